This design comes from an exercise in tuning for small area on the open sky130 flow, not from production work. RTL that was checked went through simulation tests only; none was proved equivalent to the original. The runs stand in the order in which they began. Some may have run side by side, so a run need not build on the results above it, and the first need not be the original design. Not every run is shown, and edits may drop behaviour that the tests do not exercise. Only the layout flow was run in run 2; the RTL was not checked for function there. Power and IR drop assume default switching activity.

==> flow/design.v <==
package fta_bus_pkg;
  typedef enum logic [2:0] {
    CLASSIC = 3'b000,
    FIXED   = 3'b001,
    INCR    = 3'b010,
    ERC     = 3'b111
  } fta_cycle_type_t;
  typedef enum logic [1:0] {
    OKAY    = 2'b00,
    DECERR  = 2'b01,
    PROTERR = 2'b10,
    ERR     = 2'b11
  } fta_tranerr_t;
  typedef struct packed {
    logic            cyc;
    logic            stb;
    logic            we;
    fta_cycle_type_t cti;
    logic [2:0]      pri;
    logic [7:0]      tid;
    logic [15:0]     asid;
    logic [31:0]     adr;
    logic [31:0]     sel;
    logic [255:0]    dat;
    logic            ctag;
  } fta_cmd_request256_t;
  typedef struct packed {
    logic         ack;
    logic         next;
    logic         stall;
    logic         rty;
    fta_tranerr_t err;
    logic [2:0]   pri;
    logic [7:0]   tid;
    logic [15:0]  asid;
    logic [31:0]  adr;
    logic [255:0] dat;
    logic         ctag;
  } fta_cmd_response256_t;
endpackage
import fta_bus_pkg::*;
module fta_credit_gate256 #(
  parameter int DEPTH = 8
) (
  input  logic                              clk_i,
  input  logic                              rst_i,
  input  fta_bus_pkg::fta_cmd_request256_t  m_req,
  output logic                              m_stall_o,
  output fta_bus_pkg::fta_cmd_request256_t  s_req,
  input  fta_bus_pkg::fta_cmd_response256_t s_resp,
  output fta_bus_pkg::fta_cmd_response256_t m_resp,
  input  logic                              m_pop_i,
  output logic                              ovf_o
);
  localparam int CW = $clog2(DEPTH) + 1;
  localparam int PW = $clog2(DEPTH);
  localparam logic [CW-1:0] FULL = CW'(DEPTH);
  typedef struct packed {
    logic [255:0] dat;
    logic [7:0]   tid;
    logic [15:0]  asid;
    logic [31:0]  adr;
    logic         ctag;
  } entry_t;
  logic [312:0]  mem [DEPTH];   
  logic [CW-1:0] res;
  logic [CW-1:0] cnt;
  logic [PW-1:0] wr_ptr;
  logic [PW-1:0] rd_ptr;
  logic req_present;
  logic credit_req;
  logic accept;
  logic take_credit;
  logic pop;
  logic capture;
  logic unused_resp_bits;
  entry_t head;
  always_comb begin
    req_present = m_req.cyc & m_req.stb;
    credit_req  = ~m_req.we | (m_req.cti == ERC);
    m_stall_o   = req_present & credit_req & (res == FULL);
    accept      = req_present & ~m_stall_o;
    take_credit = accept & credit_req;
    pop         = m_pop_i & (cnt != '0);
    capture     = s_resp.ack & (cnt != FULL) & (res != '0) & (cnt != res);
  end
  assign unused_resp_bits = ^{s_resp.next, s_resp.stall, s_resp.rty,
                              s_resp.err, s_resp.pri};
  always_ff @(posedge clk_i or posedge rst_i) begin
    if (rst_i) begin
      res    <= '0;
      cnt    <= '0;
      wr_ptr <= '0;
      rd_ptr <= '0;
      ovf_o  <= 1'b0;
    end else begin
      if (take_credit && !pop) begin
        res <= res + CW'(1);
      end else if (!take_credit && pop) begin
        res <= res - CW'(1);
      end
      if (capture && !pop) begin
        cnt <= cnt + CW'(1);
      end else if (!capture && pop) begin
        cnt <= cnt - CW'(1);
      end
      if (capture) begin
        wr_ptr <= wr_ptr + PW'(1);
      end
      if (pop) begin
        rd_ptr <= rd_ptr + PW'(1);
      end
      if (s_resp.ack && !capture) begin
        ovf_o <= 1'b1;
      end
    end
  end
  always_ff @(posedge clk_i) begin
    if (capture) begin
      mem[wr_ptr] <= {s_resp.dat, s_resp.tid, s_resp.asid, s_resp.adr,
                      s_resp.ctag};
    end
  end
  always_ff @(posedge clk_i or posedge rst_i) begin
    if (rst_i) begin
      s_req <= '0;
    end else if (accept) begin
      s_req <= m_req;
    end else begin
      s_req.cyc <= 1'b0;
      s_req.stb <= 1'b0;
    end
  end
  assign head = mem[rd_ptr];
  always_comb begin
    m_resp      = '0;
    m_resp.ack  = (cnt != '0);
    m_resp.err  = OKAY;
    m_resp.pri  = 3'd7;
    m_resp.dat  = head.dat;
    m_resp.tid  = head.tid;
    m_resp.asid = head.asid;
    m_resp.adr  = head.adr;
    m_resp.ctag = head.ctag;
  end
endmodule
module fta_credit_gate_top (
  input  logic         clk_i,
  input  logic         rst_i,
  input  logic         m_req_cyc,
  input  logic         m_req_stb,
  input  logic         m_req_we,
  input  logic [2:0]   m_req_cti,
  input  logic [2:0]   m_req_pri,
  input  logic [7:0]   m_req_tid,
  input  logic [15:0]  m_req_asid,
  input  logic [31:0]  m_req_adr,
  input  logic [31:0]  m_req_sel,
  input  logic [255:0] m_req_dat,
  input  logic         m_req_ctag,
  output logic         m_stall_o,
  output logic         s_req_cyc,
  output logic         s_req_stb,
  output logic         s_req_we,
  output logic [2:0]   s_req_cti,
  output logic [2:0]   s_req_pri,
  output logic [7:0]   s_req_tid,
  output logic [15:0]  s_req_asid,
  output logic [31:0]  s_req_adr,
  output logic [31:0]  s_req_sel,
  output logic [255:0] s_req_dat,
  output logic         s_req_ctag,
  input  logic         s_resp_ack,
  input  logic         s_resp_next,
  input  logic         s_resp_stall,
  input  logic         s_resp_rty,
  input  logic [1:0]   s_resp_err,
  input  logic [2:0]   s_resp_pri,
  input  logic [7:0]   s_resp_tid,
  input  logic [15:0]  s_resp_asid,
  input  logic [31:0]  s_resp_adr,
  input  logic [255:0] s_resp_dat,
  input  logic         s_resp_ctag,
  output logic         m_resp_ack,
  output logic         m_resp_next,
  output logic         m_resp_stall,
  output logic         m_resp_rty,
  output logic [1:0]   m_resp_err,
  output logic [2:0]   m_resp_pri,
  output logic [7:0]   m_resp_tid,
  output logic [15:0]  m_resp_asid,
  output logic [31:0]  m_resp_adr,
  output logic [255:0] m_resp_dat,
  output logic         m_resp_ctag,
  input  logic         m_pop_i,
  output logic         ovf_o
);
  fta_bus_pkg::fta_cmd_request256_t  m_req;
  fta_bus_pkg::fta_cmd_request256_t  s_req;
  fta_bus_pkg::fta_cmd_response256_t s_resp;
  fta_bus_pkg::fta_cmd_response256_t m_resp;
  assign m_req = {m_req_cyc, m_req_stb, m_req_we, m_req_cti, m_req_pri,
                  m_req_tid, m_req_asid, m_req_adr, m_req_sel, m_req_dat,
                  m_req_ctag};
  assign s_req_cyc  = s_req.cyc;
  assign s_req_stb  = s_req.stb;
  assign s_req_we   = s_req.we;
  assign s_req_cti  = s_req.cti;
  assign s_req_pri  = s_req.pri;
  assign s_req_tid  = s_req.tid;
  assign s_req_asid = s_req.asid;
  assign s_req_adr  = s_req.adr;
  assign s_req_sel  = s_req.sel;
  assign s_req_dat  = s_req.dat;
  assign s_req_ctag = s_req.ctag;
  assign s_resp = {s_resp_ack, s_resp_next, s_resp_stall, s_resp_rty,
                   s_resp_err, s_resp_pri, s_resp_tid, s_resp_asid,
                   s_resp_adr, s_resp_dat, s_resp_ctag};
  assign m_resp_ack   = m_resp.ack;
  assign m_resp_next  = m_resp.next;
  assign m_resp_stall = m_resp.stall;
  assign m_resp_rty   = m_resp.rty;
  assign m_resp_err   = m_resp.err;
  assign m_resp_pri   = m_resp.pri;
  assign m_resp_tid   = m_resp.tid;
  assign m_resp_asid  = m_resp.asid;
  assign m_resp_adr   = m_resp.adr;
  assign m_resp_dat   = m_resp.dat;
  assign m_resp_ctag  = m_resp.ctag;
  fta_credit_gate256 #(.DEPTH(8)) u_gate (
    .clk_i     (clk_i),
    .rst_i     (rst_i),
    .m_req     (m_req),
    .m_stall_o (m_stall_o),
    .s_req     (s_req),
    .s_resp    (s_resp),
    .m_resp    (m_resp),
    .m_pop_i   (m_pop_i),
    .ovf_o     (ovf_o)
  );
endmodule
==> flow/run.sh <==
#!/bin/bash
# synth_recipe.tcl (not shown) runs the flow's synth.tcl, then flattens the netlist and writes it again
# the make line also repeats each setting of config.mk as NAME=value (left out here)
make -C /OpenROAD-flow-scripts/flow DESIGN_CONFIG=/design/flow/config.mk WORK_HOME=/design/flow/orfs CLKGATE_MAP_FILE= SYNTH_SCRIPT=/design/flow/synth_recipe.tcl finish
==> flow/config.mk <==
export PLATFORM = sky130hd
export DESIGN_NAME = fta_credit_gate_top
export DESIGN_NICKNAME = fta_credit_gate_top
export VERILOG_FILES = /design/flow/design.v
export SDC_FILE = /design/flow/constraint.sdc
export NUM_CORES = 4
export LEC_CHECK = 0
export ABC_AREA = 1
export CAP_MARGIN = 20
export CORE_MARGIN = 2
export CORE_UTILIZATION = 40
export SLEW_MARGIN = 20
==> flow/constraint.sdc <==
create_clock -name core_clock -period 6.0 [get_ports {clk_i}]
set_input_delay 1.2000 -clock core_clock [delete_from_list [all_inputs] [get_ports {clk_i}]]
set_output_delay 1.2000 -clock core_clock [all_outputs]
set_load 0.01 [all_outputs]
==> flow_metrics.py, run 1 <==
metrics = {
    "sta": {
        "rsz0062_at_grt": "no",
        "hold_viol": 0,
        "maxSlewHeadroom_pct": 30.5,
        "layout_setup_ws_ns": 0.539,
        "max_freq_ghz": 0.183,
        "whs_ns": 0.467,
        "slew_violations": 0,
        "setup_viol": 0,
        "min_period_ns": 5.46,
        "period_share_pct": 91.0,
        "skew_ns": 0.0656,
        "tightest_slew_ns": 1.04,
    },
    "layout": {
        "final_nets": 11300,
        "drive_gt1_share_pct": 5.72,
        "syn_to_final_growth_pct": 24.8,
        "utilization_pct": 50.2,
        "design_area_um2": 140000,
    },
    "global_routing": {
        "grt_max_degree": 175,
        "grt-ovfl-total": 0,
        "track_usage_pct": 29.3,
        "grt_pass1_vias": 73300,
        "antenna_found_initial": 215,
        "grt_first_pass_wirelength_mm": 585,
    },
    "die": {
        "initial_utilization_pct": 40.2,
        "chipHeight_um": 534,
        "row_count": 194,
        "die_w_um": 534,
        "boundaryPins": 1357,
        "coreArea_um2": 279000,
        "die-area_um2": 285000,
    },
    "synth": {
        "synth_top_area_cell": "edfxtp_1",
        "synth-seq-cells": 2873,
        "synthTopCellsByArea": "edfxtp_1, dfrtp_1, nor2_1",
        "async_flop_share_pct": 12.8,
        "synth_flop_cell": "edfxtp_1",
        "ys.warnings.count": 1,
        "synth_cell_types": 21,
        "synth.top_cell.area_share_pct": 66.9,
        "synthTopCellsByCount": "edfxtp_1, nor2_1, nand2_1",
        "synth_most_common_cell": "edfxtp_1",
        "synthesis.area_um2": 112000,
        "synthCells": 9383,
        "seq_area_frac_synth_pct": 75.1,
        "synth-edff-count": 2504,
        "synth_area_per_cell_um2": 12.0,
    },
    "drt": {
        "avgRoutedWirePerCell_um": 29.4,
        "drt-pass1-iter-count": 5,
        "wl_mm": 430,
        "drt_iter0_markers": 7848,
        "drc": 0,
        "antenna_left": 0,
        "vias": 77900,
        "vias_per_cell": 5.32,
    },
    "job": {
        "cap_violations": 0,
    },
    "clocking": {
        "cts_root_buf": "clkbuf_16",
        "cts_buffer_depth": 4,
        "post_cts_buffers": 0,
        "numCtsBuffers": 317,
        "clk_latency_ns": 0.89,
        "path_clk_slew_ns": 0.06,
        "cts_sinks": 2873,
        "cts_tree": "done",
        "cts_resized": 0,
        "hold_buffers": 0,
        "ctsHtreeMaxLevel": 5,
    },
    "place": {
        "place_ws_ns": 1.45,
        "place.gp.congestion": 1.03,
        "io_buffers": 1340,
        "placed_area_um2": 130000,
        "hpwl_mm": 290,
    },
    "critical_path": {
        "max_stage_delay_ns": 0.91,
        "cpMaxStageDelayCell": "dfrtp_4",
        "path_cells": "buf_4 -> buf_4 -> o21ai_0 -> o21ai_0 -> nand2_1 -> nand2_1 -> clkdlybuf4s50_1",
        "cp_top_family": "buffers and inverters",
        "cp.arrival_ns": 4.26,
        "start_kind": "flip-flop",
        "required_ns": 4.80,
        "critPathKind": "flip-flop to primary output",
        "end_kind": "primary output",
        "path_buf_inv": 3,
        "cp_max_fo": 58,
    },
    "power": {
        "total_leakage_power_uw": 0.0503,
        "power_density_nw_per_um2": 507,
        "vdd_drop_max_v": 0.000430,
    },
    "min_path": {
        "hold_class": "flip-flop to flip-flop",
    },
    "outcome": {
        "status": "finished clean",
    },
}
-- cell families (layout without fill, tap and decap cells) --
family / after synthesis / count (layout) / synth area share, %
and+or+nand+nor: 3971 / 3971 / 13.7
DFF: 2873 / 2873 / 75.1
AOI/OAI and AO/OA: 1882 / 1882 / 8.38
buffers and inverters: 638 / 2093 / 2.62
adders and majority gates: 10 / 10 / 0.125
xor gates and xnor gates: 7 / 7 / 0.0546
other: 2 / 87 / 0.00668
-- tightest hold or removal path, cell delays in order (launching register included) --
cell	delay [ns]
dfrtp_1	0.34
nand2_1	0.06
nand2_1	0.05
-- cell usage in the layout (no fill, tap or decap), types with 6 or more instances in the layout --
cell type        netlist  final
edfxtp_1            2504   2504
nor2_1              1897   1888
nand2_1             1705   1702
clkdlybuf4s50_1        0   1340
o21ai_0              992    992
o21ai_1              890    890
dfrtp_1              369    366
nand3_1              367    365
clkbuf_16              0    327
buf_12                 0     84
diode_2                0     79
clkbuf_1             377     75
buf_4                 11     73
clkinv_1               0     55
clkinv_2               0     48
inv_1                 24     22
bufinv_16              0     21
clkbuf_8               0     15
clkinvlp_4             0     11
nor2_4                 0      9
ha_1                   8      8
conb_1                 2      8
clkinv_8               0      8
inv_6                  0      6
-- through the flow --
stage	cells	TNS (ns)	total power, uW
CTS	14600	0	71600
floorplan	9389	-1743.66	39800
global placement	14000	0	52200
finish	14600	0	71100
global route	14600	0	74600
detailed placement	14000	0	52500
-- layer usage --
layer | wire [um] | share of wire, % | up-vias | GRT usage (%)
met2 | 195000 | 45 | 3104 | 45.2
li1 | - | - | 35300 | -
met5 | 958 | 0.22 | - | 0
met3 | 41200 | 9.6 | 822 | 9.69
met1 | 163000 | 38 | 38600 | 35.5
met4 | 30200 | 7.0 | 140 | 18.4
-- state kept, by name, indices dropped and copies added, names as in the netlist --
| name | count |
|---|---|
| u_gate.cnt | 4 |
| u_gate.mem | 2504 |
| u_gate.ovf_o | 1 |
| u_gate.rd_ptr | 3 |
| u_gate.res | 4 |
| u_gate.s_req | 354 |
| u_gate.wr_ptr | 3 |
-- worst paths after layout --
path                                   from                 end  slack (ns)  depth (start not counted)
hold / removal             u_gate.s_req[34]    u_gate.s_req[34]        0.47                          2
min in group asynchronous             rst_i   u_gate.s_req[308]        0.82                          2
setup / recovery           u_gate.rd_ptr[0]      m_resp_dat[93]        0.54                          7
max in group asynchronous             rst_i    u_gate.rd_ptr[0]        3.66                          3
setup reg to reg              u_gate.res[0]  u_gate.mem[2][108]        2.93                          7
hold reg to reg            u_gate.s_req[34]    u_gate.s_req[34]        0.47                          2
-- cell type report --
type / instances / area [um2]
tap: 3724 / 4660
antenna: 79 / 198
sequential: 2873 / 84400
inverter: 26 / 124
timing repair buffer: 1497 / 15600
fill: 23900 / 139000
multi-input combinational: 5878 / 25100
clock buffer: 417 / 8670
clock inverter: 153 / 1410
-- power by group --
| part | switching (uW) | internal, uW |
|---|---|---|
| clock network | 7920 | 11100 |
| logic | 17100 | 9060 |
| registers | 1130 | 24800 |
==> run 2: changes to the inputs <==
--- a/flow/design.v
+++ b/flow/design.v
@@ -67,6 +67,9 @@
   logic [CW-1:0] cnt;
   logic [PW-1:0] wr_ptr;
   logic [PW-1:0] rd_ptr;
+  logic [DEPTH-1:0] wr_sel;
+  logic [DEPTH-1:0] rd_sel;
+  logic [312:0]  head_w;
   logic req_present;
   logic credit_req;
   logic accept;
@@ -82,7 +85,7 @@
     accept      = req_present & ~m_stall_o;
     take_credit = accept & credit_req;
     pop         = m_pop_i & (cnt != '0);
-    capture     = s_resp.ack & (cnt != FULL) & (res != '0) & (cnt != res);
+    capture     = s_resp.ack & (cnt != res);
   end
   assign unused_resp_bits = ^{s_resp.next, s_resp.stall, s_resp.rty,
                               s_resp.err, s_resp.pri};
@@ -115,23 +118,42 @@
       end
     end
   end
+  always_comb begin
+    for (int i = 0; i < DEPTH; i++) begin
+      wr_sel[i] = capture & (wr_ptr == PW'(i));
+      rd_sel[i] = (rd_ptr == PW'(i));
+    end
+  end
   always_ff @(posedge clk_i) begin
-    if (capture) begin
-      mem[wr_ptr] <= {s_resp.dat, s_resp.tid, s_resp.asid, s_resp.adr,
-                      s_resp.ctag};
+    for (int i = 0; i < DEPTH; i++) begin
+      if (wr_sel[i]) begin
+        mem[i] <= {s_resp.dat, s_resp.tid, s_resp.asid, s_resp.adr,
+                   s_resp.ctag};
+      end
     end
   end
   always_ff @(posedge clk_i or posedge rst_i) begin
     if (rst_i) begin
-      s_req <= '0;
-    end else if (accept) begin
-      s_req <= m_req;
-    end else begin
       s_req.cyc <= 1'b0;
       s_req.stb <= 1'b0;
-    end
-  end
-  assign head = mem[rd_ptr];
+    end else begin
+      s_req.cyc <= accept;
+      s_req.stb <= accept;
+    end
+  end
+  always_ff @(posedge clk_i) begin
+    {s_req.we, s_req.cti, s_req.pri, s_req.tid, s_req.asid, s_req.adr,
+     s_req.sel, s_req.dat, s_req.ctag} <=
+      {m_req.we, m_req.cti, m_req.pri, m_req.tid, m_req.asid, m_req.adr,
+       m_req.sel, m_req.dat, m_req.ctag};
+  end
+  always_comb begin
+    head_w = '0;
+    for (int i = 0; i < DEPTH; i++) begin
+      head_w = head_w | (mem[i] & {313{rd_sel[i]}});
+    end
+  end
+  assign head = head_w;
   always_comb begin
     m_resp      = '0;
     m_resp.ack  = (cnt != '0);
==> flow/flow/run.sh (new file) <==
#!/bin/bash
# Own layout flow: the standard synthesis, then the combinational logic
# (not the registers) re-mapped to cells with a stronger area-oriented abc
# script, then the standard ORFS layout with smaller port buffers and a
# leaner clock tree.  Each tool writes its log into this folder.
set -euo pipefail
HERE=$(pwd)
FLOWDIR=$HERE/flow
RES=$HERE/orfs/results/$FLOW_PLATFORM/fta_credit_gate_top/base
OBJ=$HERE/orfs/objects/$FLOW_PLATFORM/fta_credit_gate_top/base
LIB=$FLOW_HOME/platforms/$FLOW_PLATFORM/lib/sky130_fd_sc_hd__tt_025C_1v80.lib

# 1. standard synthesis, unchanged
bash standard.sh synth > log_1_synth.txt 2>&1

# 2. re-map the combinational logic; registers, their names and cells stay
cp $RES/1_2_yosys.v $HERE/std_1_2_yosys.v
DU=$(grep -o -- "-dont_use [A-Za-z0-9_]*" $HERE/orfs/logs/$FLOW_PLATFORM/fta_credit_gate_top/base/1_2_yosys.log | sort -u | tr '\n' ' ')
sed -e "s#@LIB@#$LIB#g" -e "s#@IN@#$HERE/std_1_2_yosys.v#" -e "s#@TOP@#$FLOW_TOP#" \
    -e "s#@ABCSCRIPT@#$FLOWDIR/remap.abc#" -e "s#@DU@#$DU#" -e "s#@CONSTR@#$OBJ/abc.constr#" \
    -e "s#@OUT@#$HERE/remap_1_2_yosys.v#" $FLOWDIR/remap.ys.in > $HERE/remap.ys
yosys -l $HERE/log_2_remap.txt -q $HERE/remap.ys > /dev/null 2>&1
cp $HERE/remap_1_2_yosys.v $RES/1_2_yosys.v
rm -f $RES/1_synth.odb $RES/1_synth.sdc

# 3. layout
export BUFFER_PORTS_ARGS="-buffer_cell sky130_fd_sc_hd__buf_1"
export CTS_ARGS="-sink_clustering_enable -repair_clock_nets -dont_use_dummy_load ${CTS_EXTRA:-}"
bash standard.sh finish > log_3_layout.txt 2>&1
==> flow/flow/remap.abc (new file) <==
strash
&get -n
&dch -f
&nf -R 1000
&put
==> flow/flow/remap.ys.in (new file) <==
read_liberty -ignore_miss_func @LIB@
read_verilog @IN@
hierarchy -top @TOP@
blackbox =sky130_fd_sc_hd__*df* =sky130_fd_sc_hd__conb_1
flatten
opt_clean -purge
abc -script @ABCSCRIPT@ -liberty @LIB@ @DU@ -constr @CONSTR@ -D 6000
opt_clean -purge
hilomap -singleton -hicell sky130_fd_sc_hd__conb_1 HI -locell sky130_fd_sc_hd__conb_1 LO
insbuf -buf sky130_fd_sc_hd__buf_4 A X
splitnets
opt_clean -purge
stat -liberty @LIB@
write_verilog -noattr -noexpr -nohex -nodec @OUT@
==> flow/standard.sh (new file) <==
#!/bin/bash
# synth_recipe.tcl (not shown) runs the flow's synth.tcl, then flattens the netlist and writes it again
# the make line also repeats each setting of config.mk as NAME=value (left out here)
make -C /OpenROAD-flow-scripts/flow DESIGN_CONFIG=/design/flow/config.mk WORK_HOME=/design/flow/orfs CLKGATE_MAP_FILE= SYNTH_SCRIPT=/design/flow/synth_recipe.tcl "${@:-finish}"
--- a/flow/config.mk
+++ b/flow/config.mk
@@ -8,5 +8,5 @@
 export ABC_AREA = 1
 export CAP_MARGIN = 20
 export CORE_MARGIN = 2
-export CORE_UTILIZATION = 40
+export CORE_UTILIZATION = 60
 export SLEW_MARGIN = 20
removed: flow/run.sh
==> flow_metrics.py, run 2 <==
metrics = {
    "outcome": {
        "status": "finished clean",
    },
    "drt": {
        "vias_per_cell": 6.96,
        "drt-pass1-iter-count": 10,
        "drc": 0,
        "drt_iter0_markers": 11800,
        "antenna_left": 0,
        "vias": 57000,
        "avgRoutedWirePerCell_um": 42.1,
        "wl_mm": 344,
    },
    "sta": {
        "max_freq_ghz": 0.200,
        "maxSlewHeadroom_pct": 21.9,
        "skew_ns": 0.0566,
        "tightest_slew_ns": 1.18,
        "period_share_pct": 83.4,
        "hold_viol": 0,
        "rsz0062_at_grt": "no",
        "finalSetupTns_ns": 0,
        "setup_viol": 0,
        "layout_setup_ws_ns": 0.996,
        "whs_ns": 0.312,
        "min_period_ns": 5.00,
        "slew_violations": 0,
    },
    "layout": {
        "drive_gt1_share_pct": 6.80,
        "reg.largest.list": "u_gate.mem: 2504 flops, u_gate.s_req: 353 flops",
        "final_common_cell": "edfxtp_1",
        "top_register": "u_gate.mem",
        "layout_common_cells": "edfxtp_1, buf_1, a222oi_1",
        "largest_reg_flops": 2504,
        "final_nets": 6724,
        "final_cells": 8184,
        "fillers": 9692,
        "utilization_pct": 71.4,
        "syn_to_final_growth_pct": 17.8,
    },
    "clocking": {
        "post_cts_buffers": 0,
        "path_clk_slew_ns": 0.05,
        "cts_buffer_depth": 4,
        "cts_root_buf": "clkbuf_16",
        "cts_resized": 0,
        "ctsHtreeMaxLevel": 5,
        "clk_latency_ns": 0.91,
        "cts_tree": "done",
        "hold_buffers": 0,
        "cts_sinks": 2872,
        "numCtsBuffers": 295,
    },
    "global_routing": {
        "grt-ovfl-total": 0,
        "track_usage_pct": 42.5,
        "grt_max_degree": 148,
        "grtUsageMet3_pct": 25.7,
        "met1_usage_pct": 58.4,
        "met2_usage_pct": 54.8,
        "grt_pass1_vias": 51300,
        "grt_first_pass_wirelength_mm": 449,
        "grt_busiest_layer": "met1",
        "antenna_found_initial": 175,
    },
    "critical_path": {
        "required_ns": 4.80,
        "max_stage_delay_ns": 1.01,
        "path_cells": "and3b_4 -> buf_4 -> a222oi_1 -> nand3_1 -> buf_1",
        "end_kind": "primary output",
        "cpMaxStageDelayCell": "and3b_4",
        "cp.arrival_ns": 3.80,
        "cp_top_family": "simple AND/OR/NAND/NOR gates",
        "critPathKind": "flip-flop to primary output",
        "start_kind": "flip-flop",
        "cp_max_fo": 44,
        "path_buf_inv": 2,
    },
    "power": {
        "vdd_drop_max_v": 0.000525,
        "power_density_nw_per_um2": 512,
        "total_leakage_power_uw": 0.0349,
    },
    "job": {
        "cap_violations": 0,
    },
    "synth": {
        "synthCells": 4312,
        "synthesis.area_um2": 93700,
        "synth_area_per_cell_um2": 21.7,
        "ys.warnings.count": 2,
    },
    "die": {
        "row_count": 144,
        "coreArea_um2": 155000,
        "chipHeight_um": 399,
        "boundaryPins": 1357,
        "initial_utilization_pct": 60.6,
        "die-area_um2": 159000,
        "die_w_um": 399,
    },
    "place": {
        "io_buffers": 1340,
        "place_inst": 7792,
        "hpwl_mm": 231,
        "place.gp.congestion": 1.06,
        "place_ws_ns": 1.92,
    },
    "min_path": {
        "hold_class": "input pin to asynchronous set/reset pin",
    },
}
-- run 2: routing by layer --
layer | part of all wire (%) | routed length, um | vias up
li1 | - | - | 22600
met1 | 35 | 121000 | 28900
met2 | 40 | 138000 | 4694
met3 | 20 | 68800 | 730
met4 | 4.2 | 14300 | 132
met5 | 0.48 | 1670 | -
-- run 2: final cells by class --
| class | count | area [um2] | area share [%] |
|---|---|---|---|
| flip-flops and latches | 2872 | 82600 | 74.9 |
| inverters | 2 | 7.51 | 0.00680 |
| multi-input cells | 1436 | 11100 | 10.1 |
| diodes | 97 | 243 | 0.220 |
| repair buffers | 1438 | 6420 | 5.81 |
| well taps | 2044 | 2560 | 2.32 |
| clock buffers | 295 | 7380 | 6.69 |
-- run 2: path summary, 6_finish.rpt --
kind                                           to             start  slack, ns  cells after the start
worst max-delay path                m_resp_tid[7]  u_gate.rd_ptr[0]        1.0                      5
min in group core_clock         u_gate.s_req[327]     m_req_asid[6]       0.38                      1
max in group asynchronous           u_gate.res[2]             rst_i       5.33                      2
worst max register to register  u_gate.mem[3][78]     u_gate.res[0]       3.00                      6
worst min-delay path             u_gate.wr_ptr[1]             rst_i       0.31                      2
worst min register to register       u_gate.ovf_o      u_gate.ovf_o       0.49                      1
-- run 2: per-stage QoR --
| step | area, um2 | total power, uW |
|---|---|---|
| 4_1_cts | 110000 | 56300 |
| 2_1_floorplan | 93800 | 34000 |
| 3_3_place_gp | 103000 | 41100 |
| 3_5_place_dp | 103000 | 41200 |
| 5_1_grt | 110000 | 57800 |
| 6_report | 110000 | 56500 |
-- run 2: where the power goes --
| group | internal, uW | switching [uW] | leakage, uW |
|---|---|---|---|
| sequential | 24800 | 817 | 0.0259 |
| clock | 8620 | 6740 | 0.00364 |
| combinational | 3990 | 11500 | 0.00532 |
==> run 3: changes to the inputs <==
--- a/flow/design.v
+++ b/flow/design.v
@@ -132,21 +132,20 @@
       end
     end
   end
+  logic         s_req_v;
+  logic [351:0] s_req_pl;
   always_ff @(posedge clk_i or posedge rst_i) begin
     if (rst_i) begin
-      s_req.cyc <= 1'b0;
-      s_req.stb <= 1'b0;
+      s_req_v <= 1'b0;
     end else begin
-      s_req.cyc <= accept;
-      s_req.stb <= accept;
+      s_req_v <= accept;
     end
   end
   always_ff @(posedge clk_i) begin
-    {s_req.we, s_req.cti, s_req.pri, s_req.tid, s_req.asid, s_req.adr,
-     s_req.sel, s_req.dat, s_req.ctag} <=
-      {m_req.we, m_req.cti, m_req.pri, m_req.tid, m_req.asid, m_req.adr,
-       m_req.sel, m_req.dat, m_req.ctag};
-  end
+    s_req_pl <= {m_req.we, m_req.cti, m_req.pri, m_req.tid, m_req.asid,
+                 m_req.adr, m_req.sel, m_req.dat, m_req.ctag};
+  end
+  assign s_req = {s_req_v, s_req_v, s_req_pl};
   always_comb begin
     head_w = '0;
     for (int i = 0; i < DEPTH; i++) begin
--- a/flow/flow/run.sh
+++ b/flow/flow/run.sh
@@ -25,5 +25,5 @@
 
 # 3. layout
 export BUFFER_PORTS_ARGS="-buffer_cell sky130_fd_sc_hd__buf_1"
-export CTS_ARGS="-sink_clustering_enable -repair_clock_nets -dont_use_dummy_load ${CTS_EXTRA:-}"
+export CTS_ARGS="-sink_clustering_enable -repair_clock_nets -dont_use_dummy_load -buf_list sky130_fd_sc_hd__clkbuf_8 -sink_clustering_size 18 -sink_clustering_max_diameter 60"
 bash standard.sh finish > log_3_layout.txt 2>&1
--- a/flow/config.mk
+++ b/flow/config.mk
@@ -8,5 +8,5 @@
 export ABC_AREA = 1
 export CAP_MARGIN = 20
 export CORE_MARGIN = 2
-export CORE_UTILIZATION = 60
+export CORE_UTILIZATION = 55
 export SLEW_MARGIN = 20
==> flow_metrics.py, run 3 <==
metrics = {
    "outcome": {
        "status": "finished clean",
    },
    "critical_path": {
        "path_buf_inv": 2,
        "end_kind": "primary output",
        "start_kind": "flip-flop",
        "max_stage_delay_ns": 1.11,
        "required_ns": 4.80,
        "cp_max_fo": 49,
        "path_cells": "and3b_4 -> buf_4 -> a22oi_1 -> nand3_1 -> buf_1",
        "cpMaxStageDelayCell": "and3b_4",
        "critPathKind": "flip-flop to primary output",
        "cp.arrival_ns": 4.06,
        "cp_top_family": "simple AND/OR/NAND/NOR gates",
    },
    "sta": {
        "slew_violations": 0,
        "max_freq_ghz": 0.190,
        "finalSetupTns_ns": 0,
        "hold_viol": 0,
        "period_share_pct": 87.7,
        "maxSlewHeadroom_pct": 22.4,
        "setup_viol": 0,
        "skew_ns": 0.0779,
        "min_period_ns": 5.26,
        "rsz0062_at_grt": "no",
        "tightest_slew_ns": 1.16,
    },
    "clocking": {
        "numCtsBuffers": 191,
        "cts_buffer_depth": 3,
        "post_cts_buffers": 0,
        "cts_resized": 0,
        "ctsHtreeMaxLevel": 4,
        "hold_buffers": 0,
        "cts_root_buf": "clkbuf_8",
        "cts_tree": "done",
        "path_clk_slew_ns": 0.11,
        "cts_sinks": 2872,
        "clk_latency_ns": 0.99,
    },
    "layout": {
        "final_nets": 6629,
        "largest_reg_flops": 2504,
        "top_register": "u_gate.mem",
        "final_cells": 8268,
        "reg.largest.list": "u_gate.mem: 2504 flops, u_gate.s_req_pl: 352 flops",
        "drive_gt1_share_pct": 5.31,
        "design_area_um2": 106000,
        "final_common_cell": "edfxtp_1",
        "syn_to_final_growth_pct": 13.2,
        "fillers": 12200,
        "layout_common_cells": "edfxtp_1, buf_1, a222oi_1",
    },
    "global_routing": {
        "antenna_found_initial": 182,
        "grt_first_pass_wirelength_mm": 471,
        "met2_usage_pct": 55.8,
        "grt_pass1_vias": 51100,
        "grtUsageMet3_pct": 19.2,
        "grt-ovfl-total": 0,
        "grt_max_degree": 126,
        "grt_busiest_layer": "met1",
        "track_usage_pct": 41.0,
        "met1_usage_pct": 56.4,
    },
    "drt": {
        "wl_mm": 362,
        "antenna_left": 0,
        "avgRoutedWirePerCell_um": 43.7,
        "drt-pass1-iter-count": 9,
        "drt_iter0_markers": 11200,
        "vias_per_cell": 6.85,
        "drc": 0,
        "vias": 56600,
    },
    "die": {
        "coreArea_um2": 169000,
        "chipHeight_um": 417,
        "die-area_um2": 174000,
        "initial_utilization_pct": 55.3,
        "die_w_um": 417,
        "row_count": 151,
        "boundaryPins": 1357,
    },
    "job": {
        "cap_violations": 0,
    },
    "place": {
        "io_buffers": 1340,
        "place_inst": 7975,
        "hpwl_mm": 250,
        "placed_area_um2": 103000,
        "place.gp.congestion": 1.12,
    },
    "synth": {
        "synthesis.area_um2": 93700,
        "synth_area_per_cell_um2": 21.7,
        "synthCells": 4312,
        "ys.warnings.count": 2,
    },
    "power": {
        "power_density_nw_per_um2": 472,
        "vdd_drop_max_v": 0.000429,
        "total_leakage_power_uw": 0.0327,
    },
    "min_path": {
        "hold_class": "input pin to asynchronous set/reset pin",
    },
}
==> run 3: cell types whose count changed in the layout (fill, tap and decap cells not counted) <==
| cell | change |
|---|---|
| buf_12 | +8 |
| buf_4 | +1 |
| clkbuf_16 | -295 |
| clkbuf_8 | +191 |
| diode_2 | +5 |
==> run 3: worst paths after layout <==
path | from | endpoint | slack (ns) | cells after the start
max | u_gate.rd_ptr[0] | m_resp_dat[208] | 0.74 | 5
min | rst_i | u_gate.wr_ptr[1] | 0.20 | 2
max reg2reg | u_gate.cnt[0] | u_gate.mem[5][252] | 2.92 | 6
min reg2reg | u_gate.cnt[3] | u_gate.cnt[3] | 0.53 | 1
max in group asynchronous | rst_i | u_gate.res[2] | 5.42 | 2
min in group core_clock | m_req_asid[8] | u_gate.s_req_pl[329] | 0.29 | 1
==> run 3: power breakdown <==
part           switching (uW)  internal (uW)  total, uW  leakage [uW]
clock network            5760           2850       8610       0.00137
registers                 807          24700      25500        0.0259
logic                   11800           4040      15800       0.00539
total                   18400          31600      50000        0.0327
==> run 3: routing by layer <==
metal,share of wire (%),up-vias,wire (um)
met4,5.2,130,18900
met2,42,4262,152000
met5,0.28,-,1030
li1,-,22300,-
met1,36,29200,129000
met3,17,780,60500
==> run 3: final cells by class <==
type	count	area [um2]	area share, %
sequential	2872	82600	78.0
multi-input combinational	1436	11100	10.5
clock buffer	191	2630	2.48
inverter	2	7.51	0.00708
tap	2218	2780	2.62
antenna	102	255	0.241
timing repair buffer	1447	6580	6.21
==> run 3: through the flow <==
stage / total power, uW / util (%) / hold WS (ns) / worst slack (ns)
3_5_place_dp: 41700 / 60.9 / 0.518 / 1.78
5_1_grt: 51300 / 62.5 / 0.161 / 0.653
2_1_floorplan: 34000 / - / 0.479 / -3.77
3_3_place_gp: 41600 / 60.9 / 0.508 / 1.79
6_report: 50000 / 62.6 / 0.196 / 0.739
4_1_cts: 50000 / 62.5 / 0.0881 / 0.658
==> run 4: changes to the inputs <==
--- a/flow/flow/run.sh
+++ b/flow/flow/run.sh
@@ -25,5 +25,5 @@
 
 # 3. layout
 export BUFFER_PORTS_ARGS="-buffer_cell sky130_fd_sc_hd__buf_1"
-export CTS_ARGS="-sink_clustering_enable -repair_clock_nets -dont_use_dummy_load -buf_list sky130_fd_sc_hd__clkbuf_8 -sink_clustering_size 18 -sink_clustering_max_diameter 60"
+export CTS_ARGS="-sink_clustering_enable -repair_clock_nets -dont_use_dummy_load -buf_list sky130_fd_sc_hd__clkbuf_8 -sink_clustering_size 16 -sink_clustering_max_diameter 50"
 bash standard.sh finish > log_3_layout.txt 2>&1
--- a/flow/config.mk
+++ b/flow/config.mk
@@ -6,7 +6,7 @@
 export NUM_CORES = 4
 export LEC_CHECK = 0
 export ABC_AREA = 1
-export CAP_MARGIN = 20
+export CAP_MARGIN = 10
 export CORE_MARGIN = 2
-export CORE_UTILIZATION = 55
-export SLEW_MARGIN = 20
+export CORE_UTILIZATION = 65
+export SLEW_MARGIN = 10
==> flow_metrics.py, run 4 <==
metrics = {
    "sta": {
        "skew_ns": 0.0789,
        "tightest_slew_ns": 1.19,
        "maxSlewHeadroom_pct": 20.4,
        "rsz0062_at_grt": "no",
        "max_freq_ghz": 0.197,
        "setup_viol": 0,
        "min_period_ns": 5.07,
        "layout_setup_ws_ns": 0.932,
        "hold_viol": 0,
        "slew_violations": 0,
        "period_share_pct": 84.5,
    },
    "power": {
        "power_density_nw_per_um2": 473,
        "p_sw_share_pct": 36.2,
        "p_clk_share_pct": 17.7,
        "total_leakage_power_uw": 0.0327,
        "vdd_drop_max_v": 0.000412,
        "switching_power_uw": 18100,
        "combPwrFrac_pct": 30.9,
        "intPower_uw": 31800,
        "power_frac_seq_pct": 51.3,
        "total_power_uw": 49900,
    },
    "clocking": {
        "ctsHtreeMaxLevel": 4,
        "cts_root_buf": "clkbuf_8",
        "numCtsBuffers": 212,
        "cts_buffer_depth": 3,
        "post_cts_buffers": 0,
        "cts_tree": "done",
        "hold_buffers": 0,
        "path_clk_slew_ns": 0.10,
        "clk_latency_ns": 0.98,
        "cts_resized": 0,
        "cts_sinks": 2872,
    },
    "global_routing": {
        "grt_max_degree": 122,
        "grt_first_pass_wirelength_mm": 445,
        "antenna_found_initial": 169,
        "track_usage_pct": 45.9,
        "grt_pass1_vias": 50900,
        "grt-ovfl-total": 0,
    },
    "layout": {
        "drive_gt1_share_pct": 5.46,
        "final_cells": 7959,
        "syn_to_final_growth_pct": 12.9,
        "final_common_cell": "edfxtp_1",
        "layout_common_cells": "edfxtp_1, buf_1, a222oi_1",
        "final_nets": 6638,
        "top_register": "u_gate.mem",
        "utilization_pct": 73.8,
        "reg.largest.list": "u_gate.mem: 2504 flops, u_gate.s_req_pl: 352 flops",
        "largest_reg_flops": 2504,
    },
    "die": {
        "initial_utilization_pct": 65.4,
        "row_count": 139,
        "chipHeight_um": 384,
        "boundaryPins": 1357,
        "die_w_um": 384,
        "coreArea_um2": 143000,
        "die-area_um2": 147000,
    },
    "synth": {
        "synthCells": 4312,
        "ys.warnings.count": 2,
        "synthesis.area_um2": 93700,
        "synth_area_per_cell_um2": 21.7,
    },
    "critical_path": {
        "cpMaxStageDelayCell": "and3_4",
        "cp_top_family": "simple AND/OR/NAND/NOR gates",
        "path_cells": "and3_4 -> buf_4 -> a222oi_1 -> nand3_1 -> buf_1",
        "end_kind": "primary output",
        "cp_max_fo": 42,
        "path_buf_inv": 2,
        "rr_worst_depth": 6,
        "cp.depth": 5,
        "required_ns": 4.80,
        "start_kind": "flip-flop",
        "max_stage_delay_ns": 0.88,
        "cp.arrival_ns": 3.87,
        "critPathKind": "flip-flop to primary output",
    },
    "drt": {
        "avgRoutedWirePerCell_um": 43.0,
        "vias_per_cell": 7.11,
        "wl_mm": 342,
        "vias": 56600,
        "antenna_left": 0,
        "drt-pass1-iter-count": 13,
        "drt_iter0_markers": 12300,
        "drc": 0,
    },
    "place": {
        "place_inst": 7648,
        "hpwl_mm": 235,
        "place_ws_ns": 1.99,
        "io_buffers": 1340,
        "place.gp.congestion": 1.13,
    },
    "job": {
        "cap_violations": 0,
    },
    "min_path": {
        "hold_class": "input pin to asynchronous set/reset pin",
    },
    "outcome": {
        "status": "finished clean",
    },
}
## run 4: area by class of cell
| class | instances | area, um2 |
|---|---|---|
| flip-flops and latches | 2872 | 82600 |
| fillers | 8527 | 37600 |
| multi-input cells | 1436 | 11100 |
| repair buffers | 1435 | 6380 |
| clock buffers | 212 | 2920 |
| well taps | 1903 | 2380 |
| diodes | 99 | 248 |
| inverters | 2 | 7.51 |
## run 4: worst paths after layout
path	start	to	slack (ns)
min	rst_i	u_gate.rd_ptr[1]	0.25
max	u_gate.rd_ptr[0]	m_resp_adr[16]	0.93
max reg2reg	u_gate.res[0]	u_gate.mem[1][153]	2.89
min reg2reg	u_gate.ovf_o	u_gate.ovf_o	0.49
max in group asynchronous	rst_i	u_gate.wr_ptr[1]	5.39
min in group core_clock	m_req_dat[180]	u_gate.s_req_pl[181]	0.30
## run 4: routing by layer
| metal | wire, um | share of wire [%] | global-route usage (%) | vias up |
|---|---|---|---|---|
| li1 | - | - | - | 22300 |
| met1 | 111000 | 32 | 60.9 | 28200 |
| met2 | 134000 | 39 | 57.1 | 5087 |
| met3 | 78700 | 23 | 33.1 | 861 |
| met4 | 17900 | 5.2 | 19.7 | 154 |
| met5 | 987 | 0.29 | 0 | - |
## run 4: stage by stage
| step | area, um2 | hold WS, ns | TNS [ns] |
|---|---|---|---|
| finish | 106000 | 0.245 | 0 |
| global route | 106000 | 0.231 | 0 |
| CTS | 105000 | 0.196 | 0 |
| detailed placement | 103000 | 0.474 | 0 |
| global placement | 103000 | 0.476 | 0 |
| floorplan | 93800 | 0.479 | -5886.08 |
## run 4: power groups by stage
stage          logic (uW)  clock network (uW)  registers (uW)
2_1_floorplan        7690                   0           26300
5_1_grt             15700                9460           25800
6_report            15400                8860           25600
4_1_cts             15200                8800           25600
3_5_place_dp        15100                   0           26000
3_3_place_gp        15100                   0           25900
==> run 5: changes to the inputs <==
--- a/flow/design.v
+++ b/flow/design.v
@@ -62,7 +62,7 @@
     logic [31:0]  adr;
     logic         ctag;
   } entry_t;
-  logic [312:0]  mem [DEPTH];   
+  logic [DEPTH-1:0][312:0] mem;   
   logic [CW-1:0] res;
   logic [CW-1:0] cnt;
   logic [PW-1:0] wr_ptr;
@@ -124,14 +124,13 @@
       rd_sel[i] = (rd_ptr == PW'(i));
     end
   end
-  always_ff @(posedge clk_i) begin
-    for (int i = 0; i < DEPTH; i++) begin
-      if (wr_sel[i]) begin
-        mem[i] <= {s_resp.dat, s_resp.tid, s_resp.asid, s_resp.adr,
-                   s_resp.ctag};
-      end
-    end
-  end
+  fta_resp_store #(.DEPTH(DEPTH)) u_store (
+    .clk_i (clk_i),
+    .ld_i  (wr_sel),
+    .kp_i  (~wr_sel),
+    .d_i   ({s_resp.dat, s_resp.tid, s_resp.asid, s_resp.adr, s_resp.ctag}),
+    .q_o   (mem)
+  );
   logic         s_req_v;
   logic [351:0] s_req_pl;
   always_ff @(posedge clk_i or posedge rst_i) begin
@@ -164,6 +163,23 @@
     m_resp.adr  = head.adr;
     m_resp.ctag = head.ctag;
   end
+endmodule
+module fta_resp_store #(
+  parameter int DEPTH = 8
+) (
+  input  logic                    clk_i,
+  input  logic [DEPTH-1:0]        ld_i,
+  input  logic [DEPTH-1:0]        kp_i,
+  input  logic [312:0]            d_i,
+  output logic [DEPTH-1:0][312:0] q_o
+);
+  logic [DEPTH-1:0][312:0] mem;
+  always_ff @(posedge clk_i) begin
+    for (int i = 0; i < DEPTH; i++) begin
+      mem[i] <= (d_i & {313{ld_i[i]}}) | (mem[i] & {313{kp_i[i]}});
+    end
+  end
+  assign q_o = mem;
 endmodule
 module fta_credit_gate_top (
   input  logic         clk_i,
==> flow/flow/run.sh (replaced) <==
#!/bin/bash
# Own layout flow: the standard synthesis, then its combinational logic
# (never the registers) rebuilt: the storage load-or-keep choice and the
# FIFO read mux as fixed cell structures, the rest re-mapped with a
# stronger area-oriented abc script; then the standard ORFS layout with
# smaller port buffers and a leaner clock tree.  Each tool writes its log
# into this folder.
set -euo pipefail
HERE=$(pwd)
FLOWDIR=$HERE/flow
RES=$HERE/orfs/results/$FLOW_PLATFORM/fta_credit_gate_top/base
OBJ=$HERE/orfs/objects/$FLOW_PLATFORM/fta_credit_gate_top/base
LIB=$FLOW_HOME/platforms/$FLOW_PLATFORM/lib/sky130_fd_sc_hd__tt_025C_1v80.lib

# 1. standard synthesis, unchanged
bash standard.sh synth > log_1_synth.txt 2>&1

# 2. storage flops: the load-or-keep choice as one a22o cell per flop
cp $RES/1_2_yosys.v $HERE/std_1_2_yosys.v
python3 $FLOWDIR/netfix.py store $HERE/std_1_2_yosys.v $HERE/store_1_2_yosys.v > $HERE/log_2a_store.txt 2>&1

# 2b. re-map the other combinational logic; registers, their names and
#     cells, and the a22o cells of step 2 stay
DU=$(grep -o -- "-dont_use [A-Za-z0-9_]*" $HERE/orfs/logs/$FLOW_PLATFORM/fta_credit_gate_top/base/1_2_yosys.log | sort -u | tr '\n' ' ')
sed -e "s#@LIB@#$LIB#g" -e "s#@IN@#$HERE/store_1_2_yosys.v#" -e "s#@TOP@#$FLOW_TOP#" \
    -e "s#@ABCSCRIPT@#$FLOWDIR/remap.abc#" -e "s#@DU@#$DU#" -e "s#@CONSTR@#$OBJ/abc.constr#" \
    -e "s#@OUT@#$HERE/remap_1_2_yosys.v#" $FLOWDIR/remap.ys.in > $HERE/remap.ys
yosys -l $HERE/log_2b_remap.txt -q $HERE/remap.ys > /dev/null 2>&1

# 2c. rebuild the FIFO read mux as a fixed AND-OR cell structure
python3 $FLOWDIR/netfix.py mux $HERE/remap_1_2_yosys.v $HERE/mux_1_2_yosys.v > $HERE/log_2c_mux.txt 2>&1
cp $HERE/mux_1_2_yosys.v $RES/1_2_yosys.v
rm -f $RES/1_synth.odb $RES/1_synth.sdc

# 3. layout
export BUFFER_PORTS_ARGS="-buffer_cell sky130_fd_sc_hd__buf_1"
export CTS_ARGS="-sink_clustering_enable -repair_clock_nets -dont_use_dummy_load -buf_list sky130_fd_sc_hd__clkbuf_8 -sink_clustering_size 18 -sink_clustering_max_diameter 60"
bash standard.sh finish > log_3_layout.txt 2>&1
==> flow/flow/netfix.py (new file) <==
#!/usr/bin/env python3
"""Structural fixes on the mapped netlist of fta_credit_gate_top.

usage: netfix.py store IN.v OUT.v   (before the abc re-map)
       netfix.py mux   IN.v OUT.v   (after the abc re-map)

store: each FIFO storage flop u_gate.u_store.mem[N] (row N / 313, bit
       N % 313) gets D = a22o(d, wr_sel[row], Q, kp[row]), the load-or-keep
       choice of the RTL as one cell.
mux:   each m_resp payload bit, the FIFO head, is rebuilt as
       nand3(a222oi(rows 0..2), a222oi(rows 3..5), a22oi(rows 6, 7)) with
       one shared 3-to-8 decoder of rd_ptr.
The old drivers are disconnected and every cell left without a reader is
removed.  Registers are never touched.
"""
import re
import sys
from collections import defaultdict

P = 'sky130_fd_sc_hd__'
OUT_PINS = {'X', 'Y', 'Q', 'Q_N', 'HI', 'LO', 'SUM', 'COUT'}
W = 313
FIELDS = [('ctag', 1), ('adr', 32), ('asid', 16), ('tid', 8), ('dat', 256)]


def field(b):
    """Entry bit b -> (field name, bit index) in {dat, tid, asid, adr, ctag}."""
    for name, width in FIELDS:
        if b < width:
            return name, (None if width == 1 else b)
        b -= width
    raise ValueError(b)


def port(prefix, b):
    name, i = field(b)
    return '%s_%s' % (prefix, name) if i is None else '%s_%s[%d]' % (prefix, name, i)


mode, fin, fout = sys.argv[1:4]
src = open(fin).read()
m = re.search(r'^module .*?;\n', src, re.S | re.M)
head_end = m.end()
endm = src.rindex('endmodule')
body = src[head_end:endm]

inst_re = re.compile(r'^  (\S+) (\\\S+ |\S+) \((.*?)\n  \);\n', re.S | re.M)
pin_re = re.compile(r'\.(\w+)\((.*?)\)(?:,)?\s*$', re.M)

decls = []
insts = []
pos = 0
for mm in inst_re.finditer(body):
    decls.append(body[pos:mm.start()])
    pos = mm.end()
    pins = [(p, n.strip()) for p, n in pin_re.findall(mm.group(3))]
    insts.append([mm.group(1), mm.group(2).strip(), pins])
other = ''.join(decls) + body[pos:]
assert 'assign' not in other, 'unexpected assign statements'

ports = set()
for line in src[:head_end + len(other)].splitlines():
    mo = re.match(r'\s*output (?:\[(\d+):(\d+)\] )?(\S+);', line)
    if mo:
        if mo.group(1):
            for i in range(int(mo.group(2)), int(mo.group(1)) + 1):
                ports.add('%s[%d]' % (mo.group(3), i))
        ports.add(mo.group(3))

new_wires = []
new_insts = []
cnt = [0]


def cell(typ, pins):
    cnt[0] += 1
    new_insts.append([P + typ, '\\nf_%s_c%d' % (mode, cnt[0]), pins])


def wire(n):
    w = '\\nf_%s_%s' % (mode, n)
    new_wires.append(w)
    return w


# storage flops: (row, bit) -> instance
store = {}
rd = {}
for inst in insts:
    typ, name, pins = inst
    mk = re.match(r'\\u_gate\.u_store\.mem\[(\d+)\]', name)
    if mk:
        n = int(mk.group(1))
        store[(n // W, n % W)] = inst
    mr = re.match(r'\\u_gate\.rd_ptr\[(\d)\]', name)
    if mr:
        rd[int(mr.group(1))] = dict(pins)['Q']
assert len(store) == 8 * W, len(store)
assert sorted(rd) == [0, 1, 2], rd

if mode == 'store':
    nets = {n for _, _, pins in insts for _, n in pins}
    for r in range(8):
        assert '\\u_gate.wr_sel[%d]' % r in nets, r
        assert '\\u_gate.u_store.kp_i [%d]' % r in nets, r
    for (r, b), inst in sorted(store.items()):
        pd = dict(inst[2])
        dn = wire('d%d_%d' % (r, b))
        cell('a22o_1', [('A1', port('s_resp', b)), ('A2', '\\u_gate.wr_sel[%d]' % r),
                        ('B1', pd['Q']), ('B2', '\\u_gate.u_store.kp_i [%d]' % r),
                        ('X', dn)])
        inst[2] = [(p, dn if p == 'D' else n) for p, n in inst[2]]
elif mode == 'mux':
    targets = {port('m_resp', b) for b in range(W)}
    found = set()
    for inst in insts:
        newpins = []
        for p, n in inst[2]:
            if p in OUT_PINS and n in targets:
                found.add(n)
                n = wire('old_%d' % len(found))
            newpins.append((p, n))
        inst[2] = newpins
    assert found == targets, targets - found
    rn = {}
    for i in range(3):
        rn[i] = wire('rdn%d' % i)
        cell('inv_1', [('A', rd[i]), ('Y', rn[i])])
    sel = []
    for k in range(8):
        s = wire('sel%d' % k)
        a = [rd[i] if (k >> i) & 1 else rn[i] for i in range(3)]
        cell('and3_1', [('A', a[0]), ('B', a[1]), ('C', a[2]), ('X', s)])
        sel.append(s)
    for b in range(W):
        q = [dict(store[(k, b)][2])['Q'] for k in range(8)]
        n1, n2, n3 = (wire('b%d_%d' % (b, t)) for t in range(3))
        cell('a222oi_1', [('A1', q[0]), ('A2', sel[0]), ('B1', q[1]), ('B2', sel[1]),
                          ('C1', q[2]), ('C2', sel[2]), ('Y', n1)])
        cell('a222oi_1', [('A1', q[3]), ('A2', sel[3]), ('B1', q[4]), ('B2', sel[4]),
                          ('C1', q[5]), ('C2', sel[5]), ('Y', n2)])
        cell('a22oi_1', [('A1', q[6]), ('A2', sel[6]), ('B1', q[7]), ('B2', sel[7]),
                         ('Y', n3)])
        cell('nand3_1', [('A', n1), ('B', n2), ('C', n3), ('Y', port('m_resp', b))])
else:
    raise SystemExit('unknown mode ' + mode)

allinst = insts + new_insts
removed = 0
while True:
    readers = defaultdict(int)
    for typ, name, pins in allinst:
        for p, n in pins:
            if p not in OUT_PINS:
                readers[n] += 1
    keep = []
    for inst in allinst:
        outs = [n for p, n in inst[2] if p in OUT_PINS]
        seq = bool(re.search(r'df|conb', inst[0]))
        if not seq and outs and all(readers[n] == 0 and n not in ports for n in outs):
            removed += 1
            continue
        keep.append(inst)
    if len(keep) == len(allinst):
        break
    allinst = keep


def escn(n):
    # escaped identifiers end with a space; a bus bit "\name [i]" already has one
    if n.startswith('\\'):
        return n + ' ' if ' ' not in n else n
    return n


with open(fout, 'w') as f:
    f.write(src[:head_end])
    f.write(other.rstrip('\n') + '\n')
    for w in new_wires:
        f.write('  wire %s ;\n' % w)
    for typ, name, pins in allinst:
        f.write('  %s %s (\n' % (typ, escn(name)))
        f.write(',\n'.join('    .%s(%s)' % (p, escn(n)) for p, n in pins))
        f.write('\n  );\n')
    f.write('endmodule\n')
print('netfix %s: %d cells added, %d dead cells removed' % (mode, len(new_insts), removed))
==> flow/flow/remap.ys.in (replaced) <==
read_liberty -ignore_miss_func @LIB@
read_verilog @IN@
hierarchy -top @TOP@
blackbox =sky130_fd_sc_hd__*df* =sky130_fd_sc_hd__conb_1 =sky130_fd_sc_hd__a22o_1
flatten
opt_clean -purge
abc -script @ABCSCRIPT@ -liberty @LIB@ @DU@ -constr @CONSTR@ -D 6000
opt_clean -purge
hilomap -singleton -hicell sky130_fd_sc_hd__conb_1 HI -locell sky130_fd_sc_hd__conb_1 LO
insbuf -buf sky130_fd_sc_hd__buf_1 A X
splitnets
opt_clean -purge
stat -liberty @LIB@
write_verilog -noattr -noexpr -nohex -nodec @OUT@
--- a/flow/config.mk
+++ b/flow/config.mk
@@ -6,7 +6,9 @@
 export NUM_CORES = 4
 export LEC_CHECK = 0
 export ABC_AREA = 1
-export CAP_MARGIN = 10
+export CAP_MARGIN = 20
 export CORE_MARGIN = 2
-export CORE_UTILIZATION = 65
-export SLEW_MARGIN = 10
+export CORE_UTILIZATION = 55
+export SLEW_MARGIN = 20
+export SYNTH_HIERARCHICAL = 1
+export SYNTH_MINIMUM_KEEP_SIZE = 0
==> flow_metrics.py, run 5 <==
metrics = {
    "global_routing": {
        "antenna_found_initial": 108,
        "track_usage_pct": 37.7,
        "grt_max_degree": 133,
        "grt_pass1_vias": 73700,
        "grt_first_pass_wirelength_mm": 485,
        "grt-ovfl-total": 0,
    },
    "sta": {
        "period_share_pct": 83.5,
        "maxSlewHeadroom_pct": 23.4,
        "min_period_ns": 5.01,
        "max_freq_ghz": 0.199,
        "hold_viol": 0,
        "rsz0062_at_grt": "no",
        "finalSetupTns_ns": 0,
        "setup_viol": 0,
        "skew_ns": 0.0494,
        "tightest_slew_ns": 1.15,
        "layout_setup_ws_ns": 0.987,
        "slew_violations": 0,
    },
    "layout": {
        "largest_reg_flops": 2504,
        "drive_gt1_share_pct": 4.25,
        "top_register": "u_gate.u_store.mem",
        "reg.largest.list": "u_gate.u_store.mem: 2504 flops, u_gate.s_req_pl: 352 flops",
        "layout_common_cells": "dfxtp_1, a22o_1, buf_1",
        "syn_to_final_growth_pct": 13.9,
        "final_nets": 9089,
        "final_common_cell": "dfxtp_1",
    },
    "job": {
        "cap_violations": 0,
    },
    "clocking": {
        "cts_resized": 0,
        "clk_latency_ns": 0.99,
        "numCtsBuffers": 185,
        "hold_buffers": 0,
        "cts_tree": "done",
        "ctsHtreeMaxLevel": 4,
        "path_clk_slew_ns": 0.11,
        "post_cts_buffers": 0,
        "cts_buffer_depth": 3,
        "cts_root_buf": "clkbuf_8",
        "cts_sinks": 2872,
    },
    "critical_path": {
        "cp_common_cell": "buf_4",
        "end_kind": "primary output",
        "cpMaxStageDelayCell": "and3_4",
        "regToRegSetupSlack_ns": 2.04,
        "max_stage_delay_ns": 0.91,
        "required_ns": 4.80,
        "cp_max_fo": 45,
        "path_buf_inv": 3,
        "start_kind": "flip-flop",
        "critPathKind": "flip-flop to primary output",
        "rr_worst_depth": 8,
        "timing.rr.end": "u_gate.u_store.mem[560]",
        "r2r_start": "u_gate.res[0]",
        "cp.arrival_ns": 3.81,
        "path_cells": "and3_4 -> buf_4 -> buf_4 -> a22oi_1 -> nand3_1 -> buf_1",
        "cp_top_family": "simple AND/OR/NAND/NOR gates",
    },
    "power": {
        "power_density_nw_per_um2": 634,
        "switching_power_uw": 25100,
        "total_power_uw": 65100,
        "vdd_drop_max_v": 0.000417,
        "combPwrFrac_pct": 38.5,
        "p_clk_share_pct": 13.2,
        "p_sw_share_pct": 38.5,
        "total_leakage_power_uw": 0.0428,
        "intPower_uw": 40100,
        "power_frac_seq_pct": 48.3,
    },
    "die": {
        "die_w_um": 409,
        "coreArea_um2": 163000,
        "row_count": 148,
        "boundaryPins": 1357,
        "chipHeight_um": 409,
        "initial_utilization_pct": 55.4,
        "die-area_um2": 167000,
    },
    "outcome": {
        "status": "finished clean",
    },
    "drt": {
        "antenna_left": 0,
        "drt_iter0_markers": 11900,
        "vias": 76300,
        "drt-pass1-iter-count": 10,
        "drc": 0,
        "vias_per_cell": 7.17,
        "wl_mm": 336,
        "avgRoutedWirePerCell_um": 31.6,
    },
    "min_path": {
        "hold_class": "input pin to asynchronous set/reset pin",
    },
    "place": {
        "io_buffers": 1340,
        "place_ws_ns": 1.69,
        "hpwl_mm": 186,
        "place.gp.congestion": 0.799,
    },
    "synth": {
        "ys.warnings.count": 8,
        "synth_area_per_cell_um2": 13.4,
        "synthesis.area_um2": 90200,
        "synthCells": 6735,
    },
}
## run 5: worst max path at each step
stage | startpoint | end | slack (ns) | depth (start not counted)
6_report | u_gate.rd_ptr[0] | m_resp_dat[229] | 0.99 | 6
5_1_grt | u_gate.rd_ptr[0] | m_resp_dat[73] | 0.98 | 6
4_1_cts | u_gate.rd_ptr[2] | m_resp_dat[75] | 1.05 | 6
3_5_place_dp | s_resp_ack | u_gate.u_store.mem[560] | 1.69 | 7
3_3_place_gp | s_resp_ack | u_gate.u_store.mem[361] | 1.76 | 7
2_1_floorplan | s_resp_ack | u_gate.u_store.mem[1878] | -10.28 | 4
## run 5: area by class of cell
| cell class | count | area [um2] |
|---|---|---|
| antenna | 69 | 173 |
| clock buffer | 185 | 2550 |
| fill | 13000 | 60000 |
| inverter | 13 | 109 |
| multi-input combinational | 3848 | 32700 |
| sequential | 2872 | 57600 |
| tap | 2175 | 2720 |
| timing repair buffer | 1490 | 6940 |
## run 5: power groups by stage
| stage | clock network (uW) | logic [uW] | registers (uW) |
|---|---|---|---|
| 6_report | 8600 | 25100 | 31500 |
| 3_3_place_gp | 0 | 23900 | 31300 |
| 4_1_cts | 8690 | 24500 | 31300 |
| 3_5_place_dp | 0 | 24400 | 31600 |
| 5_1_grt | 9330 | 26100 | 32300 |
| 2_1_floorplan | 0 | 15600 | 30600 |
## run 5: per-stage QoR
step | instances | utilization [%] | area, um2 | hold WS [ns]
after floorplan | 6741 | - | 90300 | 0.438
after global placement | 10400 | 61.4 | 100000 | 0.450
after detailed placement | 10400 | 61.4 | 100000 | 0.451
after CTS | 10600 | 63.0 | 103000 | 0.0994
after global routing | 10600 | 63.1 | 103000 | 0.161
final | 10700 | 63.1 | 103000 | 0.166
## run 5: layer usage
metal	part of all wire (%)	vias up	track usage (%)
met2	46	4848	59.4
met5	0.068	-	0
met3	11	643	7.80
met4	3.9	36	17.0
met1	39	38500	49.9
li1	-	32300	-
==> run 6: changes to the inputs <==
--- a/flow/design.v
+++ b/flow/design.v
@@ -62,7 +62,7 @@
     logic [31:0]  adr;
     logic         ctag;
   } entry_t;
-  logic [DEPTH-1:0][312:0] mem;   
+  logic [312:0]  mem [DEPTH];   
   logic [CW-1:0] res;
   logic [CW-1:0] cnt;
   logic [PW-1:0] wr_ptr;
@@ -124,13 +124,14 @@
       rd_sel[i] = (rd_ptr == PW'(i));
     end
   end
-  fta_resp_store #(.DEPTH(DEPTH)) u_store (
-    .clk_i (clk_i),
-    .ld_i  (wr_sel),
-    .kp_i  (~wr_sel),
-    .d_i   ({s_resp.dat, s_resp.tid, s_resp.asid, s_resp.adr, s_resp.ctag}),
-    .q_o   (mem)
-  );
+  always_ff @(posedge clk_i) begin
+    for (int i = 0; i < DEPTH; i++) begin
+      if (wr_sel[i]) begin
+        mem[i] <= {s_resp.dat, s_resp.tid, s_resp.asid, s_resp.adr,
+                   s_resp.ctag};
+      end
+    end
+  end
   logic         s_req_v;
   logic [351:0] s_req_pl;
   always_ff @(posedge clk_i or posedge rst_i) begin
@@ -163,23 +164,6 @@
     m_resp.adr  = head.adr;
     m_resp.ctag = head.ctag;
   end
-endmodule
-module fta_resp_store #(
-  parameter int DEPTH = 8
-) (
-  input  logic                    clk_i,
-  input  logic [DEPTH-1:0]        ld_i,
-  input  logic [DEPTH-1:0]        kp_i,
-  input  logic [312:0]            d_i,
-  output logic [DEPTH-1:0][312:0] q_o
-);
-  logic [DEPTH-1:0][312:0] mem;
-  always_ff @(posedge clk_i) begin
-    for (int i = 0; i < DEPTH; i++) begin
-      mem[i] <= (d_i & {313{ld_i[i]}}) | (mem[i] & {313{kp_i[i]}});
-    end
-  end
-  assign q_o = mem;
 endmodule
 module fta_credit_gate_top (
   input  logic         clk_i,
==> flow/run.sh (new file) <==
#!/bin/bash
# synth_recipe.tcl (not shown) runs the flow's synth.tcl, then flattens the netlist and writes it again
# the make line also repeats each setting of config.mk as NAME=value (left out here)
make -C /OpenROAD-flow-scripts/flow DESIGN_CONFIG=/design/flow/config.mk WORK_HOME=/design/flow/orfs CLKGATE_MAP_FILE= SYNTH_SCRIPT=/design/flow/synth_recipe.tcl finish
--- a/flow/config.mk
+++ b/flow/config.mk
@@ -9,6 +9,7 @@
 export CAP_MARGIN = 20
 export CORE_MARGIN = 2
 export CORE_UTILIZATION = 55
+export CTS_BUF_LIST = sky130_fd_sc_hd__clkbuf_8
+export CTS_CLUSTER_DIAMETER = 60
+export CTS_CLUSTER_SIZE = 18
 export SLEW_MARGIN = 20
-export SYNTH_HIERARCHICAL = 1
-export SYNTH_MINIMUM_KEEP_SIZE = 0
removed: flow/flow/run.sh
removed: flow/flow/netfix.py
removed: flow/flow/remap.abc
removed: flow/flow/remap.ys.in
removed: flow/standard.sh
==> flow_metrics.py, run 6 <==
metrics = {
    "outcome": {
        "status": "finished clean",
    },
    "critical_path": {
        "start_kind": "flip-flop",
        "cpMaxStageDelayCell": "dfrtp_4",
        "r2r_start": "u_gate.cnt[1]",
        "cp.arrival_ns": 4.61,
        "critPathKind": "flip-flop to primary output",
        "timing.rr.end": "u_gate.mem[4][254]",
        "rr_worst_depth": 8,
        "end_kind": "primary output",
        "regToRegSetupSlack_ns": 3.03,
        "cp_max_fo": 79,
        "max_stage_delay_ns": 1.04,
        "required_ns": 4.80,
        "cp_common_cell": "nand2_1",
        "path_cells": "nand2_1 -> inv_8 -> buf_4 -> nand2_1 -> o21ai_0 -> nor2_1 -> nand4_1 -> clkdlybuf4s50_1",
    },
    "synth": {
        "synth_area_per_cell_um2": 14.1,
        "synthTopCellsByCount": "edfxtp_1, nand2_1, nand3_1",
        "async_flop_share_pct": 0.557,
        "synth-edff-count": 2504,
        "seq_area_frac_synth_pct": 81.7,
        "synth_top_area_cell": "edfxtp_1",
        "synthCells": 7165,
        "synthTopCellsByArea": "edfxtp_1, nand2_1, dfxtp_1",
        "ys.warnings.count": 2,
        "synth.top_cell.area_share_pct": 74.3,
        "synthesis.area_um2": 101000,
        "synth-seq-cells": 2872,
        "synth_cell_types": 27,
        "synth_flop_cell": "edfxtp_1",
        "synth_most_common_cell": "edfxtp_1",
    },
    "clocking": {
        "cts_tree": "done",
        "hold_buffers": 0,
        "cts_resized": 0,
        "clk_latency_ns": 1.02,
        "cts_buffer_depth": 3,
        "path_clk_slew_ns": 0.11,
        "numCtsBuffers": 197,
        "cts_root_buf": "clkbuf_8",
        "ctsHtreeMaxLevel": 4,
        "cts_sinks": 2872,
        "post_cts_buffers": 0,
    },
    "min_path": {
        "hold_class": "flip-flop to flip-flop",
        "hp-start": "u_gate.ovf_o",
        "hold_depth": 1,
        "min_to": "u_gate.ovf_o",
    },
    "sta": {
        "slew_violations": 0,
        "max_freq_ghz": 0.172,
        "maxSlewHeadroom_pct": 31.2,
        "tightest_slew_ns": 1.03,
        "setup_viol": 0,
        "layout_setup_ws_ns": 0.190,
        "finalSetupTns_ns": 0,
        "rsz0062_at_grt": "no",
        "whs_ns": 0.495,
        "skew_ns": 0.0459,
        "hold_viol": 0,
        "period_share_pct": 96.8,
        "min_period_ns": 5.81,
    },
    "layout": {
        "final_cells": 11200,
        "syn_to_final_growth_pct": 20.7,
        "final_common_cell": "edfxtp_1",
        "reg.largest.list": "u_gate.mem: 2504 flops, u_gate.s_req_pl: 352 flops",
        "largest_reg_flops": 2504,
        "ff_latch_area_um2": 82600,
        "multiInputGateArea_um2": 16300,
        "layout_common_cells": "edfxtp_1, nand2_1, clkdlybuf4s50_1",
        "drive_gt1_share_pct": 4.72,
        "top_register": "u_gate.mem",
        "final_nets": 9208,
        "fillers": 12800,
    },
    "drt": {
        "drt-pass1-iter-count": 6,
        "avgRoutedWirePerCell_um": 29.2,
        "drt_iter0_markers": 7472,
        "wl_met3_mm": 42.2,
        "wl_mm": 327,
        "drc": 0,
        "wl_met2_mm": 145,
        "antenna_left": 0,
        "vias_per_cell": 5.63,
        "met1Wirelength_mm": 130,
        "vias": 63000,
        "top_layer": "met5",
    },
    "global_routing": {
        "grt-ovfl-total": 0,
        "grt_max_degree": 127,
        "grt_first_pass_wirelength_mm": 448,
        "antenna_found_initial": 151,
        "grt_pass1_vias": 57600,
        "track_usage_pct": 34.3,
    },
    "die": {
        "boundaryPins": 1357,
        "die_w_um": 433,
        "die-area_um2": 187000,
        "chipHeight_um": 433,
        "row_count": 157,
        "initial_utilization_pct": 55.3,
        "coreArea_um2": 183000,
    },
    "place": {
        "place_ws_ns": 1.25,
        "io_buffers": 1340,
        "place_inst": 10800,
        "place.gp.congestion": 0.969,
        "hpwl_mm": 212,
    },
    "power": {
        "power_density_nw_per_um2": 453,
        "total_leakage_power_uw": 0.0428,
        "vdd_drop_max_v": 0.000426,
    },
    "job": {
        "cap_violations": 0,
    },
}
## run 6: changes by cell type in the layout (fill, tap and decap cells not counted), sizes merged, moves of 1340 or more
cell,before,now
a22o,2504,0
dfxtp,2856,352
edfxtp,0,2504
nand2,18,2292
buf,1490,118
clkdlybuf4s50,0,1340
## run 6: logic make-up after synthesis
group           after synthesis  share of synthesized area [%]
xor+xnor                      7                         0.0606
flops                      2872                           81.7
fa+ha+maj                    20                          0.262
other cells                   2                        0.00743
compound gates              393                           1.95
buf+inv                     553                           2.29
simple gates               3318                           13.7
## run 6: per-layer routing
metal	vias up	GRT usage, %
li1	27900	-
met1	31300	49.2
met2	3250	49.7
met3	506	12.2
met4	104	10.4
met5	-	0
## run 6: through the flow
step | utilization, % | area, um2 | power [uW]
2_1_floorplan | - | 101000 | 34300
3_3_place_gp | 64.5 | 118000 | 45600
3_5_place_dp | 64.5 | 118000 | 45800
4_1_cts | 66.6 | 122000 | 55500
5_1_grt | 66.6 | 122000 | 57300
6_report | 66.7 | 122000 | 55200
## run 6: cell type report
class                   instances  area share [%]
multi-input cells            3746            13.4
inverters                     234           0.746
well taps                    2464            2.53
flip-flops and latches       2872            67.7
diodes                         86           0.176
clock inverters               111           0.726
clock buffers                 210            2.37
repair buffers               1458            12.4
## run 6: worst max-delay path: cells and delay by family (launching register included)
family	cells	cell delay, ns
buffers and inverters	3	1.71
DFF	1	1.04
and+or+nand+nor	4	0.60
AOI/OAI and AO/OA	1	0.10
## run 6: how the worst max path moves through the flow
stage,from,slack (ns),endpoint
6_report,u_gate.rd_ptr[2],0.19,m_resp_dat[178]
5_1_grt,u_gate.rd_ptr[2],0.04,m_resp_dat[106]
4_1_cts,u_gate.rd_ptr[2],0.1,m_resp_dat[178]
3_5_place_dp,u_gate.rd_ptr[2],1.25,m_resp_dat[178]
3_3_place_gp,u_gate.rd_ptr[2],1.33,m_resp_dat[178]
2_1_floorplan,s_resp_ack,-0.45,u_gate.mem[0][0]
## run 6: power by group
part           total, uW  switching [uW]  leakage (uW)  internal [uW]
logic              20100           13000        0.0149           7050
registers          25200             679        0.0259          24500
clock network       9960            6240       0.00206           3710
==> run 7: changes to the inputs <==
--- a/flow/design.v
+++ b/flow/design.v
@@ -62,7 +62,7 @@
     logic [31:0]  adr;
     logic         ctag;
   } entry_t;
-  logic [312:0]  mem [DEPTH];   
+  logic [DEPTH-1:0][312:0] mem;   
   logic [CW-1:0] res;
   logic [CW-1:0] cnt;
   logic [PW-1:0] wr_ptr;
@@ -124,14 +124,13 @@
       rd_sel[i] = (rd_ptr == PW'(i));
     end
   end
-  always_ff @(posedge clk_i) begin
-    for (int i = 0; i < DEPTH; i++) begin
-      if (wr_sel[i]) begin
-        mem[i] <= {s_resp.dat, s_resp.tid, s_resp.asid, s_resp.adr,
-                   s_resp.ctag};
-      end
-    end
-  end
+  fta_resp_store #(.DEPTH(DEPTH)) u_store (
+    .clk_i (clk_i),
+    .ld_i  (wr_sel),
+    .kp_i  (~wr_sel),
+    .d_i   ({s_resp.dat, s_resp.tid, s_resp.asid, s_resp.adr, s_resp.ctag}),
+    .q_o   (mem)
+  );
   logic         s_req_v;
   logic [351:0] s_req_pl;
   always_ff @(posedge clk_i or posedge rst_i) begin
@@ -164,6 +163,23 @@
     m_resp.adr  = head.adr;
     m_resp.ctag = head.ctag;
   end
+endmodule
+module fta_resp_store #(
+  parameter int DEPTH = 8
+) (
+  input  logic                    clk_i,
+  input  logic [DEPTH-1:0]        ld_i,
+  input  logic [DEPTH-1:0]        kp_i,
+  input  logic [312:0]            d_i,
+  output logic [DEPTH-1:0][312:0] q_o
+);
+  logic [DEPTH-1:0][312:0] mem;
+  always_ff @(posedge clk_i) begin
+    for (int i = 0; i < DEPTH; i++) begin
+      mem[i] <= (d_i & {313{ld_i[i]}}) | (mem[i] & {313{kp_i[i]}});
+    end
+  end
+  assign q_o = mem;
 endmodule
 module fta_credit_gate_top (
   input  logic         clk_i,
==> flow/flow/run.sh (new file) <==
#!/bin/bash
# Own layout flow: the standard synthesis, then its combinational logic
# (never the registers) rebuilt: the storage load-or-keep choice and the
# FIFO read mux as fixed cell structures, the rest re-mapped with a
# stronger area-oriented abc script; then the standard ORFS layout with
# smaller port buffers and a leaner clock tree.  Each tool writes its log
# into this folder.
set -euo pipefail
HERE=$(pwd)
FLOWDIR=$HERE/flow
RES=$HERE/orfs/results/$FLOW_PLATFORM/fta_credit_gate_top/base
OBJ=$HERE/orfs/objects/$FLOW_PLATFORM/fta_credit_gate_top/base
LIB=$FLOW_HOME/platforms/$FLOW_PLATFORM/lib/sky130_fd_sc_hd__tt_025C_1v80.lib

# 1. standard synthesis, unchanged
bash standard.sh synth > log_1_synth.txt 2>&1

# 2. storage flops: the load-or-keep choice as one a22o cell per flop
cp $RES/1_2_yosys.v $HERE/std_1_2_yosys.v
python3 $FLOWDIR/netfix.py store $HERE/std_1_2_yosys.v $HERE/store_1_2_yosys.v > $HERE/log_2a_store.txt 2>&1

# 2b. re-map the other combinational logic; registers, their names and
#     cells, and the a22o cells of step 2 stay
DU=$(grep -o -- "-dont_use [A-Za-z0-9_]*" $HERE/orfs/logs/$FLOW_PLATFORM/fta_credit_gate_top/base/1_2_yosys.log | sort -u | tr '\n' ' ')
sed -e "s#@LIB@#$LIB#g" -e "s#@IN@#$HERE/store_1_2_yosys.v#" -e "s#@TOP@#$FLOW_TOP#" \
    -e "s#@ABCSCRIPT@#$FLOWDIR/remap.abc#" -e "s#@DU@#$DU#" -e "s#@CONSTR@#$OBJ/abc.constr#" \
    -e "s#@OUT@#$HERE/remap_1_2_yosys.v#" $FLOWDIR/remap.ys.in > $HERE/remap.ys
yosys -l $HERE/log_2b_remap.txt -q $HERE/remap.ys > /dev/null 2>&1

# 2c. rebuild the FIFO read mux as a fixed AND-OR cell structure
python3 $FLOWDIR/netfix.py mux $HERE/remap_1_2_yosys.v $HERE/mux_1_2_yosys.v > $HERE/log_2c_mux.txt 2>&1
cp $HERE/mux_1_2_yosys.v $RES/1_2_yosys.v
rm -f $RES/1_synth.odb $RES/1_synth.sdc

# 3. layout
export BUFFER_PORTS_ARGS="-buffer_cell sky130_fd_sc_hd__buf_1"
export CTS_ARGS="-sink_clustering_enable -repair_clock_nets -dont_use_dummy_load -buf_list sky130_fd_sc_hd__clkbuf_8 -sink_clustering_size 16 -sink_clustering_max_diameter 50"
bash standard.sh finish > log_3_layout.txt 2>&1
==> flow/flow/netfix.py: back to that of run 5 <==
==> flow/flow/remap.abc (new file) <==
strash
&get -n
&dch -f
&nf -R 1000
&put
==> flow/flow/remap.ys.in (new file) <==
read_liberty -ignore_miss_func @LIB@
read_verilog @IN@
hierarchy -top @TOP@
blackbox =sky130_fd_sc_hd__*df* =sky130_fd_sc_hd__conb_1 =sky130_fd_sc_hd__a22o_1
flatten
opt_clean -purge
abc -script @ABCSCRIPT@ -liberty @LIB@ @DU@ -constr @CONSTR@ -D 6000
opt_clean -purge
hilomap -singleton -hicell sky130_fd_sc_hd__conb_1 HI -locell sky130_fd_sc_hd__conb_1 LO
insbuf -buf sky130_fd_sc_hd__buf_1 A X
splitnets
opt_clean -purge
stat -liberty @LIB@
write_verilog -noattr -noexpr -nohex -nodec @OUT@
==> flow/standard.sh (new file) <==
#!/bin/bash
# synth_recipe.tcl (not shown) runs the flow's synth.tcl, then flattens the netlist and writes it again
# the make line also repeats each setting of config.mk as NAME=value (left out here)
make -C /OpenROAD-flow-scripts/flow DESIGN_CONFIG=/design/flow/config.mk WORK_HOME=/design/flow/orfs CLKGATE_MAP_FILE= SYNTH_SCRIPT=/design/flow/synth_recipe.tcl "${@:-finish}"
--- a/flow/config.mk
+++ b/flow/config.mk
@@ -9,7 +9,6 @@
 export CAP_MARGIN = 20
 export CORE_MARGIN = 2
 export CORE_UTILIZATION = 55
-export CTS_BUF_LIST = sky130_fd_sc_hd__clkbuf_8
-export CTS_CLUSTER_DIAMETER = 60
-export CTS_CLUSTER_SIZE = 18
 export SLEW_MARGIN = 20
+export SYNTH_HIERARCHICAL = 1
+export SYNTH_MINIMUM_KEEP_SIZE = 0
removed: flow/run.sh
==> flow_metrics.py, run 7 <==
metrics = {
    "outcome": {
        "status": "finished clean",
    },
    "layout": {
        "multiInputGateArea_um2": 32700,
        "syn_to_final_growth_pct": 14.3,
        "largest_reg_flops": 2504,
        "drive_gt1_share_pct": 4.59,
        "layout_common_cells": "dfxtp_1, a22o_1, buf_1",
        "utilization_pct": 63.4,
        "final_common_cell": "dfxtp_1",
        "top_register": "u_gate.u_store.mem",
        "design_area_um2": 103000,
        "final_cells": 10700,
        "reg.largest.list": "u_gate.u_store.mem: 2504 flops, u_gate.s_req_pl: 352 flops",
        "final_nets": 9119,
        "fillers": 13000,
        "ff_latch_area_um2": 57600,
    },
    "drt": {
        "vias": 76400,
        "wl_mm": 336,
        "drt_iter0_markers": 11600,
        "drc": 0,
        "antenna_left": 0,
        "vias_per_cell": 7.15,
        "drt-pass1-iter-count": 10,
        "avgRoutedWirePerCell_um": 31.5,
    },
    "die": {
        "coreArea_um2": 163000,
        "die_w_um": 409,
        "initial_utilization_pct": 55.4,
        "boundaryPins": 1357,
        "chipHeight_um": 409,
        "die-area_um2": 167000,
        "row_count": 148,
    },
    "synth": {
        "synth_area_per_cell_um2": 13.4,
        "synthCells": 6735,
        "synthesis.area_um2": 90200,
        "ys.warnings.count": 8,
    },
    "sta": {
        "skew_ns": 0.0582,
        "min_period_ns": 4.98,
        "rsz0062_at_grt": "no",
        "hold_viol": 0,
        "tightest_slew_ns": 1.17,
        "period_share_pct": 83.1,
        "max_freq_ghz": 0.201,
        "slew_violations": 0,
        "setup_viol": 0,
        "maxSlewHeadroom_pct": 22.3,
        "finalSetupTns_ns": 0,
    },
    "clocking": {
        "post_cts_buffers": 0,
        "numCtsBuffers": 215,
        "ctsHtreeMaxLevel": 4,
        "cts_sinks": 2872,
        "cts_buffer_depth": 3,
        "cts_resized": 0,
        "cts_tree": "done",
        "clk_latency_ns": 1.02,
        "cts_root_buf": "clkbuf_8",
        "hold_buffers": 0,
        "path_clk_slew_ns": 0.10,
    },
    "min_path": {
        "hold_class": "input pin to asynchronous set/reset pin",
    },
    "power": {
        "power_density_nw_per_um2": 636,
        "vdd_drop_max_v": 0.000398,
        "total_leakage_power_uw": 0.0431,
        "total_power_uw": 65700,
    },
    "job": {
        "cap_violations": 0,
    },
    "critical_path": {
        "max_stage_delay_ns": 0.78,
        "end_kind": "primary output",
        "cp.arrival_ns": 3.78,
        "path_cells": "inv_1 -> and3_4 -> buf_12 -> a222oi_1 -> nand3_1 -> buf_1",
        "cp_max_fo": 76,
        "required_ns": 4.80,
        "path_buf_inv": 3,
        "cpMaxStageDelayCell": "and3_4",
        "cp_top_family": "simple AND/OR/NAND/NOR gates",
        "critPathKind": "flip-flop to primary output",
        "start_kind": "flip-flop",
    },
    "global_routing": {
        "grt_max_degree": 133,
        "grt_first_pass_wirelength_mm": 486,
        "grt-ovfl-total": 0,
        "grt_pass1_vias": 74100,
        "track_usage_pct": 37.8,
        "antenna_found_initial": 105,
    },
    "place": {
        "placed_area_um2": 100000,
        "place_inst": 10400,
        "place.gp.congestion": 0.799,
        "io_buffers": 1340,
        "hpwl_mm": 186,
    },
}
==> run 7: changes by cell type in the layout (fill, tap and decap cells not counted), moves of 186 or more <==
cell,delta
nand4_1,-187
nor2_1,-186
edfxtp_1,-2504
inv_1,-267
a22oi_1,+313
clkdlybuf4s50_1,-1340
buf_1,+1340
nand3_1,-259
a22o_1,+2504
a222oi_1,+626
nand2_1,-2272
a21oi_1,-242
dfxtp_1,+2504
==> run 7: final timing paths <==
path,from,to,slack [ns],cells past startpoint
worst max-delay path,u_gate.rd_ptr[2],m_resp_dat[0],1.02,6
worst min-delay path,rst_i,u_gate.cnt[1],0.14,2
worst max register to register,u_gate.res[0],u_gate.u_store.mem[362],2.01,8
worst min register to register,u_gate.u_store.mem[733],u_gate.u_store.mem[733],0.47,1
max in group asynchronous,rst_i,u_gate.rd_ptr[0],5.53,2
min in group core_clock,m_req_dat[232],u_gate.s_req_pl[233],0.26,1
==> run 7: area by class of cell <==
class | count | share of cell area, %
Antenna cell | 69 | 0.167
Clock buffer | 215 | 2.87
Inverter | 13 | 0.105
Multi-Input combinational cell | 3848 | 31.7
Sequential cell | 2872 | 55.8
Tap cell | 2175 | 2.64
Timing Repair Buffer | 1490 | 6.73
==> run 7: through the flow <==
stage | hold WS (ns) | worst slack, ns
after floorplan | 0.438 | -10.28
after global placement | 0.450 | 1.76
after detailed placement | 0.451 | 1.69
after CTS | 0.0777 | 1.03
after global routing | 0.148 | 0.974
final | 0.136 | 1.02
==> run 7: where the power goes <==
part / total [uW] / internal [uW] / switching, uW
sequential: 31500 / 27200 / 4260
combinational: 25100 / 10100 / 15000
clock: 9130 / 3190 / 5950
total: 65700 / 40500 / 25200
==> run 7: routing by layer <==
layer	vias to the layer above	track usage (%)	wire length, um	share of wire, %
met5	-	0	254	0.076
met4	38	17.2	13000	3.9
met3	669	7.74	35700	11
met2	4952	59.6	156000	46
met1	38400	49.9	132000	39
li1	32300	-	-	-
==> run 7: worst register-to-register path, cell delays in order (launching register included) <==
cell and delay, ns:
dfrtp_1 0.50, xnor2_1 0.15, nand4_1 0.18, and2_4 0.24, nand2_1 0.12, or3_4 0.73
buf_4 0.92, buf_4 0.78, a22o_1 0.27

==> afterwards: timing with drivers on the ports <==
How much do the figures lean on ideal ports? The routed layouts below were timed once more, with nothing changed but the port constraints.
Step 1 sets driving cells, clkbuf_16 on the clock port and buf_2 on the other inputs (assumed; they add their load-dependent delay and slew).
Step 2 times the ports against the registers' clock, not the clock port: input delays grow and output delays shrink by t, the midpoint of the rising clock arrivals with the driver on.
Slacks: ideal ports / drivers / drivers and shift; pairs: ideal ports / drivers.
run | shift t [ns] | setup slack, ns | worst setup path at the end
run 1 | 0.966 | 0.539 / 0.442 / 1.381 | input to output
run 2 | 0.980 | 0.996 / 0.900 / 1.880 | register to output
run 3 | 1.050 | 0.739 / 0.650 / 1.701 | register to output
run 4 | 1.026 | 0.932 / 0.842 / 1.868 | register to output
run 5 | 1.067 | 0.987 / 0.895 / 1.626 | input to register
run 6 | 1.092 | 0.190 / 0.096 / 1.188 | register to output
run 7 | 1.092 | 1.017 / 0.920 / 1.600 | input to register
After both steps setup and hold are still met in every run listed.
